What follows belongs to an exercise in optimizing a design on an open flow for small area; a production flow would make more cautious choices. The RTL was checked by simulation tests, not by an equivalence proof against the original design. Runs are listed by start time; runs that overlapped did not see each other's results, and the first one shown may already differ from the original design. The series may have gaps, and a smaller design here may also do less where the tests do not look.

`design/flow/config.mk`:
```
export PLATFORM = sky130hd
export DESIGN_NAME = laser_top
export DESIGN_NICKNAME = laser_top
export VERILOG_FILES = /design/flow/design.v
export SDC_FILE = /design/flow/constraint.sdc
export NUM_CORES = 4
export LEC_CHECK = 0
export CAP_MARGIN = 20
export CORE_MARGIN = 2
export CORE_UTILIZATION = 40
export SLEW_MARGIN = 20
```
`design/flow/constraint.sdc`:
```
create_clock -name core_clock -period 12.0 [get_ports {CLK}]
set_input_delay 2.4000 -clock core_clock [delete_from_list [all_inputs] [get_ports {CLK}]]
set_output_delay 2.4000 -clock core_clock [all_outputs]
set_load 0.01 [all_outputs]
```
`design/flow/design.v`:
```
`default_nettype none
package laser_pkg;
    localparam int COORD_W = 4;
    localparam int GRID_SIZE = 16;
    localparam int NUM_POINTS = 40;
    localparam int NUM_CAND = GRID_SIZE * GRID_SIZE;
    localparam int CAND_W = 8;
    localparam int RADIUS_SQ = 16;
    localparam int CNT_W = 6;
    localparam int DRAIN_LEN = 2;
    typedef logic [COORD_W-1:0] coord_t;
    typedef logic [CNT_W-1:0] count_t;
    typedef enum logic [2:0] {
        ST_LOAD,
        ST_PASS1,
        ST_DRAIN1,
        ST_PASS2,
        ST_DRAIN2,
        ST_DONE
    } laser_state_e;
endpackage
`default_nettype wire
`timescale 1ns/100ps
`default_nettype none
import laser_pkg::*;
module point_store
(
    input  logic        CLK,
    input  logic        RST,
    input  logic        wr_en,
    input  logic [5:0]  wr_idx,
    input  laser_pkg::coord_t      wr_x,
    input  laser_pkg::coord_t      wr_y,
    output logic [laser_pkg::NUM_POINTS-1:0][laser_pkg::COORD_W-1:0] pts_x,
    output logic [laser_pkg::NUM_POINTS-1:0][laser_pkg::COORD_W-1:0] pts_y
);
    logic [NUM_POINTS-1:0][COORD_W-1:0] mem_x;
    logic [NUM_POINTS-1:0][COORD_W-1:0] mem_y;
    always_ff @(posedge CLK or posedge RST)
    begin
        if (RST)
        begin
            for (int i = 0; i < NUM_POINTS; i++)
            begin
                mem_x[i] <= '0;
                mem_y[i] <= '0;
            end
        end
        else if (wr_en)
        begin
            mem_x[wr_idx] <= wr_x;
            mem_y[wr_idx] <= wr_y;
        end
    end
    always_comb
    begin
        for (int i = 0; i < NUM_POINTS; i++)
        begin
            pts_x[i] = mem_x[i];
            pts_y[i] = mem_y[i];
        end
    end
endmodule
`default_nettype wire
`timescale 1ns/100ps
`default_nettype none
import laser_pkg::*;
module coverage_counter
(
    input  logic    CLK,
    input  logic    RST,
    input  logic [laser_pkg::NUM_POINTS-1:0][laser_pkg::COORD_W-1:0] pts_x,
    input  logic [laser_pkg::NUM_POINTS-1:0][laser_pkg::COORD_W-1:0] pts_y,
    input  laser_pkg::coord_t  cand_x,
    input  laser_pkg::coord_t  cand_y,
    input  logic    cand_valid,
    input  logic    cand_last,
    input  logic    second_pass,
    input  laser_pkg::coord_t  c1_x,
    input  laser_pkg::coord_t  c1_y,
    output laser_pkg::count_t  cnt,
    output laser_pkg::coord_t  cnt_x,
    output laser_pkg::coord_t  cnt_y,
    output logic    cnt_valid,
    output logic    cnt_last
);
    logic [NUM_POINTS-1:0] hit;
    laser_pkg::count_t                hit_sum;
    function automatic logic within_radius(laser_pkg::coord_t ax, laser_pkg::coord_t ay, laser_pkg::coord_t bx, laser_pkg::coord_t by);
        laser_pkg::coord_t              dx;
        laser_pkg::coord_t              dy;
        logic [2*COORD_W:0]  dist_sq;
        dx      = (ax > bx) ? ax - bx : bx - ax;
        dy      = (ay > by) ? ay - by : by - ay;
        dist_sq = dx * dx + dy * dy;
        within_radius = (dist_sq <= RADIUS_SQ);
    endfunction
    always_comb
    begin
        for (int i = 0; i < NUM_POINTS; i++)
        begin
            hit[i] = within_radius(pts_x[i], pts_y[i], cand_x, cand_y) &&
                     !(second_pass && within_radius(pts_x[i], pts_y[i], c1_x, c1_y));
        end
    end
    always_comb
    begin
        hit_sum = '0;
        for (int i = 0; i < NUM_POINTS; i++)
        begin
            hit_sum = hit_sum + CNT_W'(hit[i]);
        end
    end
    always_ff @(posedge CLK or posedge RST)
    begin
        if (RST)
        begin
            cnt_valid <= 1'b0;
            cnt_last  <= 1'b0;
        end
        else
        begin
            cnt_valid <= cand_valid;
            cnt_last  <= cand_valid && cand_last;
        end
    end
    always_ff @(posedge CLK)
    begin
        if (cand_valid)
        begin
            cnt   <= hit_sum;
            cnt_x <= cand_x;
            cnt_y <= cand_y;
        end
    end
endmodule
`default_nettype wire
`timescale 1ns/100ps
`default_nettype none
import laser_pkg::*;
module best_center_tracker
(
    input  logic    CLK,
    input  logic    RST,
    input  laser_pkg::count_t  cnt,
    input  laser_pkg::coord_t  cnt_x,
    input  laser_pkg::coord_t  cnt_y,
    input  logic    cnt_valid,
    input  logic    cnt_last,
    input  logic    second_pass,
    output laser_pkg::coord_t  c1_x,
    output laser_pkg::coord_t  c1_y,
    output laser_pkg::coord_t  c2_x,
    output laser_pkg::coord_t  c2_y
);
    logic    in_pass;
    logic    take;
    laser_pkg::count_t  best_cnt;
    laser_pkg::coord_t  best_x;
    laser_pkg::coord_t  best_y;
    laser_pkg::coord_t  win_x;
    laser_pkg::coord_t  win_y;
    assign take  = !in_pass || (cnt > best_cnt);
    assign win_x = take ? cnt_x : best_x;
    assign win_y = take ? cnt_y : best_y;
    always_ff @(posedge CLK)
    begin
        if (cnt_valid && take)
        begin
            best_cnt <= cnt;
            best_x   <= cnt_x;
            best_y   <= cnt_y;
        end
    end
    always_ff @(posedge CLK or posedge RST)
    begin
        if (RST)
        begin
            in_pass <= 1'b0;
            c1_x    <= '0;
            c1_y    <= '0;
            c2_x    <= '0;
            c2_y    <= '0;
        end
        else if (cnt_valid)
        begin
            in_pass <= !cnt_last;
            if (cnt_last && !second_pass)
            begin
                c1_x <= win_x;
                c1_y <= win_y;
            end
            else if (cnt_last)
            begin
                c2_x <= win_x;
                c2_y <= win_y;
            end
        end
    end
endmodule
`default_nettype wire
`timescale 1ns/100ps
`default_nettype none
import laser_pkg::*;
module laser_ctrl
(
    input  logic        CLK,
    input  logic        RST,
    input  laser_pkg::coord_t      c1_x,
    input  laser_pkg::coord_t      c1_y,
    input  laser_pkg::coord_t      c2_x,
    input  laser_pkg::coord_t      c2_y,
    output logic        wr_en,
    output logic [5:0]  wr_idx,
    output laser_pkg::coord_t      cand_x,
    output laser_pkg::coord_t      cand_y,
    output logic        cand_valid,
    output logic        cand_last,
    output logic        second_pass,
    output laser_pkg::coord_t      c1x,
    output laser_pkg::coord_t      c1y,
    output laser_pkg::coord_t      c2x,
    output laser_pkg::coord_t      c2y,
    output logic        done
);
    laser_pkg::laser_state_e       state;
    laser_pkg::laser_state_e       state_nxt;
    logic [CAND_W-1:0]  step;
    logic               step_end;
    always_comb
    begin
        case (state)
            ST_LOAD:             step_end = (step == CAND_W'(NUM_POINTS - 1));
            ST_PASS1, ST_PASS2:  step_end = (step == CAND_W'(NUM_CAND - 1));
            ST_DRAIN1, ST_DRAIN2: step_end = (step == CAND_W'(DRAIN_LEN - 1));
            default:             step_end = 1'b1;
        endcase
    end
    always_comb
    begin
        state_nxt = state;
        if (step_end)
        begin
            case (state)
                ST_LOAD:   state_nxt = ST_PASS1;
                ST_PASS1:  state_nxt = ST_DRAIN1;
                ST_DRAIN1: state_nxt = ST_PASS2;
                ST_PASS2:  state_nxt = ST_DRAIN2;
                ST_DRAIN2: state_nxt = ST_DONE;
                default:   state_nxt = ST_LOAD;
            endcase
        end
    end
    always_ff @(posedge CLK or posedge RST)
    begin
        if (RST)
        begin
            state <= ST_LOAD;
            step  <= '0;
        end
        else
        begin
            state <= state_nxt;
            step  <= step_end ? '0 : step + 1'b1;
        end
    end
    assign wr_en       = (state == ST_LOAD);
    assign wr_idx      = step[5:0];
    assign cand_x      = step[COORD_W-1:0];
    assign cand_y      = step[CAND_W-1:COORD_W];
    assign cand_valid  = (state == ST_PASS1) || (state == ST_PASS2);
    assign cand_last   = cand_valid && (step == CAND_W'(NUM_CAND - 1));
    assign second_pass = (state == ST_PASS2) || (state == ST_DRAIN2);
    always_ff @(posedge CLK or posedge RST)
    begin
        if (RST)
        begin
            done <= 1'b0;
            c1x  <= '0;
            c1y  <= '0;
            c2x  <= '0;
            c2y  <= '0;
        end
        else
        begin
            done <= (state == ST_DONE);
            c1x  <= (state == ST_DONE) ? c1_x : '0;
            c1y  <= (state == ST_DONE) ? c1_y : '0;
            c2x  <= (state == ST_DONE) ? c2_x : '0;
            c2y  <= (state == ST_DONE) ? c2_y : '0;
        end
    end
endmodule
`default_nettype wire
`timescale 1ns/100ps
`default_nettype none
import laser_pkg::*;
module laser_top
(
    input  logic    CLK,
    input  logic    RST,
    input  laser_pkg::coord_t  x,
    input  laser_pkg::coord_t  y,
    output laser_pkg::coord_t  c1x,
    output laser_pkg::coord_t  c1y,
    output laser_pkg::coord_t  c2x,
    output laser_pkg::coord_t  c2y,
    output logic    done
);
    logic        wr_en;
    logic [5:0]  wr_idx;
    logic [NUM_POINTS-1:0][COORD_W-1:0] pts_x;
    logic [NUM_POINTS-1:0][COORD_W-1:0] pts_y;
    laser_pkg::coord_t      cand_x;
    laser_pkg::coord_t      cand_y;
    logic        cand_valid;
    logic        cand_last;
    logic        second_pass;
    laser_pkg::count_t      cnt;
    laser_pkg::coord_t      cnt_x;
    laser_pkg::coord_t      cnt_y;
    logic        cnt_valid;
    logic        cnt_last;
    laser_pkg::coord_t      c1_x;
    laser_pkg::coord_t      c1_y;
    laser_pkg::coord_t      c2_x;
    laser_pkg::coord_t      c2_y;
    point_store u_store (
        .CLK, .RST, .wr_en, .wr_idx,
        .wr_x (x),
        .wr_y (y),
        .pts_x, .pts_y
    );
    coverage_counter u_counter (
        .CLK, .RST, .pts_x, .pts_y,
        .cand_x, .cand_y, .cand_valid, .cand_last, .second_pass,
        .c1_x, .c1_y,
        .cnt, .cnt_x, .cnt_y, .cnt_valid, .cnt_last
    );
    best_center_tracker u_tracker (
        .CLK, .RST, .cnt, .cnt_x, .cnt_y, .cnt_valid, .cnt_last, .second_pass,
        .c1_x, .c1_y, .c2_x, .c2_y
    );
    laser_ctrl u_ctrl (
        .CLK, .RST, .c1_x, .c1_y, .c2_x, .c2_y,
        .wr_en, .wr_idx, .cand_x, .cand_y, .cand_valid, .cand_last, .second_pass,
        .c1x, .c1y, .c2x, .c2y, .done
    );
endmodule
`default_nettype wire
```
`design/flow/run.sh`:
```
#!/bin/bash
# synth_recipe.tcl (not shown) runs the flow's synth.tcl, then flattens the netlist and writes it again
# the make line also repeats each setting of config.mk as NAME=value (left out here)
make -C /OpenROAD-flow-scripts/flow DESIGN_CONFIG=/design/flow/config.mk WORK_HOME=/design/flow/orfs CLKGATE_MAP_FILE= SYNTH_SCRIPT=/design/flow/synth_recipe.tcl finish
```
==> results.sh, run 1 <==
export IMPL_status="timing/DRC/antenna clean"
export IMPL_cts_tree="done"
export IMPL_postCtsHoldBufs=0
export IMPL_crit_type="reg -> reg"
export IMPL_synth_edf_count=28
export IMPL_critPathLaunchType="flip-flop"
export IMPL_drt_iter0_drc=6070
export IMPL_reg2reg_slack_ns=1.19
export IMPL_final_max_slew_viol_count=0
export IMPL_synth_top_cell_by_area="ha_1"
export IMPL_vias=93780
export IMPL_overflow=0
export IMPL_antenna_left=0
export IMPL_post_cts_buffers=0
export IMPL_portBuffers=26
export IMPL_fin_nets=15840
export IMPL_nFillCells=27990
export IMPL_htreeDepth=2
export IMPL_grtUsageTotal_pct=21.70
export IMPL_place_congestion=0.8833
export IMPL_clk_path_buf_depth=3
export IMPL_syn_nets=16190
export IMPL_synth_simple_area_share_pct=16.41
export IMPL_endpoint_kind="flip-flop"
export IMPL_ys_ff_latch=395
export IMPL_die_y_um=532.7
export IMPL_synth_cell_types=68
export IMPL_min_period_over_period_pct=90.10
export IMPL_fmax_mhz=92.49
export IMPL_antenna_found_initial=15
export IMPL_clk_latency_ns=0.71
export IMPL_synth_adder_area_share_pct=34.09
export IMPL_worst_pin_slew_ns=1.142
export IMPL_syn_to_final_growth_pct=5.565
export IMPL_fin_skew_ns=0.03795
export IMPL_post_drt_wl_per_cell_um=18.68
export IMPL_totalWireLength_um=315700
export IMPL_synth_cells=13490
export IMPL_syn_area_um2=111800
export IMPL_tns_ns=0
export IMPL_hold_class="reg -> reg"
export IMPL_grt_setup_unrepaired="no"
export IMPL_synth_area_per_cell_um2=8.292
export IMPL_cts_buffers=50
export IMPL_cts_sinks=395
export IMPL_ys_async_sr_fraction_pct=92.91
export IMPL_netlist_top_cells_area="ha_1, fa_1, mux2i_1"
export IMPL_hold_viol=0
export IMPL_dpl_hpwl_um=235300
export IMPL_grt_pass1_wl_um=498400
export IMPL_yosysTopAreaCellShare_pct=23.51
export IMPL_layout_drive_gt1_share_pct=8.900
export IMPL_cts_root_buffer="clkbuf_16"
export IMPL_max_stage_delay_ns=0.79
export IMPL_clkTransAtPathRegs_ns=0.07
export IMPL_post_route_util_pct=42.37
export IMPL_drtPass1Iterations=6
export IMPL_drc=0
export IMPL_finalCriticalPeriod_ns=10.81
export IMPL_first_global_vias=90140
export IMPL_synth_area_mux_share_pct=15.36
export IMPL_pin_count=27
export IMPL_finalSetupViolCount=0
export IMPL_initial_core_util_pct=40.13
export IMPL_crit_top_cell="fa_1"
export IMPL_coreArea_um2=278700
export IMPL_worst_endpoint_required_ns=12.46
export IMPL_vias_per_cell=5.547
export IMPL_cp_arrival_ns=11.27
export IMPL_die_x_um=532.7
export IMPL_synth_xor_area_share_pct=4.188
export IMPL_yosysSeqAreaShare_pct=8.964
export IMPL_ys_flop_type="dfrtp_1"
export IMPL_yosysWarningCount=4
export IMPL_cpMaxStageDelayCell="dfrtp_4"
export IMPL_maxCapViolCount=0
export IMPL_synth_compound_area_share_pct=13.62
export IMPL_slew_headroom_pct=23.89
export IMPL_ctsResizeCount=0
export IMPL_synth_comb_area_leader="adder cells"
export IMPL_grt_max_degree=137
export IMPL_critPathMaxFanout=25
export IMPL_dieArea_um2=283800
export IMPL_num_rows=194
-- placed cells by master (no fill, tap or decap), drive strengths merged, types with 21 or more instances in the layout --
master      n
nor2     1214
a2111oi    39
inv      1665
a22o       28
dfrtp     367
fa        591
mux2      662
nand4     191
o31ai     161
nor3b      57
or4        40
mux2i     971
nand2b     45
nand2     538
and2      187
or2       153
nand3b    288
ha       2101
a32oi     153
edfxtp     28
nor2b     281
xnor2     489
a21oi    1407
a21o      323
xor2       44
nor3       64
o21bai     44
buf       108
o21ai      74
o311a      34
clkbuf     62
and4b      40
a211oi     21
nor4       43
nand4b     40
and3      166
nand3     198
a31oi     176
-- kinds of logic (layout without fill, tap and decap cells) --
logic type / count (synthesis) / count (layout)
AND/OR/NAND/NOR: 3551 / 3551
flip-flops: 395 / 395
XOR/XNOR: 533 / 533
other: 0 / 2
buffers and inverters: 2184 / 1878
adder cells (fa/ha/maj): 2692 / 2692
AO/OA/AOI/OAI: 2498 / 2498
multiplexers: 1633 / 1633
-- cells in the mapped netlist (all sizes together), types with 288 or more instances --
| master | count |
|---|---|
| a21o | 323 |
| a21oi | 1407 |
| clkbuf | 508 |
| dfrtp | 367 |
| fa | 591 |
| ha | 2101 |
| inv | 1660 |
| mux2 | 662 |
| mux2i | 971 |
| nand2 | 538 |
| nand3b | 288 |
| nor2 | 1214 |
| xnor2 | 489 |
-- sequential cells by signal, indices dropped and copies added (netlist names) --
name	flops
u_counter.cnt	6
u_counter.cnt_last	1
u_counter.cnt_valid	1
u_counter.cnt_x	4
u_counter.cnt_y	4
u_ctrl.c1x	4
u_ctrl.c1y	4
u_ctrl.c2x	4
u_ctrl.c2y	4
u_ctrl.done	1
u_ctrl.state	3
u_ctrl.step	8
u_store.mem_x	160
u_store.mem_y	160
u_tracker.best_cnt	6
u_tracker.best_x	4
u_tracker.best_y	4
u_tracker.c1_x	4
u_tracker.c1_y	4
u_tracker.c2_x	4
u_tracker.c2_y	4
u_tracker.in_pass	1
-- through the flow --
stage | instances | worst slack (ns) | hold slack (ns) | instance area, um^2
global route | 16910 | 0.7419 | 0.4667 | 118100
floorplan | 13490 | -0.1755 | 0.4257 | 112500
CTS | 16900 | 1.273 | 0.4521 | 118000
detailed placement | 16810 | 1.301 | 0.4361 | 116300
global placement | 16810 | 1.319 | 0.4353 | 116300
finish | 16910 | 1.188 | 0.4535 | 118100
-- worst paths after layout --
| path | start | endpoint | cells past startpoint |
|---|---|---|---|
| setup reg to reg | u_tracker.c1_x[0]$_DFFE_PP0P_ | u_counter.cnt[4]$_DFFE_PP_ | 35 |
| hold / removal | u_counter.cnt_y[0]$_DFFE_PP_ | u_tracker.best_y[0]$_DFFE_PP_ | 0 |
| max in group asynchronous | RST | u_tracker.c1_y[0]$_DFFE_PP0P_ | 4 |
| setup / recovery | u_tracker.c1_x[0]$_DFFE_PP0P_ | u_counter.cnt[4]$_DFFE_PP_ | 35 |
| min in group asynchronous | RST | u_store.mem_x[77]$_DFFE_PP0N_ | 3 |
| hold reg to reg | u_counter.cnt_y[0]$_DFFE_PP_ | u_tracker.best_y[0]$_DFFE_PP_ | 0 |
-- worst max-delay path: cells and delay by family (launching register included) --
family                   cells  cell delay (ns)
adder cells (fa/ha/maj)     13             5.67
AND/OR/NAND/NOR              5             1.42
buffers and inverters        8             1.20
flip-flops                   1             0.79
AO/OA/AOI/OAI                5             0.63
multiplexers                 2             0.47
XOR/XNOR                     2             0.30
-- area by class of cell --
type                       instances  area [um^2]  area share (%)
multi-input combinational      10910        94150           79.75
sequential                       395        10070           8.530
inverter                        1660         6297           5.334
tap                             3724         4659           3.947
clock buffer                      62         1376           1.166
timing repair buffer             127         1139          0.9645
clock inverter                    29        354.1          0.2999
antenna                            2        5.005        0.004239
-- per-layer routing --
layer / share of wire [%] / track usage [%] / up-vias
met2: 45 / 35.89 / 2034
li1: - / - / 46340
met4: 2.7 / 5.635 / 2
met5: 0.0022 / 0 / -
met3: 4.8 / 1.816 / 389
met1: 47 / 30.22 / 45010
Power of run 1 is not shown: the default activity estimate is doubtful for this run.
==> run 2: changes to the inputs <==
==> design/flow/design.v (replaced) <==
`default_nettype none
package laser_pkg;
    localparam int COORD_W = 4;
    localparam int NUM_POINTS = 40;
    localparam int CAND_W = 8;
    localparam int CNT_W = 6;
    localparam logic [9:0] SEQ_START = 10'd216;    
    localparam logic [9:0] SEQ_LAST  = 10'd772;    
    typedef logic [COORD_W-1:0] coord_t;
    typedef logic [CNT_W-1:0] count_t;
endpackage
`default_nettype wire
`timescale 1ns/100ps
`default_nettype none
import laser_pkg::*;
module point_store
(
    input  logic        CLK,
    input  logic        load,
    input  laser_pkg::coord_t      wr_x,
    input  laser_pkg::coord_t      wr_y,
    input  logic        flag_wr,
    input  logic [laser_pkg::NUM_POINTS-1:0] flag_in,
    output logic [laser_pkg::NUM_POINTS-1:0][laser_pkg::COORD_W-1:0] pts_x,
    output logic [laser_pkg::NUM_POINTS-1:0][laser_pkg::COORD_W-1:0] pts_y,
    output logic [laser_pkg::NUM_POINTS-1:0] pts_f
);
    always_ff @(posedge CLK)
    begin
        pts_x[0] <= load ? wr_x : pts_x[NUM_POINTS-1];
        pts_y[0] <= load ? wr_y : pts_y[NUM_POINTS-1];
        pts_f[0] <= flag_wr ? flag_in[NUM_POINTS-1] : pts_f[NUM_POINTS-1];
        for (int i = 1; i < NUM_POINTS; i++)
        begin
            pts_x[i] <= pts_x[i-1];
            pts_y[i] <= pts_y[i-1];
            pts_f[i] <= flag_wr ? flag_in[i-1] : pts_f[i-1];
        end
    end
endmodule
`default_nettype wire
`timescale 1ns/100ps
`default_nettype none
import laser_pkg::*;
module coverage_counter
(
    input  logic [laser_pkg::NUM_POINTS-1:0][laser_pkg::COORD_W-1:0] pts_x,
    input  logic [laser_pkg::NUM_POINTS-1:0][laser_pkg::COORD_W-1:0] pts_y,
    input  logic [laser_pkg::NUM_POINTS-1:0] pts_f,
    input  laser_pkg::coord_t  cand_x,
    input  laser_pkg::coord_t  cand_y,
    input  logic    second_pass,
    output logic [laser_pkg::NUM_POINTS-1:0] covered,
    output laser_pkg::count_t  cnt
);
    function automatic logic [3:0] near(laser_pkg::coord_t a, laser_pkg::coord_t b);
        logic [1:0] ah, bh, al, bl;
        logic       hz, hp, hm, eq, e3, lem2, gep2, lt, gt;
        ah   = a[3:2];
        bh   = b[3:2];
        al   = a[1:0];
        bl   = b[1:0];
        hz   = (ah == bh);
        hp   = (ah == bh + 2'd1) && (bh != 2'd3);
        hm   = (bh == ah + 2'd1) && (ah != 2'd3);
        eq   = (al == bl);
        lt   = (al < bl);
        gt   = (al > bl);
        e3   = (al == 2'd3 && bl == 2'd0) || (al == 2'd0 && bl == 2'd3);
        lem2 = (al == 2'd0 && bl[1]) || (al == 2'd1 && bl == 2'd3);
        gep2 = (bl == 2'd0 && al[1]) || (bl == 2'd1 && al == 2'd3);
        near[0] = hz && eq;
        near[1] = (hz && !e3) || (hp && lem2) || (hm && gep2);
        near[2] = hz || (hp && lt) || (hm && gt);
        near[3] = hz || (hp && !gt) || (hm && !lt);
    endfunction
    function automatic logic within_radius(laser_pkg::coord_t ax, laser_pkg::coord_t ay, laser_pkg::coord_t bx, laser_pkg::coord_t by);
        logic [3:0] nx;
        logic [3:0] ny;
        nx = near(ax, bx);
        ny = near(ay, by);
        within_radius = (ny[3] && nx[0]) || (ny[2] && nx[1]) || (ny[1] && nx[2]) || (ny[0] && nx[3]);
    endfunction
    always_comb
    begin
        cnt = '0;
        for (int i = 0; i < NUM_POINTS; i++)
        begin
            covered[i] = within_radius(pts_x[i], pts_y[i], cand_x, cand_y);
            cnt      = cnt + CNT_W'(covered[i] && !(second_pass && pts_f[i]));
        end
    end
endmodule
`default_nettype wire
`timescale 1ns/100ps
`default_nettype none
import laser_pkg::*;
module best_center_tracker
(
    input  logic    CLK,
    input  laser_pkg::count_t  cnt,
    input  logic [laser_pkg::CAND_W-1:0] cand,
    input  logic    in_pass,
    input  logic    first,
    input  logic    second_pass,
    output logic    take,
    output logic [laser_pkg::CAND_W-1:0] best_idx,
    output logic [laser_pkg::CAND_W-1:0] c1_idx
);
    laser_pkg::count_t  best_cnt;
    assign take = first || (cnt > best_cnt);
    always_ff @(posedge CLK)
    begin
        if (in_pass && take)
        begin
            best_cnt <= cnt;
            best_idx <= cand;
        end
        if (second_pass && first)
            c1_idx <= best_idx;
    end
endmodule
`default_nettype wire
`timescale 1ns/100ps
`default_nettype none
import laser_pkg::*;
module laser_ctrl
(
    input  logic        CLK,
    input  logic        RST,
    output logic        load,
    output logic [laser_pkg::CAND_W-1:0] cand,
    output logic        in_pass,
    output logic        first,
    output logic        first_pass,
    output logic        second_pass,
    output logic        done
);
    logic [9:0] seq;
    logic       last;
    assign last = seq[9] && seq[8] && seq[2];
    always_ff @(posedge CLK or posedge RST)
    begin
        if (RST)
        begin
            seq  <= SEQ_START;
            done <= 1'b0;
        end
        else
        begin
            seq  <= last ? SEQ_START : seq + 1'b1;
            done <= last;
        end
    end
    assign load        = (seq[9:8] == 2'd0);
    assign first_pass  = (seq[9:8] == 2'd1);
    assign second_pass = (seq[9:8] == 2'd2);
    assign in_pass     = first_pass || second_pass;
    assign cand        = seq[7:0];
    assign first       = (seq[7:0] == 8'd0);
endmodule
`default_nettype wire
`timescale 1ns/100ps
`default_nettype none
import laser_pkg::*;
module laser_top
(
    input  logic    CLK,
    input  logic    RST,
    input  laser_pkg::coord_t  x,
    input  laser_pkg::coord_t  y,
    output laser_pkg::coord_t  c1x,
    output laser_pkg::coord_t  c1y,
    output laser_pkg::coord_t  c2x,
    output laser_pkg::coord_t  c2y,
    output logic    done
);
    logic        load;
    logic [CAND_W-1:0] cand;
    logic        in_pass;
    logic        first;
    logic        first_pass;
    logic        second_pass;
    logic        take;
    logic [NUM_POINTS-1:0][COORD_W-1:0] pts_x;
    logic [NUM_POINTS-1:0][COORD_W-1:0] pts_y;
    logic [NUM_POINTS-1:0] pts_f;
    logic [NUM_POINTS-1:0] covered;
    laser_pkg::count_t      cnt;
    logic [CAND_W-1:0] best_idx;
    logic [CAND_W-1:0] c1_idx;
    laser_ctrl u_ctrl (
        .CLK, .RST, .load, .cand, .in_pass, .first, .first_pass, .second_pass, .done
    );
    point_store u_store (
        .CLK, .load,
        .wr_x (x),
        .wr_y (y),
        .flag_wr (first_pass && take),
        .flag_in (covered),
        .pts_x, .pts_y, .pts_f
    );
    coverage_counter u_counter (
        .pts_x, .pts_y, .pts_f,
        .cand_x (cand[3:0]),
        .cand_y (cand[7:4]),
        .second_pass, .covered, .cnt
    );
    best_center_tracker u_tracker (
        .CLK, .cnt, .cand, .in_pass, .first, .second_pass, .take, .best_idx, .c1_idx
    );
    assign c1x = done ? c1_idx[3:0] : '0;
    assign c1y = done ? c1_idx[7:4] : '0;
    assign c2x = done ? best_idx[3:0] : '0;
    assign c2y = done ? best_idx[7:4] : '0;
endmodule
`default_nettype wire
==> results.sh, run 2 <==
export IMPL_dpl_hpwl_um=52000
export IMPL_clk_path_buf_depth=3
export IMPL_syn_area_um2=27120
export IMPL_drt_iter0_drc=1485
export IMPL_drc=0
export IMPL_post_cts_buffers=0
export IMPL_first_global_vias=21420
export IMPL_ff2ff_path_depth=26
export IMPL_netlist_top_cells_area="dfxtp_1, ha_1, xnor2_1"
export IMPL_cts_sinks=393
export IMPL_min_period_over_period_pct=85.73
export IMPL_worst_pin_slew_ns=1.099
export IMPL_finalSetupViolCount=0
export IMPL_dp_cells=3884
export IMPL_dieArea_um2=69910
export IMPL_ys_ff_latch=393
export IMPL_final_max_slew_viol_count=0
export IMPL_reg2reg_slack_ns=1.71
export IMPL_maxCapViolCount=0
export IMPL_ys_flop_type="dfxtp_1"
export IMPL_htreeDepth=2
export IMPL_worst_slack_ns=1.712
export IMPL_die_y_um=264.4
export IMPL_antenna_left=0
export IMPL_synth_area_per_cell_um2=8.864
export IMPL_tns_ns=0
export IMPL_endpoint="u_tracker.best_idx[1]$_DFFE_PP_"
export IMPL_grt_pass1_wl_um=120400
export IMPL_num_rows=95
export IMPL_coreArea_um2=67160
export IMPL_crit_type="reg -> reg"
export IMPL_num_antenna_cells=0
export IMPL_syn_to_final_growth_pct=10.40
export IMPL_post_drt_wl_per_cell_um=19.25
export IMPL_synth_cells=3060
export IMPL_hold_viol=0
export IMPL_critPathLaunchType="flip-flop"
export IMPL_yosysWarningCount=4
export IMPL_pin_count=27
export IMPL_finalCriticalPeriod_ns=10.29
export IMPL_post_place_ws_ns=1.710
export IMPL_critPathMaxFanout=40
export IMPL_overflow=0
export IMPL_hold_class="reg -> reg"
export IMPL_r2r_end="u_tracker.best_idx[1]$_DFFE_PP_"
export IMPL_clkTransAtPathRegs_ns=0.06
export IMPL_grt_max_degree=79
export IMPL_yosysMostFrequentCell="dfxtp_1"
export IMPL_status="timing/DRC/antenna clean"
export IMPL_grt_setup_unrepaired="no"
export IMPL_cts_root_buffer="clkbuf_16"
export IMPL_critPathLaunch="u_ctrl.seq[7]$_DFF_PP1_"
export IMPL_synth_common_cells="dfxtp_1, ha_1, nand2_1"
export IMPL_syn_nets=3370
export IMPL_endpoint_kind="flip-flop"
export IMPL_reg_largest_list="u_store.pts_x (160), u_store.pts_y (160), u_store.pts_f (40)"
export IMPL_antenna_found_initial=0
export IMPL_postCtsHoldBufs=0
export IMPL_fmax_mhz=97.20
export IMPL_portBuffers=26
export IMPL_fin_nets=3370
export IMPL_cp_arrival_ns=10.50
export IMPL_ys_async_sr_fraction_pct=2.799
export IMPL_reg2reg_from="u_ctrl.seq[7]$_DFF_PP1_"
export IMPL_drtPass1Iterations=5
export IMPL_place_congestion=0.8665
export IMPL_layout_drive_gt1_share_pct=7.556
export IMPL_cts_buffers=47
export IMPL_cts_tree="done"
export IMPL_initial_core_util_pct=40.39
export IMPL_ctsResizeCount=0
export IMPL_slew_headroom_pct=26.04
export IMPL_final_instance_count_excl_fill=3970
export IMPL_grtUsageTotal_pct=21.52
export IMPL_synth_cell_types=61
export IMPL_nFillCells=6542
export IMPL_whs_ns=0.3749
export IMPL_yosysSeqAreaShare_pct=30.04
export IMPL_die_x_um=264.4
export IMPL_worst_endpoint_required_ns=12.21
export IMPL_fin_skew_ns=0.02181
export IMPL_clk_latency_ns=0.60
export IMPL_totalWireLength_um=76400
export IMPL_vias_per_cell=5.682
export IMPL_final_common_cell="dfxtp_1"
export IMPL_yosysTopAreaCellShare_pct=26.57
export IMPL_synth_edf_count=22
export IMPL_synth_top_cell_by_area="dfxtp_1"
export IMPL_final_cell_mix="dfxtp_1, ha_1, nand2_1"
export IMPL_vias=22560
[run 2: changes by cell type after synthesis, moves of 278 or more]
cell      change
nand2_1     -278
mux2i_1     -928
fa_1        -560
dfxtp_1     +360
nand3b_1    -287
mux2_2      -652
inv_1      -1503
ha_1       -1832
a21oi_1    -1377
clkbuf_1    -415
dfrtp_1     -360
xnor2_1     -319
nor2_1     -1137
[run 2: routing by layer]
metal | global-route usage (%) | routed length [um] | vias to the layer above
li1 | - | - | 11110
met1 | 28.04 | 34930 | 10770
met2 | 37.64 | 36200 | 545
met3 | 2.248 | 3340 | 135
met4 | 6.081 | 1933 | 0
met5 | 0 | 0 | -
[run 2: area by class of cell]
type,instances,area [um^2],share of cell area (%)
Timing Repair Buffer,70,653.1,2.181
Clock inverter,16,210.2,0.7020
Sequential cell,393,8169,27.28
Inverter,159,599.3,2.001
Multi-Input combinational cell,2389,17800,59.43
Tap cell,873,1092,3.648
Clock buffer,70,1425,4.759
[run 2: how the worst min path moves through the flow]
stage / from / endpoint / slack (ns) / cells past startpoint
2_1_floorplan: u_store.pts_y[112]$_DFF_P_ / u_store.pts_y[116]$_DFF_P_ / 0.36 / 0
3_3_place_gp: u_store.pts_y[34]$_DFF_P_ / u_store.pts_y[38]$_DFF_P_ / 0.37 / 0
3_5_place_dp: u_store.pts_y[34]$_DFF_P_ / u_store.pts_y[38]$_DFF_P_ / 0.38 / 0
4_1_cts: u_store.pts_y[38]$_DFF_P_ / u_store.pts_y[42]$_DFF_P_ / 0.37 / 0
5_1_grt: u_store.pts_y[130]$_DFF_P_ / u_store.pts_y[134]$_DFF_P_ / 0.39 / 0
6_report: u_store.pts_y[38]$_DFF_P_ / u_store.pts_y[42]$_DFF_P_ / 0.37 / 0
[run 2: kinds of logic (layout without fill, tap and decap cells)]
logic type	count (synthesis)	count (layout)	share of synthesized area, %
adder cells (fa/ha/maj)	300	300	14.70
multiplexers	50	50	1.877
buffers and inverters	278	315	4.618
XOR/XNOR	330	330	10.68
AO/OA/AOI/OAI	705	705	18.89
flip-flops	393	393	30.04
AND/OR/NAND/NOR	1004	1004	19.19
[run 2: per-stage QoR]
stage                     instance area, um^2  utilization [%]
after floorplan                         27120                -
after global placement                  28310            42.15
after detailed placement                28310            42.15
after CTS                               29950            44.59
after global routing                    29950            44.59
final                                   29950            44.59
[run 2: worst max-delay path: stages, from the launching register on]
cell      delay (ns)
dfstp_4         0.88
inv_1           0.13
ha_4            0.92
xor2_1          0.13
nor3_1          0.35
a221oi_1        0.20
a211oi_1        0.41
a211oi_2        0.10
a21o_1          0.19
fa_1            0.64
fa_1            0.46
fa_1            0.48
fa_1            0.52
fa_1            0.52
fa_1            0.51
fa_1            0.52
fa_1            0.47
fa_1            0.42
inv_1           0.07
a21o_1          0.11
a21oi_1         0.07
xnor2_1         0.21
ha_1            0.27
and4_1          0.19
and3_1          0.17
a31oi_1         0.31
o21a_1          0.64
Power of run 2 is not shown: the default activity estimate is doubtful for this run.
==> run 3: changes to the inputs <==
==> design/flow/design.v (replaced) <==
`default_nettype none
package laser_pkg;
    localparam int COORD_W = 4;
    localparam int GRID_SIZE = 16;
    localparam int NUM_POINTS = 40;
    localparam int CAND_W = 8;
    localparam int CNT_W = 6;
    localparam int LANES = 3;
    localparam int SWEEP = 14;
    localparam logic [9:0] SEQ_START = 10'd216;    
    localparam logic [9:0] SEQ_LAST  = 10'd772;    
    typedef logic [COORD_W-1:0] coord_t;
    typedef logic [CNT_W-1:0] count_t;
endpackage
`default_nettype wire
`timescale 1ns/100ps
`default_nettype none
import laser_pkg::*;
module point_store
(
    input  logic        CLK,
    input  logic        load,
    input  laser_pkg::coord_t      wr_x,
    input  laser_pkg::coord_t      wr_y,
    output logic [laser_pkg::LANES-1:0][laser_pkg::COORD_W-1:0] tap_x,
    output logic [laser_pkg::LANES-1:0][laser_pkg::COORD_W-1:0] tap_y
);
    logic [NUM_POINTS-1:0][COORD_W-1:0] mem_x;
    logic [NUM_POINTS-1:0][COORD_W-1:0] mem_y;
    always_ff @(posedge CLK)
    begin
        mem_x[0] <= load ? wr_x : mem_x[NUM_POINTS-1];
        mem_y[0] <= load ? wr_y : mem_y[NUM_POINTS-1];
        for (int i = 1; i < NUM_POINTS; i++)
        begin
            mem_x[i] <= mem_x[i-1];
            mem_y[i] <= mem_y[i-1];
        end
    end
    always_comb
    begin
        for (int l = 0; l < LANES; l++)
        begin
            tap_x[l] = mem_x[NUM_POINTS-1-SWEEP*l];
            tap_y[l] = mem_y[NUM_POINTS-1-SWEEP*l];
        end
    end
endmodule
`default_nettype wire
`timescale 1ns/100ps
`default_nettype none
import laser_pkg::*;
module coverage_counter
(
    input  logic    CLK,
    input  logic [laser_pkg::LANES-1:0][laser_pkg::COORD_W-1:0] tap_x,
    input  logic [laser_pkg::LANES-1:0][laser_pkg::COORD_W-1:0] tap_y,
    input  logic [laser_pkg::LANES-1:0] lane_on,
    input  laser_pkg::coord_t  row,
    input  logic    clear,
    input  logic    second_pass,
    input  laser_pkg::coord_t  c1_x,
    input  laser_pkg::coord_t  c1_y,
    output logic [laser_pkg::GRID_SIZE-1:0][laser_pkg::CNT_W-1:0] cnt
);
    function automatic logic [3:0] near(laser_pkg::coord_t a, laser_pkg::coord_t b);
        logic [1:0] ah, bh, al, bl;
        logic       hz, hp, hm, eq, e3, lem2, gep2, lt, gt;
        ah   = a[3:2];
        bh   = b[3:2];
        al   = a[1:0];
        bl   = b[1:0];
        hz   = (ah == bh);
        hp   = (ah == bh + 2'd1) && (bh != 2'd3);
        hm   = (bh == ah + 2'd1) && (ah != 2'd3);
        eq   = (al == bl);
        lt   = (al < bl);
        gt   = (al > bl);
        e3   = (al == 2'd3 && bl == 2'd0) || (al == 2'd0 && bl == 2'd3);
        lem2 = (al == 2'd0 && bl[1]) || (al == 2'd1 && bl == 2'd3);
        gep2 = (bl == 2'd0 && al[1]) || (bl == 2'd1 && al == 2'd3);
        near[0] = hz && eq;
        near[1] = (hz && !e3) || (hp && lem2) || (hm && gep2);
        near[2] = hz || (hp && lt) || (hm && gt);
        near[3] = hz || (hp && !gt) || (hm && !lt);
    endfunction
    function automatic logic within_radius(laser_pkg::coord_t ax, laser_pkg::coord_t ay, laser_pkg::coord_t bx, laser_pkg::coord_t by);
        logic [3:0] nx;
        logic [3:0] ny;
        nx = near(ax, bx);
        ny = near(ay, by);
        within_radius = (ny[3] && nx[0]) || (ny[2] && nx[1]) || (ny[1] && nx[2]) || (ny[0] && nx[3]);
    endfunction
    logic [LANES-1:0][GRID_SIZE-1:0] mark;
    always_comb
    begin
        for (int l = 0; l < LANES; l++)
        begin
            logic [3:0] ny;
            logic       live;
            ny   = near(tap_y[l], row);
            live = lane_on[l] && !(second_pass && within_radius(tap_x[l], tap_y[l], c1_x, c1_y));
            for (int j = 0; j < GRID_SIZE; j++)
            begin
                logic [3:0] nx;
                nx = near(tap_x[l], COORD_W'(j));
                mark[l][j] = live && ((ny[3] && nx[0]) || (ny[2] && nx[1]) || (ny[1] && nx[2]) || (ny[0] && nx[3]));
            end
        end
    end
    always_ff @(posedge CLK)
    begin
        for (int j = 0; j < GRID_SIZE; j++)
        begin
            cnt[j] <= (clear ? CNT_W'(0) : cnt[j]) + CNT_W'(mark[0][j]) + CNT_W'(mark[1][j]) + CNT_W'(mark[2][j]);
        end
    end
endmodule
`default_nettype wire
`timescale 1ns/100ps
`default_nettype none
import laser_pkg::*;
module best_center_tracker
(
    input  logic    CLK,
    input  logic [laser_pkg::GRID_SIZE-1:0][laser_pkg::CNT_W-1:0] cnt,
    input  laser_pkg::coord_t  row,
    input  logic    rank,
    input  logic    keep_c1,
    output logic [laser_pkg::CAND_W-1:0] best_idx,
    output logic [laser_pkg::CAND_W-1:0] c1_idx
);
    laser_pkg::count_t  best_cnt;
    logic [GRID_SIZE-1:0] alive;
    laser_pkg::count_t    row_cnt;
    logic [3:0]           row_col;
    logic                 take;
    always_comb
    begin
        alive = '1;
        for (int b = CNT_W - 1; b >= 0; b--)
        begin
            logic any;
            any = 1'b0;
            for (int j = 0; j < GRID_SIZE; j++)
                any = any | (alive[j] & cnt[j][b]);
            row_cnt[b] = any;
            for (int j = 0; j < GRID_SIZE; j++)
                alive[j] = alive[j] & (cnt[j][b] | !any);
        end
        row_col = 4'd0;
        for (int j = GRID_SIZE - 1; j >= 0; j--)
            if (alive[j])
                row_col = 4'(j);
    end
    assign take = (row == 4'd0) || (row_cnt > best_cnt);
    always_ff @(posedge CLK)
    begin
        if (rank && take)
        begin
            best_cnt <= row_cnt;
            best_idx <= {row, row_col};
        end
        if (keep_c1)
            c1_idx <= best_idx;
    end
endmodule
`default_nettype wire
`timescale 1ns/100ps
`default_nettype none
import laser_pkg::*;
module laser_ctrl
(
    input  logic        CLK,
    input  logic        RST,
    output logic        load,
    output laser_pkg::coord_t      row,
    output logic [laser_pkg::LANES-1:0] lane_on,
    output logic        clear,
    output logic        rank,
    output logic        keep_c1,
    output logic        second_pass,
    output logic        done
);
    logic [9:0] seq;
    logic       last;
    logic       in_pass;
    logic [3:0] step;
    assign last = seq[9] && seq[8] && seq[2];
    always_ff @(posedge CLK or posedge RST)
    begin
        if (RST)
        begin
            seq  <= SEQ_START;
            done <= 1'b0;
        end
        else
        begin
            seq  <= last ? SEQ_START : seq + 1'b1;
            done <= last;
        end
    end
    assign load        = (seq[9:8] == 2'd0);
    assign second_pass = (seq[9:8] == 2'd2);
    assign in_pass     = (seq[9:8] == 2'd1) || second_pass;
    assign row         = seq[7:4];
    assign step        = seq[3:0];
    assign clear       = (step == 4'd0);
    assign rank        = in_pass && (step == 4'(SWEEP));
    assign keep_c1     = (seq[9:8] == 2'd1) && (seq[7:0] == 8'hff);
    assign lane_on[0]  = in_pass && (step < 4'(SWEEP));
    assign lane_on[1]  = in_pass && (step < 4'(SWEEP));
    assign lane_on[2]  = in_pass && (step < 4'(SWEEP - 2));
endmodule
`default_nettype wire
`timescale 1ns/100ps
`default_nettype none
import laser_pkg::*;
module laser_top
(
    input  logic    CLK,
    input  logic    RST,
    input  laser_pkg::coord_t  x,
    input  laser_pkg::coord_t  y,
    output laser_pkg::coord_t  c1x,
    output laser_pkg::coord_t  c1y,
    output laser_pkg::coord_t  c2x,
    output laser_pkg::coord_t  c2y,
    output logic    done
);
    logic        load;
    laser_pkg::coord_t row;
    logic [LANES-1:0] lane_on;
    logic        clear;
    logic        rank;
    logic        keep_c1;
    logic        second_pass;
    logic [LANES-1:0][COORD_W-1:0] tap_x;
    logic [LANES-1:0][COORD_W-1:0] tap_y;
    logic [GRID_SIZE-1:0][CNT_W-1:0] cnt;
    logic [CAND_W-1:0] best_idx;
    logic [CAND_W-1:0] c1_idx;
    laser_ctrl u_ctrl (
        .CLK, .RST, .load, .row, .lane_on, .clear, .rank, .keep_c1, .second_pass, .done
    );
    point_store u_store (
        .CLK, .load,
        .wr_x (x),
        .wr_y (y),
        .tap_x, .tap_y
    );
    coverage_counter u_counter (
        .CLK, .tap_x, .tap_y, .lane_on, .row, .clear, .second_pass,
        .c1_x (c1_idx[3:0]),
        .c1_y (c1_idx[7:4]),
        .cnt
    );
    best_center_tracker u_tracker (
        .CLK, .cnt, .row, .rank, .keep_c1, .best_idx, .c1_idx
    );
    assign c1x = done ? c1_idx[3:0] : '0;
    assign c1y = done ? c1_idx[7:4] : '0;
    assign c2x = done ? best_idx[3:0] : '0;
    assign c2y = done ? best_idx[7:4] : '0;
endmodule
`default_nettype wire
==> results.sh, run 3 <==
export IMPL_status="timing/DRC/antenna clean"
export IMPL_syn_to_final_growth_pct=12.60
export IMPL_coreArea_um2=46260
export IMPL_yosysMostFrequentCell="dfxtp_1"
export IMPL_grtUsageTotal_pct=21.33
export IMPL_die_y_um=219.9
export IMPL_final_cell_mix="dfxtp_1, a21oi_1, nor2_1"
export IMPL_maxCapViolCount=0
export IMPL_clk_path_buf_depth=3
export IMPL_antenna_left=0
export IMPL_fin_nets=2056
export IMPL_grt_setup_unrepaired="no"
export IMPL_yosysSeqAreaShare_pct=49.73
export IMPL_ys_ff_latch=449
export IMPL_min_period_over_period_pct=72.55
export IMPL_synth_simple_area_share_pct=13.81
export IMPL_synth_adder_area_share_pct=9.478
export IMPL_dieArea_um2=48340
export IMPL_syn_nets=2051
export IMPL_fin_skew_ns=0.03762
export IMPL_tns_ns=0
export IMPL_synth_cell_types=84
export IMPL_dp_cells=2482
export IMPL_max_stage_delay_ns=0.70
export IMPL_crit_type="reg -> reg"
export IMPL_first_global_vias=13470
export IMPL_netlist_top_cells_area="dfxtp_1, ha_1, a21oi_1"
export IMPL_worst_slack_ns=3.295
export IMPL_endpoint_kind="flip-flop"
export IMPL_hold_class="reg -> reg"
export IMPL_dpl_hpwl_um=37600
export IMPL_yosysWarningCount=4
export IMPL_cts_buffers=47
export IMPL_critPathLaunchType="flip-flop"
export IMPL_cts_tree="done"
export IMPL_yosysTopAreaCellShare_pct=44.68
export IMPL_synth_comb_area_leader="compound AO/OA/AOI/OAI gates"
export IMPL_final_common_cell="dfxtp_1"
export IMPL_vias=14210
export IMPL_ctsResizeCount=0
export IMPL_place_congestion=0.9365
export IMPL_initial_core_util_pct=40.29
export IMPL_post_cts_buffers=0
export IMPL_final_max_slew_viol_count=0
export IMPL_worst_pin_slew_ns=1.080
export IMPL_synth_compound_area_share_pct=18.27
export IMPL_post_place_ws_ns=3.398
export IMPL_drt_iter0_drc=1485
export IMPL_synth_common_cells="dfxtp_1, a21oi_1, nor2_1"
export IMPL_worst_endpoint_required_ns=12.28
export IMPL_grt_max_degree=50
export IMPL_final_cell_area_um2=20990
export IMPL_synth_area_per_cell_um2=9.713
export IMPL_ys_flop_type="dfxtp_1"
export IMPL_crit_top_cell="a21oi_1"
export IMPL_drtPass1Iterations=6
export IMPL_reg_largest_list="u_store.mem_x (160), u_store.mem_y (160), u_counter.cnt (96)"
export IMPL_cts_sinks=449
export IMPL_vias_per_cell=5.532
export IMPL_synth_cells=1919
export IMPL_synth_xor_area_share_pct=4.558
export IMPL_die_x_um=219.9
export IMPL_num_rows=79
export IMPL_drc=0
export IMPL_synth_area_mux_share_pct=0.1812
export IMPL_synth_edf_count=22
export IMPL_synth_top_cell_by_area="dfxtp_1"
export IMPL_cts_root_buffer="clkbuf_16"
export IMPL_finalCriticalPeriod_ns=8.705
export IMPL_totalWireLength_um=51020
export IMPL_clk_latency_ns=0.61
export IMPL_overflow=0
export IMPL_final_instance_count_excl_fill=2569
export IMPL_grt_pass1_wl_um=79180
export IMPL_portBuffers=26
export IMPL_clkTransAtPathRegs_ns=0.07
export IMPL_placedInstanceArea_um2=19440
export IMPL_fmax_mhz=114.9
export IMPL_layout_drive_gt1_share_pct=6.476
export IMPL_htreeDepth=2
export IMPL_ys_async_sr_fraction_pct=2.450
export IMPL_critPathMaxFanout=22
export IMPL_post_drt_wl_per_cell_um=19.86
export IMPL_postCtsHoldBufs=0
export IMPL_syn_area_um2=18640
export IMPL_finalSetupViolCount=0
export IMPL_slew_headroom_pct=28.03
export IMPL_hold_viol=0
export IMPL_cpMaxStageDelayCell="and2_1"
export IMPL_pin_count=27
export IMPL_antenna_found_initial=0
export IMPL_cp_arrival_ns=8.98
run 3: worst max-delay path, delay by kind of cell (launching register included):
kind / cells / cell delay, ns
and+or+nand+nor: 13 / 4.91
adders and majority gates: 1 / 0.21
DFF: 1 / 0.36
buffers and inverters: 4 / 0.92
AOI/OAI and AO/OA: 13 / 1.95
run 3: final timing paths:
| path | start | to | slack (ns) | cells after the start |
|---|---|---|---|---|
| max | u_counter.cnt[5]$_DFF_P_ | u_tracker.best_cnt[0]$_DFFE_PP_ | 3.29 | 31 |
| min | u_store.mem_x[153]$_DFF_P_ | u_store.mem_x[157]$_DFF_P_ | 0.30 | 0 |
| max reg2reg | u_counter.cnt[5]$_DFF_P_ | u_tracker.best_cnt[0]$_DFFE_PP_ | 3.29 | 31 |
| min reg2reg | u_store.mem_x[153]$_DFF_P_ | u_store.mem_x[157]$_DFF_P_ | 0.30 | 0 |
| max in group asynchronous | RST | u_ctrl.seq[6]$_DFF_PP1_ | 9.51 | 2 |
| min in group asynchronous | RST | u_ctrl.seq[2]$_DFF_PP0_ | 2.15 | 2 |
run 3: cells by family after synthesis:
| logic type | count (synthesis) |
|---|---|
| and+or+nand+nor | 533 |
| adders and majority gates | 122 |
| buffers and inverters | 189 |
| xor gates and xnor gates | 97 |
| DFF | 449 |
| muxes | 3 |
| AOI/OAI and AO/OA | 526 |
run 3: through the flow:
step / hold slack, ns / util (%)
6_report: 0.2982 / 45.37
5_1_grt: 0.3163 / 45.36
3_3_place_gp: 0.3098 / 41.96
3_5_place_dp: 0.3121 / 42.02
2_1_floorplan: 0.3096 / -
4_1_cts: 0.2987 / 45.36
run 3: routing by layer:
metal  GRT usage, %  share of wire [%]
met3          3.119                6.8
met4          5.660                1.8
met1          32.27                 49
met2          31.47                 42
met5              0                  0
run 3: cell type report:
type,count,area (um^2)
fill,4398,25270
sequential,449,9269
multi-input combinational,1281,8655
clock buffer,62,1334
tap,607,759.5
inverter,105,394.1
timing repair buffer,40,360.3
clock inverter,24,214.0
antenna,1,2.502
Power of run 3 is not shown: the default activity estimate is doubtful for this run.
==> run 4: changes to the inputs <==
==> design/flow/flow/run.sh (new file) <==
#!/bin/bash
# Standard layout, logged to a file of its own.
bash standard.sh > standard.log 2>&1
==> design/flow/standard.sh (new file) <==
#!/bin/bash
# synth_recipe.tcl (not shown) runs the flow's synth.tcl, then flattens the netlist and writes it again
# the make line also repeats each setting of config.mk as NAME=value (left out here)
make -C /OpenROAD-flow-scripts/flow DESIGN_CONFIG=/design/flow/config.mk WORK_HOME=/design/flow/orfs CLKGATE_MAP_FILE= SYNTH_SCRIPT=/design/flow/synth_recipe.tcl "${@:-finish}"
removed: design/flow/run.sh
==> results.sh, run 4 <==
export IMPL_maxCapViolCount=0
export IMPL_worst_endpoint_required_ns=12.28
export IMPL_grt_pass1_wl_um=79180
export IMPL_cts_root_buffer="clkbuf_16"
export IMPL_ys_async_sr_fraction_pct=2.450
export IMPL_cts_tree="done"
export IMPL_drtPass1Iterations=6
export IMPL_final_common_cell="dfxtp_1"
export IMPL_antenna_found_initial=0
export IMPL_layout_drive_gt1_share_pct=6.476
export IMPL_overflow=0
export IMPL_vias_per_cell=5.532
export IMPL_critPathLaunchType="flip-flop"
export IMPL_num_rows=79
export IMPL_dpl_hpwl_um=37600
export IMPL_critPathLaunch="u_counter.cnt[5]$_DFF_P_"
export IMPL_clk_latency_ns=0.61
export IMPL_clkTransAtPathRegs_ns=0.07
export IMPL_placedInstanceArea_um2=19440
export IMPL_fmax_mhz=114.9
export IMPL_post_cts_buffers=0
export IMPL_syn_to_final_growth_pct=12.60
export IMPL_die_x_um=219.9
export IMPL_final_cell_area_um2=20990
export IMPL_slew_headroom_pct=28.03
export IMPL_max_stage_delay_ns=0.70
export IMPL_ff2ff_path_depth=31
export IMPL_first_global_vias=13470
export IMPL_initial_core_util_pct=40.29
export IMPL_postCtsHoldBufs=0
export IMPL_synth_top_cell_by_area="dfxtp_1"
export IMPL_hold_class="reg -> reg"
export IMPL_htreeDepth=2
export IMPL_hold_viol=0
export IMPL_nFillCells=4398
export IMPL_min_period_over_period_pct=72.55
export IMPL_synth_common_cells="dfxtp_1, a21oi_1, nor2_1"
export IMPL_grt_setup_unrepaired="no"
export IMPL_drc=0
export IMPL_drt_iter0_drc=1485
export IMPL_post_drt_wl_per_cell_um=19.86
export IMPL_netlist_top_cells_area="dfxtp_1, ha_1, a21oi_1"
export IMPL_crit_top_cell="a21oi_1"
export IMPL_reg2reg_from="u_counter.cnt[5]$_DFF_P_"
export IMPL_critPathMaxFanout=22
export IMPL_grtUsageTotal_pct=21.33
export IMPL_endpoint_kind="flip-flop"
export IMPL_worst_pin_slew_ns=1.080
export IMPL_final_max_slew_viol_count=0
export IMPL_reg_largest_list="u_store.mem_x (160), u_store.mem_y (160), u_counter.cnt (96)"
export IMPL_finalSetupViolCount=0
export IMPL_place_congestion=0.9365
export IMPL_tns_ns=0
export IMPL_grt_max_degree=50
export IMPL_dp_cells=2482
export IMPL_cpMaxStageDelayCell="and2_1"
export IMPL_crit_type="reg -> reg"
export IMPL_synth_cell_types=84
export IMPL_yosysTopAreaCellShare_pct=44.68
export IMPL_final_cell_mix="dfxtp_1, a21oi_1, nor2_1"
export IMPL_yosysWarningCount=4
export IMPL_fin_skew_ns=0.03762
export IMPL_totalWireLength_um=51020
export IMPL_clk_path_buf_depth=3
export IMPL_vias=14210
export IMPL_synth_edf_count=22
export IMPL_ys_flop_type="dfxtp_1"
export IMPL_pin_count=27
export IMPL_dieArea_um2=48340
export IMPL_ys_ff_latch=449
export IMPL_yosysSeqAreaShare_pct=49.73
export IMPL_status="timing/DRC/antenna clean"
export IMPL_r2r_end="u_tracker.best_cnt[0]$_DFFE_PP_"
export IMPL_synth_area_per_cell_um2=9.713
export IMPL_reg2reg_slack_ns=3.29
export IMPL_fin_nets=2056
export IMPL_die_y_um=219.9
export IMPL_coreArea_um2=46260
export IMPL_finalCriticalPeriod_ns=8.705
export IMPL_portBuffers=26
export IMPL_post_route_util_pct=45.37
export IMPL_antenna_left=0
export IMPL_cts_sinks=449
export IMPL_final_instance_count_excl_fill=2569
export IMPL_synth_cells=1919
export IMPL_cp_arrival_ns=8.98
export IMPL_yosysMostFrequentCell="dfxtp_1"
export IMPL_cts_buffers=47
export IMPL_ctsResizeCount=0
export IMPL_syn_nets=2051
export IMPL_syn_area_um2=18640
export IMPL_endpoint="u_tracker.best_cnt[0]$_DFFE_PP_"
run 4: cell counts after synthesis:
Identical to the previous run, type by type.
run 4: logic make-up after synthesis:
kind of cell,after synthesis,synth area share (%)
XOR/XNOR,97,4.558
AND/OR/NAND/NOR,533,13.81
AO/OA/AOI/OAI,526,18.27
multiplexers,3,0.1812
flip-flops,449,49.73
adder cells (fa/ha/maj),122,9.478
buffers and inverters,189,3.981
run 4: cell type report:
cell class                      instances  area (um^2)  area share, %
Antenna cell                            1        2.502        0.01192
Timing Repair Buffer                   40        360.3          1.717
Clock buffer                           62         1334          6.355
Multi-Input combinational cell       1281         8655          41.24
Sequential cell                       449         9269          44.16
Clock inverter                         24        214.0          1.019
Tap cell                              607        759.5          3.619
Inverter                              105        394.1          1.878
run 4: metal layers:
metal | part of all wire (%) | up-vias | global-route usage, % | routed length, um
li1 | - | 6775 | - | -
met1 | 49 | 6836 | 32.27 | 24930
met3 | 6.8 | 62 | 3.119 | 3480
met4 | 1.8 | 0 | 5.660 | 925
met2 | 42 | 539 | 31.47 | 21680
met5 | 0 | - | 0 | 0
run 4: how the worst min path moves through the flow:
stage	startpoint	end	slack (ns)	cells past startpoint
floorplan	u_store.mem_x[96]$_DFF_P_	u_store.mem_x[100]$_DFF_P_	0.31	0
global placement	u_store.mem_y[41]$_DFF_P_	u_store.mem_y[45]$_DFF_P_	0.31	0
detailed placement	u_store.mem_y[147]$_DFF_P_	u_store.mem_y[151]$_DFF_P_	0.31	0
CTS	u_store.mem_x[153]$_DFF_P_	u_store.mem_x[157]$_DFF_P_	0.30	0
global route	u_store.mem_x[19]$_DFF_P_	u_store.mem_x[23]$_DFF_P_	0.32	0
finish	u_store.mem_x[153]$_DFF_P_	u_store.mem_x[157]$_DFF_P_	0.30	0
run 4: through the flow:
stage               hold WS [ns]  worst slack, ns
floorplan                 0.3096            4.360
global placement          0.3098            3.396
detailed placement        0.3121            3.398
CTS                       0.2987            3.347
global route              0.3163            2.584
finish                    0.2982            3.295
run 4: critical path: cells and delay by family (launching register included):
| kind | cells | cell delay, ns |
|---|---|---|
| compound gates | 13 | 1.95 |
| flops | 1 | 0.36 |
| simple gates | 13 | 4.91 |
| buf+inv | 4 | 0.92 |
| fa+ha+maj | 1 | 0.21 |
Power of run 4 is not shown: the default activity estimate is doubtful for this run.
==> run 5: changes to the inputs <==
==> design/flow/run.sh (new file) <==
#!/bin/bash
# synth_recipe.tcl (not shown) runs the flow's synth.tcl, then flattens the netlist and writes it again
# the make line also repeats each setting of config.mk as NAME=value (left out here)
make -C /OpenROAD-flow-scripts/flow DESIGN_CONFIG=/design/flow/config.mk WORK_HOME=/design/flow/orfs CLKGATE_MAP_FILE= SYNTH_SCRIPT=/design/flow/synth_recipe.tcl finish
--- a/design/flow/config.mk
+++ b/design/flow/config.mk
@@ -8,4 +8,7 @@
 export CAP_MARGIN = 20
 export CORE_MARGIN = 2
 export CORE_UTILIZATION = 40
+export CTS_BUF_LIST = sky130_fd_sc_hd__clkbuf_8
+export CTS_CLUSTER_DIAMETER = 50
+export CTS_CLUSTER_SIZE = 16
 export SLEW_MARGIN = 20
removed: design/flow/flow/run.sh
removed: design/flow/standard.sh
==> results.sh, run 5 <==
export IMPL_die_x_um=219.9
export IMPL_tns_ns=0
export IMPL_totalWireLength_um=50350
export IMPL_layout_drive_gt1_share_pct=5.910
export IMPL_grt_setup_unrepaired="no"
export IMPL_min_period_over_period_pct=72.68
export IMPL_synth_cells=1919
export IMPL_maxCapViolCount=0
export IMPL_grt_max_degree=50
export IMPL_cts_sinks=449
export IMPL_finalCriticalPeriod_ns=8.721
export IMPL_first_global_vias=13340
export IMPL_finalSetupViolCount=0
export IMPL_worst_endpoint_required_ns=12.33
export IMPL_ys_flop_type="dfxtp_1"
export IMPL_vias_per_cell=5.546
export IMPL_final_max_slew_viol_count=0
export IMPL_drc=0
export IMPL_initial_core_util_pct=40.29
export IMPL_cpMaxStageDelayCell="and2_1"
export IMPL_cts_buffers=45
export IMPL_synth_common_cells="dfxtp_1, a21oi_1, nor2_1"
export IMPL_drtPass1Iterations=6
export IMPL_postCtsHoldBufs=0
export IMPL_yosysTopAreaCellShare_pct=44.68
export IMPL_htreeDepth=2
export IMPL_status="timing/DRC/antenna clean"
export IMPL_die_y_um=219.9
export IMPL_cts_root_buffer="clkbuf_8"
export IMPL_syn_nets=2051
export IMPL_reg2reg_slack_ns=3.28
export IMPL_synth_area_per_cell_um2=9.713
export IMPL_final_common_cell="dfxtp_1"
export IMPL_vias=14170
export IMPL_ctsResizeCount=0
export IMPL_post_place_ws_ns=3.398
export IMPL_nFillCells=4487
export IMPL_syn_to_final_growth_pct=9.149
export IMPL_post_cts_buffers=0
export IMPL_hold_viol=0
export IMPL_final_cell_mix="dfxtp_1, a21oi_1, nor2_1"
export IMPL_seqCellArea_um2=9269
export IMPL_clk_path_buf_depth=3
export IMPL_place_congestion=0.9365
export IMPL_portBuffers=26
export IMPL_reg_largest_list="u_store.mem_x (160), u_store.mem_y (160), u_counter.cnt (96)"
export IMPL_crit_top_cell="a21oi_1"
export IMPL_overflow=0
export IMPL_worst_pin_slew_ns=1.073
export IMPL_ys_async_sr_fraction_pct=2.450
export IMPL_netlist_top_cells_area="dfxtp_1, ha_1, a21oi_1"
export IMPL_slew_headroom_pct=28.44
export IMPL_critPathMaxFanout=22
export IMPL_worst_slack_ns=3.279
export IMPL_hold_class="reg -> reg"
export IMPL_num_rows=79
export IMPL_antenna_left=0
export IMPL_post_drt_wl_per_cell_um=19.72
export IMPL_cts_tree="done"
export IMPL_pin_count=27
export IMPL_critPathLaunchType="flip-flop"
export IMPL_synth_cell_types=84
export IMPL_antenna_found_initial=0
export IMPL_fin_skew_ns=0.03095
export IMPL_ys_ff_latch=449
export IMPL_endpoint_kind="flip-flop"
export IMPL_drt_iter0_drc=1537
export IMPL_crit_type="reg -> reg"
export IMPL_yosysWarningCount=4
export IMPL_synth_edf_count=22
export IMPL_clk_latency_ns=0.64
export IMPL_synth_top_cell_by_area="dfxtp_1"
export IMPL_dpl_hpwl_um=37600
export IMPL_fmax_mhz=114.7
export IMPL_clkTransAtPathRegs_ns=0.09
export IMPL_max_stage_delay_ns=0.69
export IMPL_whs_ns=0.3099
export IMPL_cp_arrival_ns=9.05
export IMPL_multi_input_area_um2=8655
export IMPL_grt_pass1_wl_um=77960
export IMPL_yosysMostFrequentCell="dfxtp_1"
export IMPL_dieArea_um2=48340
export IMPL_yosysSeqAreaShare_pct=49.73
export IMPL_syn_area_um2=18640
export IMPL_fin_nets=2054
export IMPL_grtUsageTotal_pct=20.97
export IMPL_coreArea_um2=46260
-- run 5: cell counts after synthesis --
No cell type changed its count.
-- run 5: kinds of logic after synthesis --
kind of cell / count (synthesis) / synth area share, %
DFF: 449 / 49.73
and+or+nand+nor: 533 / 13.81
muxes: 3 / 0.1812
xor gates and xnor gates: 97 / 4.558
buffers and inverters: 189 / 3.981
AOI/OAI and AO/OA: 526 / 18.27
adders and majority gates: 122 / 9.478
-- run 5: cell type report --
type / instances / share of cell area, %
sequential: 449 / 45.56
timing repair buffer: 40 / 1.771
clock buffer: 47 / 3.180
clock inverter: 24 / 1.267
antenna: 1 / 0.01230
tap: 607 / 3.733
inverter: 105 / 1.937
multi-input combinational: 1281 / 42.54
-- run 5: worst paths after layout --
| check | startpoint | endpoint | cells past startpoint |
|---|---|---|---|
| worst min register to register | u_store.mem_y[108]$_DFF_P_ | u_store.mem_y[112]$_DFF_P_ | 0 |
| worst max-delay path | u_counter.cnt[23]$_DFF_P_ | u_tracker.best_cnt[0]$_DFFE_PP_ | 31 |
| min in group asynchronous | RST | u_ctrl.seq[8]$_DFF_PP0_ | 2 |
| max in group asynchronous | RST | u_ctrl.seq[4]$_DFF_PP1_ | 2 |
| worst min-delay path | u_store.mem_y[108]$_DFF_P_ | u_store.mem_y[112]$_DFF_P_ | 0 |
| worst max register to register | u_counter.cnt[23]$_DFF_P_ | u_tracker.best_cnt[0]$_DFFE_PP_ | 31 |
-- run 5: worst max-delay path: cells and delay by family, from the launching register on --
family,cells,cell delay [ns]
buf+inv,4,0.93
compound gates,13,1.99
flops,1,0.38
simple gates,13,4.87
fa+ha+maj,1,0.21
-- run 5: through the flow --
step / util [%] / cell area (um^2) / cells
final: 43.98 / 20340 / 2554
after global routing: 43.97 / 20340 / 2553
after CTS: 43.97 / 20340 / 2553
after detailed placement: 42.02 / 19440 / 2482
after global placement: 41.96 / 19410 / 2478
after floorplan: - / 18640 / 1919
-- run 5: per-layer routing --
layer | vias up | track usage, % | routed length [um]
met3 | 67 | 2.595 | 3330
li1 | 6740 | - | -
met5 | - | 0 | 0
met1 | 6834 | 31.95 | 24700
met4 | 0 | 5.638 | 1005
met2 | 524 | 31.00 | 21310
Power of run 5 is not shown: the default activity estimate is doubtful for this run.
==> run 6: changes to the inputs <==
--- a/design/flow/config.mk
+++ b/design/flow/config.mk
@@ -8,7 +8,7 @@
 export CAP_MARGIN = 20
 export CORE_MARGIN = 2
 export CORE_UTILIZATION = 40
-export CTS_BUF_LIST = sky130_fd_sc_hd__clkbuf_8
-export CTS_CLUSTER_DIAMETER = 50
-export CTS_CLUSTER_SIZE = 16
+export CTS_BUF_LIST = sky130_fd_sc_hd__clkbuf_4 sky130_fd_sc_hd__clkbuf_8
+export CTS_CLUSTER_DIAMETER = 40
+export CTS_CLUSTER_SIZE = 10
 export SLEW_MARGIN = 20
==> results.sh, run 6 <==
export IMPL_die_y_um=219.9
export IMPL_dpl_hpwl_um=37600
export IMPL_cts_sinks=449
export IMPL_hold_viol=0
export IMPL_num_rows=79
export IMPL_cts_buffers=67
export IMPL_antenna_left=0
export IMPL_synth_top_cell_by_area="dfxtp_1"
export IMPL_overflow=0
export IMPL_place_congestion=0.9365
export IMPL_crit_top_cell="a21oi_1"
export IMPL_grt_pass1_wl_um=78500
export IMPL_first_global_vias=13500
export IMPL_ys_async_sr_fraction_pct=2.450
export IMPL_slew_headroom_pct=28.99
export IMPL_clk_latency_ns=0.66
export IMPL_netlist_top_cells_area="dfxtp_1, ha_1, a21oi_1"
export IMPL_tns_ns=0
export IMPL_worst_pin_slew_ns=1.065
export IMPL_final_cell_mix="dfxtp_1, a21oi_1, nor2_1"
export IMPL_fmax_mhz=114.9
export IMPL_maxCapViolCount=0
export IMPL_htreeDepth=3
export IMPL_cts_tree="done"
export IMPL_reg_largest_list="u_store.mem_x (160), u_store.mem_y (160), u_counter.cnt (96)"
export IMPL_initial_core_util_pct=40.29
export IMPL_post_cts_buffers=0
export IMPL_drc=0
export IMPL_syn_to_final_growth_pct=11.81
export IMPL_hold_class="reg -> reg"
export IMPL_critPathLaunchType="flip-flop"
export IMPL_status="timing/DRC/antenna clean"
export IMPL_ys_flop_type="dfxtp_1"
export IMPL_ys_ff_latch=449
export IMPL_ctsResizeCount=0
export IMPL_grt_setup_unrepaired="no"
export IMPL_vias=14290
export IMPL_endpoint_kind="flip-flop"
export IMPL_finalCriticalPeriod_ns=8.700
export IMPL_synth_common_cells="dfxtp_1, a21oi_1, nor2_1"
export IMPL_portBuffers=26
export IMPL_whs_ns=0.3145
export IMPL_vias_per_cell=5.524
export IMPL_finalSetupViolCount=0
export IMPL_yosysSeqAreaShare_pct=49.73
export IMPL_pin_count=27
export IMPL_layout_drive_gt1_share_pct=7.583
export IMPL_dieArea_um2=48340
export IMPL_yosysTopAreaCellShare_pct=44.68
export IMPL_grt_max_degree=50
export IMPL_max_stage_delay_ns=0.69
export IMPL_synth_area_per_cell_um2=9.713
export IMPL_fin_nets=2076
export IMPL_yosysWarningCount=4
export IMPL_worst_endpoint_required_ns=12.35
export IMPL_post_place_ws_ns=3.398
export IMPL_drtPass1Iterations=6
export IMPL_clk_path_buf_depth=3
export IMPL_clkTransAtPathRegs_ns=0.07
export IMPL_synth_cell_types=84
export IMPL_postCtsHoldBufs=0
export IMPL_cpMaxStageDelayCell="and2_1"
export IMPL_totalWireLength_um=50710
export IMPL_antenna_found_initial=1
export IMPL_post_drt_wl_per_cell_um=19.60
export IMPL_crit_type="reg -> reg"
export IMPL_cts_root_buffer="clkbuf_8"
export IMPL_synth_edf_count=22
export IMPL_critPathMaxFanout=22
export IMPL_synth_cells=1919
export IMPL_fin_skew_ns=0.03626
export IMPL_final_max_slew_viol_count=0
export IMPL_min_period_over_period_pct=72.50
export IMPL_syn_area_um2=18640
export IMPL_coreArea_um2=46260
export IMPL_worst_slack_ns=3.300
export IMPL_final_common_cell="dfxtp_1"
export IMPL_syn_nets=2051
export IMPL_yosysMostFrequentCell="dfxtp_1"
export IMPL_cp_arrival_ns=9.05
export IMPL_drt_iter0_drc=1593
export IMPL_grtUsageTotal_pct=21.28
export IMPL_post_route_util_pct=45.05
export IMPL_die_x_um=219.9
-- run 6: critical path, delay by kind of cell, from the launching register on --
family | cells | cell delay (ns)
buf+inv | 4 | 0.93
flops | 1 | 0.37
simple gates | 13 | 4.89
compound gates | 13 | 1.94
fa+ha+maj | 1 | 0.21
-- run 6: worst paths after layout --
| check | slack (ns) | cells after the start | endpoint | startpoint |
|---|---|---|---|---|
| setup / recovery | 3.30 | 31 | u_tracker.best_idx[3]$_SDFFCE_PP0P_ | u_counter.cnt[11]$_DFF_P_ |
| hold / removal | 0.31 | 0 | u_store.mem_y[43]$_DFF_P_ | u_store.mem_y[39]$_DFF_P_ |
| max in group asynchronous | 9.60 | 2 | u_ctrl.seq[4]$_DFF_PP1_ | RST |
| setup reg to reg | 3.30 | 31 | u_tracker.best_idx[3]$_SDFFCE_PP0P_ | u_counter.cnt[11]$_DFF_P_ |
| min in group asynchronous | 2.06 | 2 | u_ctrl.seq[1]$_DFF_PP0_ | RST |
| hold reg to reg | 0.31 | 0 | u_store.mem_y[43]$_DFF_P_ | u_store.mem_y[39]$_DFF_P_ |
-- run 6: final cells by class --
cell class              instances  area (um^2)
clock inverters                24        355.3
multi-input cells            1281         8655
inverters                     105        394.1
well taps                     607        759.5
fillers                      4435        25420
repair buffers                 40        360.3
clock buffers                  79         1044
diodes                          2        5.005
flip-flops and latches        449         9269
-- run 6: cell families after synthesis --
logic type                 count (synthesis)  synth area share [%]
DFF                                      449                 49.73
adders and majority gates                122                 9.478
muxes                                      3                0.1812
buffers and inverters                    189                 3.981
and+or+nand+nor                          533                 13.81
AOI/OAI and AO/OA                        526                 18.27
xor gates and xnor gates                  97                 4.558
-- run 6: metrics by stage --
step	instance area [um^2]	cells
floorplan	18640	1919
global placement	19410	2478
detailed placement	19440	2482
CTS	20840	2585
global route	20840	2586
finish	20840	2587
-- run 6: metal layers --
layer | up-vias | wire (um) | GRT usage (%)
met4 | 0 | 1009 | 6.801
met1 | 6862 | 24560 | 31.86
li1 | 6802 | - | -
met5 | - | 0 | 0
met3 | 64 | 3579 | 3.326
met2 | 562 | 21560 | 31.12
Power of run 6 is not shown: the default activity estimate is doubtful for this run.

[port drivers added, routing unchanged]
No port has a modelled driver above. Below, the same layouts with a new extraction and two added sets of constraints. Step 1 sets driving cells, clkbuf_16 on the clock port and buf_2 on the other inputs (assumed; they add their load-dependent delay and slew). Step 2 adds t to the input delays and takes it off the output delays; t is the mean of the earliest and latest rising clock arrival at the registers after step 1. Input paths then give back, and output paths get back, about the clock's delay inside the block. a / b / c = no drivers / after step 1 / after step 2; a / b = the first two.
run | t (ns) | setup slack, ns | pins driven straight from the clock port
run 1 | 0.776 | 1.188 / 1.188 / 1.188 | 1
run 2 | 0.647 | 1.712 / 1.712 / 1.712 | 1
run 3 | 0.646 | 3.295 / 3.295 / 3.295 | 1
run 4 | 0.646 | 3.295 / 3.295 / 3.295 | 1
run 5 | 0.678 | 3.279 / 3.279 / 3.279 | 1
run 6 | 0.699 | 3.300 / 3.300 / 3.300 | 1
After both steps setup and hold are still met in every run listed.
